This is an optimization exercise on Yosys and OpenROAD, whose aim is small area and few clock cycles per item, not a production implementation. Only simulation tests tie the RTL to the original design; equivalence was not proved. Runs are listed by start time; runs that overlapped did not see each other's results, and the first one shown may already differ from the original design. The series may have gaps, and a smaller design here may also do less where the tests do not look. Power is estimated from default activity; no workload was simulated.

==> flow/design.v <==
`default_nettype none
package deq_pkg;
   localparam int WORD_W   = 64;
   localparam int FUNC_W   = 3;
   localparam int STATUS_W = 2;
   typedef enum logic [FUNC_W-1:0] {
      FUNC_PUSH_BACK  = 3'd0,
      FUNC_PUSH_FRONT = 3'd1,
      FUNC_POP_FRONT  = 3'd2,
      FUNC_POP_BACK   = 3'd3,
      FUNC_REVERSE    = 3'd4,
      FUNC_QUERY      = 3'd5
   } func_type;
   typedef enum logic [STATUS_W-1:0] {
      STATUS_OK    = 2'd0,
      STATUS_EMPTY = 2'd1,
      STATUS_FULL  = 2'd2
   } status_type;
endpackage : deq_pkg
`default_nettype wire
`default_nettype none
import deq_pkg::*;
module double_ended_queue
#(
   parameter int DEPTH = 16
) (
   input  wire                          clock,
   input  wire                          reset,
   input  wire                          start,
   output logic                         busy,
   input  wire  [FUNC_W-1:0]            req_func,
   input  wire  [WORD_W-1:0]            req_value,
   output logic                         rsp_valid,
   output logic [STATUS_W-1:0]          rsp_status,
   output logic [WORD_W-1:0]            rsp_front_value,
   output logic [WORD_W-1:0]            rsp_back_value,
   output logic [$clog2(DEPTH+1)-1:0]   rsp_count,
   output logic                         rsp_is_empty
);
   localparam int IDX_W = $clog2(DEPTH);
   localparam int CNT_W = $clog2(DEPTH + 1);
   localparam int SUM_W = IDX_W + 2;
   function automatic logic [IDX_W-1:0] ring_next(input logic [IDX_W-1:0] i);
      ring_next = (i == IDX_W'(DEPTH - 1)) ? '0 : IDX_W'(i + 1'b1);
   endfunction
   function automatic logic [IDX_W-1:0] ring_prev(input logic [IDX_W-1:0] i);
      ring_prev = (i == '0) ? IDX_W'(DEPTH - 1) : IDX_W'(i - 1'b1);
   endfunction
   function automatic logic [IDX_W-1:0] ring_wrap(input logic [SUM_W-1:0] x);
      logic [SUM_W-1:0] r;
      r = (x >= SUM_W'(DEPTH)) ? SUM_W'(x - SUM_W'(DEPTH)) : x;
      ring_wrap = r[IDX_W-1:0];
   endfunction
   logic                 req_valid_ff;
   deq_pkg::func_type    func_ff;
   logic [WORD_W-1:0]    value_ff;
   logic [IDX_W-1:0]     head_ff,     head_in;
   logic [CNT_W-1:0]     count_ff,    count_in;
   logic                 rev_ff,      rev_in;
   logic [WORD_W-1:0]    first_ff,    first_in;
   logic [WORD_W-1:0]    last_ff,     last_in;
   logic                 first_rd_ff, first_rd_in;
   logic                 last_rd_ff,  last_rd_in;
   logic [WORD_W-1:0]    ring_mem [DEPTH];
   logic [WORD_W-1:0]    rd_data_ff;
   logic                 wr_en;
   logic [IDX_W-1:0]     wr_addr;
   logic                 rd_en;
   logic [IDX_W-1:0]     rd_addr;
   logic                 rsp_valid_ff;
   deq_pkg::status_type  status_ff, status_in;
   logic                 is_empty;
   logic                 is_full;
   logic [WORD_W-1:0]    first_cur;
   logic [WORD_W-1:0]    last_cur;
   logic [SUM_W-1:0]     end_sum;
   logic [IDX_W-1:0]     tail_idx;
   assign busy = 1'b0;
   always_ff @(posedge clock) begin
      if (reset) begin
         req_valid_ff <= 1'b0;
      end else begin
         req_valid_ff <= start & ~busy;
      end
      func_ff  <= deq_pkg::func_type'(req_func);
      value_ff <= req_value;
   end
   assign first_cur = first_rd_ff ? rd_data_ff : first_ff;
   assign last_cur  = last_rd_ff  ? rd_data_ff : last_ff;
   assign is_empty  = (count_ff == '0);
   assign is_full   = (count_ff == CNT_W'(DEPTH));
   assign end_sum   = SUM_W'(head_ff) + SUM_W'(count_ff);
   assign tail_idx  = ring_wrap(SUM_W'(end_sum - SUM_W'(1)));
   always_comb begin
      head_in     = head_ff;
      count_in    = count_ff;
      rev_in      = rev_ff;
      first_in    = first_cur;
      last_in     = last_cur;
      first_rd_in = 1'b0;
      last_rd_in  = 1'b0;
      status_in   = STATUS_OK;
      wr_en       = 1'b0;
      wr_addr     = ring_wrap(end_sum);
      rd_en       = 1'b0;
      rd_addr     = ring_next(head_ff);
      case (func_ff)
         FUNC_PUSH_BACK, FUNC_PUSH_FRONT: begin
            if (is_full) begin
               status_in = STATUS_FULL;
            end else begin
               wr_en    = 1'b1;
               count_in = CNT_W'(count_ff + 1'b1);
               if ((func_ff == FUNC_PUSH_FRONT) ^ rev_ff) begin
                  head_in  = ring_prev(head_ff);
                  wr_addr  = ring_prev(head_ff);
                  first_in = value_ff;
                  if (is_empty) last_in = value_ff;
               end else begin
                  last_in = value_ff;
                  if (is_empty) first_in = value_ff;
               end
            end
         end
         FUNC_POP_FRONT, FUNC_POP_BACK: begin
            if (is_empty) begin
               status_in = STATUS_EMPTY;
            end else begin
               rd_en    = 1'b1;
               count_in = CNT_W'(count_ff - 1'b1);
               if ((func_ff == FUNC_POP_FRONT) ^ rev_ff) begin
                  head_in     = ring_next(head_ff);
                  first_rd_in = 1'b1;
               end else begin
                  rd_addr    = ring_prev(tail_idx);
                  last_rd_in = 1'b1;
               end
            end
         end
         FUNC_REVERSE: begin
            if (is_empty) status_in = STATUS_EMPTY;
            else          rev_in    = ~rev_ff;
         end
         default: begin
         end
      endcase
   end
   always_ff @(posedge clock) begin
      if (reset) begin
         head_ff      <= '0;
         count_ff     <= '0;
         rev_ff       <= 1'b0;
         first_rd_ff  <= 1'b0;
         last_rd_ff   <= 1'b0;
         rsp_valid_ff <= 1'b0;
      end else begin
         rsp_valid_ff <= req_valid_ff;
         if (req_valid_ff) begin
            head_ff     <= head_in;
            count_ff    <= count_in;
            rev_ff      <= rev_in;
            first_rd_ff <= first_rd_in;
            last_rd_ff  <= last_rd_in;
         end
      end
      if (req_valid_ff) begin
         first_ff  <= first_in;
         last_ff   <= last_in;
         status_ff <= status_in;
      end
   end
   always_ff @(posedge clock) begin
      if (req_valid_ff && wr_en) ring_mem[wr_addr] <= value_ff;
      if (req_valid_ff && rd_en) rd_data_ff <= ring_mem[rd_addr];
   end
   assign rsp_valid       = rsp_valid_ff;
   assign rsp_status      = status_ff;
   assign rsp_front_value = is_empty ? '0 : (rev_ff ? last_cur : first_cur);
   assign rsp_back_value  = is_empty ? '0 : (rev_ff ? first_cur : last_cur);
   assign rsp_count       = count_ff;
   assign rsp_is_empty    = is_empty;
endmodule
`default_nettype wire
==> flow/run.sh <==
#!/bin/bash
# synth_recipe.tcl (not shown) runs the flow's synth.tcl, then flattens the netlist and writes it again
# the make line also repeats each setting of config.mk as NAME=value (left out here)
make -C /OpenROAD-flow-scripts/flow DESIGN_CONFIG=/design/flow/config.mk WORK_HOME=/design/flow/orfs CLKGATE_MAP_FILE= SYNTH_SCRIPT=/design/flow/synth_recipe.tcl finish
==> flow/config.mk <==
export PLATFORM = sky130hd
export DESIGN_NAME = double_ended_queue
export DESIGN_NICKNAME = double_ended_queue
export VERILOG_FILES = /design/flow/design.v
export SDC_FILE = /design/flow/constraint.sdc
export NUM_CORES = 4
export LEC_CHECK = 0
export CAP_MARGIN = 20
export CORE_MARGIN = 2
export CORE_UTILIZATION = 45
export SLEW_MARGIN = 20
==> flow/constraint.sdc <==
create_clock -name core_clock -period 5.0 [get_ports {clock}]
set_input_delay 1.0000 -clock core_clock [delete_from_list [all_inputs] [get_ports {clock}]]
set_output_delay 1.0000 -clock core_clock [all_outputs]
set_load 0.01 [all_outputs]
==> impl_metrics.csv, run 1 <==
group,metric,value,unit
outcome,status,"timing/DRC/antenna clean",
synth,synthCells,3882,
synth,synth_top_area_share,69.7,%
timing,slew_violations,0,
synth,synth_enable_flop_cells,1218,
synth,synth.avg_cell_area,13.5,um^2
power,power_density,396,nW/um^2
timing,holdWs,566,ps
cells_and_area,multi_input_area,13200,um^2
floorplanning,die_w,346,um
detailed_routing,wl,144,mm
synth,yosysWarnings,1,
setup_path,path_class,"flip-flop to output port",
setup_path,path_max_fanout,32,
cells_and_area,areaGrowthSynthToFinish,16.7,%
placed_design,dp_hpwl,75.2,mm
synth,yosys.area.top_type,"edfxtp_1",
grt,grt_pass1_wl,213,mm
cells_and_area,fill_cells,9608,
cells_and_area,seqCellArea,38200,um^2
grt,grt_usage,23.7,%
detailed_routing,wl_per_cell,25.4,um
floorplanning,boundaryPins,208,
clocking,cts_buffer_depth,3,
setup_path,critPathArrivalTime,3560,ps
setup_path,max_stage_delay,910,ps
clocking,numCtsBuffers,140,
clocking,root_buffer,"clkbuf_16",
floorplanning,core-area,116000,um^2
timing,min_period_over_period,91.2,%
detailed_routing,drt_iter0_drc,3667,
clocking,htreeDepth,4,
grt,grt_overflow,0,
setup_path,critical_path.top_delay_family,"buffers and inverters",
timing,finalSetupViolations,0,
power,ir_worst_vdd,0.311,mV
grt,grt_max_degree,129,
synth,ys_top_cells_by_area,"edfxtp_1 70%, a21oi_1 6.8%, a221oi_1 4.3%",
clocking,postCtsHoldBufs,0,
synth,seq_area_frac_synth,72.8,%
timing,skew,35.8,ps
setup_path,end_kind,"output port",
synth,synth_area,52500,um^2
setup_path,cp_slowest_cell,"a211oi_1",
grt,grt_pass1_vias,31780,
detailed_routing,dr.pass1.iters,6,
cells_and_area,drive_above_1_share,8.06,%
flow_run,maxCapViolations,0,
clocking,numClockSinks,1299,
setup_path,start_kind,"flip-flop",
detailed_routing,drc_errors,0,
floorplanning,fp.dieArea,119000,um^2
timing,max-slew-margin-rel,23.0,%
synth,synthDistinctLibCells,54,
clocking,path_clk_slew,50,ps
timing,hold_viol_final,0,
setup_path,cp.required,4000,ps
cells_and_area,post-route-util,52.9,%
cells_and_area,fin_nets,4113,
detailed_routing,vias,33752,
timing,rsz0062_at_grt,"no",
grt,grt_antenna_before_repair,10,
synth,synth_ff_type,"edfxtp_1",
clocking,cts_setup_buffers,0,
detailed_routing,vias_per_cell,5.96,
clocking,cts_tree,"built",
clocking,postCtsResizedCells,0,
timing,timing.fmax,219,MHz
synth,syn-num-nets,3966,
timing,fin_crit,4560,ps
floorplanning,rows,125,
clocking,insertion_delay,750,ps
floorplanning,die_h,346,um
synth,yosys_register_bits,1299,
setup_path,crit_chain,"nor4_1 -> buf_4 -> nand2b_1 -> inv_4 -> a211oi_1 -> clkdlybuf4s50_1",
placed_design,place_congestion,0.765,
placed_design,portBuffers,206,
synth,async_reset_ff_share,0,%
floorplanning,start_util,45.3,%
min_path,worstHoldPathType,"flip-flop to flip-flop",
detailed_routing,ant_nets,0,
timing,worst_slew_pin_slew,1150,ps
setup_path,crit_buf_inv,3,
power,power_leakage,20.7,nW
-- cells in the mapped netlist (all sizes together), types with 7 or more instances --
| cell type | n |
|---|---|
| o21ai | 13 |
| dfxtp | 81 |
| inv | 9 |
| nor2b | 130 |
| edfxtp | 1218 |
| nor2 | 213 |
| clkbuf | 148 |
| buf | 154 |
| nand2 | 523 |
| ha | 12 |
| a221oi | 256 |
| nor3 | 81 |
| a211oi | 133 |
| mux2i | 133 |
| xnor2 | 7 |
| xor2 | 8 |
| a21oi | 718 |
-- power by group --
part	switching, mW	internal (mW)	leakage, nW
clock network	4.26	5.67	2.15
registers	0.184	12.1	11.7
logic	1.30	0.769	6.90
-- stage by stage --
step / total power, mW / setup WS, ps / instance area [um^2] / TNS, ps / cells
5_1_grt: 25.0 / 366 / 61300 / 0 / 5666
3_3_place_gp: 14.5 / 1020 / 56900 / 0 / 5410
2_1_floorplan: 13.7 / -356 / 52600 / -181650 / 3882
6_report: 24.2 / 438 / 61300 / 0 / 5667
3_5_place_dp: 14.5 / 931 / 56900 / 0 / 5410
4_1_cts: 24.4 / 521 / 61300 / 0 / 5665
-- flip-flops by register name, summed over array words and instances, names as in the netlist --
register and cells:
rd_data_ff 64, first_ff 64, first_rd_ff 1, rev_ff 1
last_rd_ff 1, rsp_valid_ff 1, head_ff 4, req_valid_ff 1
last_ff 64, value_ff 64, status_ff 2, ring_mem 1024
func_ff 3, count_ff 5
-- layout by cell type (no fill, tap or decap), types with 64 or more instances in the layout --
cell type	count
a211oi_1	133
clkbuf_16	144
nand2_1	523
dfxtp_1	77
nor3_1	64
nor2_1	213
mux2i_1	132
clkdlybuf4s50_1	206
edfxtp_1	1218
a221oi_1	256
nor2b_1	130
a21oi_1	717
-- worst register-to-register path, stage by stage, from the launching register on --
cell      delay (ps)
dfxtp_1          400
ha_1             260
fa_1             550
inv_1            100
ha_1             330
or3b_2           470
a21oi_1          210
a211oi_1         120
o32ai_4          370
buf_12           260
buf_12           340
a221oi_1         130
nor3_1           190
a21oi_1           70
-- path summary, 6_finish.rpt --
| kind | cells past startpoint | slack (ps) | end | startpoint |
|---|---|---|---|---|
| min reg2reg | 2 | 570 | count_ff[3]$_SDFFE_PP0P_ | count_ff[3]$_SDFFE_PP0P_ |
| max reg2reg | 13 | 910 | rd_data_ff[33]$_DFFE_PP_ | count_ff[0]$_SDFFE_PP0P_ |
| min | 2 | 570 | count_ff[3]$_SDFFE_PP0P_ | count_ff[3]$_SDFFE_PP0P_ |
| max | 6 | 440 | rsp_front_value[36] | count_ff[1]$_SDFFE_PP0P_ |
-- cell type report --
type	instances	area share, %
antenna	1	0.00408
clock buffer	184	6.22
clock inverter	71	0.980
inverter	10	0.0653
multi-input combinational	2271	21.5
sequential	1299	62.4
tap	1524	3.11
timing repair buffer	307	5.72
-- cell families after synthesis --
group                    share of synthesized area [%]
adder cells (fa/ha/maj)                          0.362
buffers and inverters                             2.61
multiplexers                                      2.56
XOR/XNOR                                         0.329
flip-flops                                        72.8
other                                          0.00714
AO/OA/AOI/OAI                                     13.6
AND/OR/NAND/NOR                                   7.78
-- per-layer routing --
layer	track usage, %	up-vias	wire [um]
met5	0	-	23
met4	5.87	4	2520
met3	3.52	184	11300
met2	35.8	1403	64600
met1	36.1	16994	65400
li1	-	15167	-
Testbench counts, summed over its fixed seeds: cycles 24,008, items 24,000.
==> run 2, diff against run 1 <==
==> flow/design.v (replaced) <==
`default_nettype none
package deq_pkg;
   localparam int WORD_W   = 64;
   localparam int FUNC_W   = 3;
   localparam int STATUS_W = 2;
   typedef enum logic [FUNC_W-1:0] {
      FUNC_PUSH_BACK  = 3'd0,
      FUNC_PUSH_FRONT = 3'd1,
      FUNC_POP_FRONT  = 3'd2,
      FUNC_POP_BACK   = 3'd3,
      FUNC_REVERSE    = 3'd4,
      FUNC_QUERY      = 3'd5
   } func_type;
   typedef enum logic [STATUS_W-1:0] {
      STATUS_OK    = 2'd0,
      STATUS_EMPTY = 2'd1,
      STATUS_FULL  = 2'd2
   } status_type;
endpackage : deq_pkg
`default_nettype wire
`default_nettype none
import deq_pkg::*;
module double_ended_queue
#(
   parameter int DEPTH = 16
) (
   input  wire                          clock,
   input  wire                          reset,
   input  wire                          start,
   output logic                         busy,
   input  wire  [FUNC_W-1:0]            req_func,
   input  wire  [WORD_W-1:0]            req_value,
   output logic                         rsp_valid,
   output logic [STATUS_W-1:0]          rsp_status,
   output logic [WORD_W-1:0]            rsp_front_value,
   output logic [WORD_W-1:0]            rsp_back_value,
   output logic [$clog2(DEPTH+1)-1:0]   rsp_count,
   output logic                         rsp_is_empty
);
   localparam int IDX_W = $clog2(DEPTH);
   localparam int CNT_W = $clog2(DEPTH + 1);
   function automatic logic [IDX_W-1:0] ring_step(input logic [IDX_W-1:0] i,
                                                  input logic up);
      if (up) ring_step = (i == IDX_W'(DEPTH - 1)) ? '0 : IDX_W'(i + 1'b1);
      else    ring_step = (i == '0) ? IDX_W'(DEPTH - 1) : IDX_W'(i - 1'b1);
   endfunction
   logic [IDX_W-1:0]     fp_ff, fp_in;      
   logic [IDX_W-1:0]     bp_ff, bp_in;      
   logic [CNT_W-1:0]     count_ff, count_in;
   logic                 rev_ff, rev_in;    
   logic                 nempty_ff;         
   logic [WORD_W-1:0]    ring_mem [DEPTH];
   logic                 wr_en;
   logic [IDX_W-1:0]     wr_addr;
   logic                 rsp_valid_ff;
   deq_pkg::status_type  status_ff, status_in;
   logic                 take;
   logic                 is_empty;
   logic                 is_full;
   logic [IDX_W-1:0]     f_out, f_inw, b_out, b_inw;
   assign busy = 1'b0;
   assign take = start & ~reset;
   assign is_empty = ~nempty_ff;
   assign is_full  = (count_ff == CNT_W'(DEPTH));
   assign f_out    = ring_step(fp_ff,  rev_ff);
   assign f_inw    = ring_step(fp_ff, ~rev_ff);
   assign b_out    = ring_step(bp_ff, ~rev_ff);
   assign b_inw    = ring_step(bp_ff,  rev_ff);
   always_comb begin
      fp_in     = fp_ff;
      bp_in     = bp_ff;
      count_in  = count_ff;
      rev_in    = rev_ff;
      status_in = STATUS_OK;
      wr_en     = 1'b0;
      wr_addr   = req_func[0] ? f_out : b_out;
      case (req_func)
         FUNC_PUSH_BACK, FUNC_PUSH_FRONT: begin
            if (is_full) begin
               status_in = STATUS_FULL;
            end else begin
               wr_en    = 1'b1;
               count_in = CNT_W'(count_ff + 1'b1);
               if (req_func[0]) fp_in = f_out;
               else             bp_in = b_out;
            end
         end
         FUNC_POP_FRONT, FUNC_POP_BACK: begin
            if (is_empty) begin
               status_in = STATUS_EMPTY;
            end else begin
               count_in = CNT_W'(count_ff - 1'b1);
               if (req_func[0]) bp_in = b_inw;
               else             fp_in = f_inw;
            end
         end
         FUNC_REVERSE: begin
            if (is_empty) begin
               status_in = STATUS_EMPTY;
            end else begin
               rev_in = ~rev_ff;
               fp_in  = bp_ff;
               bp_in  = fp_ff;
            end
         end
         default: begin
         end
      endcase
   end
   always_ff @(posedge clock) begin
      if (reset) begin
         fp_ff        <= '0;
         bp_ff        <= IDX_W'(DEPTH - 1);
         count_ff     <= '0;
         nempty_ff    <= 1'b0;
         rev_ff       <= 1'b0;
         rsp_valid_ff <= 1'b0;
      end else begin
         rsp_valid_ff <= take;
         if (take) begin
            fp_ff     <= fp_in;
            bp_ff     <= bp_in;
            count_ff  <= count_in;
            nempty_ff <= (count_in != '0);
            rev_ff    <= rev_in;
         end
      end
      if (take) status_ff <= status_in;
   end
   always_ff @(posedge clock) begin
      if (take && wr_en) ring_mem[wr_addr] <= req_value;
   end
   logic [DEPTH-1:0]     f_sel, b_sel;
   logic [WORD_W-1:0]    f_and [DEPTH];
   logic [WORD_W-1:0]    b_and [DEPTH];
   always_comb begin
      for (int i = 0; i < DEPTH; i++) begin
         f_sel[i] = nempty_ff & (fp_ff == IDX_W'(i));
         b_sel[i] = nempty_ff & (bp_ff == IDX_W'(i));
         f_and[i] = {WORD_W{f_sel[i]}} & ring_mem[i];
         b_and[i] = {WORD_W{b_sel[i]}} & ring_mem[i];
      end
   end
   assign rsp_front_value = ((f_and[0]  | f_and[1])  | (f_and[2]  | f_and[3]))
                          | ((f_and[4]  | f_and[5])  | (f_and[6]  | f_and[7]))
                          | ((f_and[8]  | f_and[9])  | (f_and[10] | f_and[11]))
                          | ((f_and[12] | f_and[13]) | (f_and[14] | f_and[15]));
   assign rsp_back_value  = ((b_and[0]  | b_and[1])  | (b_and[2]  | b_and[3]))
                          | ((b_and[4]  | b_and[5])  | (b_and[6]  | b_and[7]))
                          | ((b_and[8]  | b_and[9])  | (b_and[10] | b_and[11]))
                          | ((b_and[12] | b_and[13]) | (b_and[14] | b_and[15]));
   assign rsp_valid    = rsp_valid_ff;
   assign rsp_status   = status_ff;
   assign rsp_count    = count_ff;
   assign rsp_is_empty = is_empty;
endmodule
`default_nettype wire
--- a/flow/config.mk
+++ b/flow/config.mk
@@ -6,4 +6,5 @@
 export NUM_CORES = 4
 export LEC_CHECK = 0
+export ABC_AREA = 1
 export CAP_MARGIN = 20
 export CORE_MARGIN = 2
==> impl_metrics.csv, run 2 <==
group,metric,value,unit
detailed_routing,wl_per_cell,29.4,um
setup_path,r2r_start,"rev_ff$_SDFFE_PP0P_",
setup_path,max_stage_delay,600,ps
detailed_routing,drc_errors,0,
cells_and_area,multi_input_area,13300,um^2
setup_path,path_class,"flip-flop to output port",
setup_path,critical_path.top_delay_family,"buffers and inverters",
cells_and_area,regMostFlops,"ring_mem",
setup_path,worst-path-stages,9,
detailed_routing,vias,38150,
floorplanning,die_h,325,um
timing,fin_ws,75.9,ps
synth,synthCells,4439,
cells_and_area,seqCellArea,31100,um^2
placed_design,dp_hpwl,101,mm
synth,syn-num-nets,4521,
synth,synth_area,46300,um^2
synth,synthSimpleGateAreaFrac,20.9,%
clocking,postCtsHoldBufs,0,
cells_and_area,layout_commonest_cell,"nand2_1",
synth,synthXorXnorAreaFrac,0.132,%
clocking,insertion_delay,710,ps
synth,yosysMostFrequentCell,"nand2_1",
clocking,cts_tree,"built",
detailed_routing,dr.pass1.iters,10,
synth,synth_top_area_share,66.5,%
timing,skew,29.1,ps
timing,hold_viol_final,0,
clocking,root_buffer,"clkbuf_16",
timing,finalSetupViolations,0,
synth,synthAdderAreaFrac,0.324,%
timing,worst_slew_pin_slew,1160,ps
clocking,numClockSinks,1042,
setup_path,cp.required,4000,ps
synth,ys_top_cells_by_area,"edfxtp_1 67%, nand2_1 13%, nand4_1 3.1%",
clocking,htreeDepth,3,
cells_and_area,areaGrowthSynthToFinish,18.0,%
setup_path,cp_slowest_cell,"nor2_4",
power,power_density,349,nW/um^2
setup_path,reg2reg_slack,1530,ps
floorplanning,die_w,325,um
min_path,worstHoldPathType,"flip-flop to flip-flop",
cells_and_area,largest_reg_flops,1024,
grt,grt_overflow,0,
synth,synth_ff_type,"edfxtp_1",
synth,synthTopCellsByCount,"1626 x nand2_1, 1026 x edfxtp_1, 326 x inv_1, 271 x nor2_1, 233 x nand4_1",
synth,yosys.area.top_type,"edfxtp_1",
setup_path,path_max_fanout,13,
synth,async_reset_ff_share,0,%
timing,max-slew-margin-rel,22.7,%
synth,synth_compound_area_share,6.76,%
setup_path,crit_chain,"inv_1 -> ha_1 -> nand2_2 -> nor2_4 -> inv_2 -> o21ai_0 -> nor2_1 -> nand4_1 -> clkdlybuf4s50_1",
synth,yosys_register_bits,1042,
setup_path,end_kind,"output port",
setup_path,r2r_cells,7,
detailed_routing,vias_per_cell,6.20,
cells_and_area,fill_cells,8916,
cells_and_area,final_cell_mix,"1617 x nand2_1, 1026 x edfxtp_1, 325 x inv_1",
synth,synth.avg_cell_area,10.4,um^2
setup_path,critPathArrivalTime,3920,ps
synth,yosysWarnings,3,
cells_and_area,fin_area,54600,um^2
synth,synth.area.mux_share,0,%
clocking,path_clk_slew,60,ps
floorplanning,start_util,45.5,%
timing,rsz0062_at_grt,"no",
clocking,numCtsBuffers,109,
synth,synth_enable_flop_cells,1026,
floorplanning,boundaryPins,208,
synth,seq_area_frac_synth,67.2,%
detailed_routing,ant_nets,0,
timing,timing.fmax,203,MHz
placed_design,portBuffers,206,
cells_and_area,drive_above_1_share,7.77,%
grt,grt_usage,33.3,%
cells_and_area,fin_nets,4770,
synth,synthDistinctLibCells,32,
setup_path,endpoint,"rsp_front_value[8]",
timing,min_period_over_period,98.5,%
clocking,cts_buffer_depth,3,
grt,grt_antenna_before_repair,10,
power,power_leakage,19.5,nW
detailed_routing,wl,181,mm
synth,synth_comb_area_leader,"simple AND/OR/NAND/NOR gates",
timing,slew_violations,0,
flow_run,maxCapViolations,0,
grt,grt_pass1_vias,35323,
cells_and_area,reg_top3,"ring_mem (1024), count_ff (5)",
power,ir_worst_vdd,0.264,mV
setup_path,crit_buf_inv,3,
setup_path,worstSetupStartpoint,"fp_ff[0]$_SDFFE_PP0P_",
grt,grt_pass1_wl,252,mm
cells_and_area,fin_cells,6149,
floorplanning,fp.dieArea,106000,um^2
placed_design,dpl_worst_slack,742,ps
placed_design,place_congestion,0.898,
grt,grt_max_degree,56,
placed_design,dp_cells,5942,
timing,fin_crit,4920,ps
detailed_routing,drt_iter0_drc,6189,
floorplanning,core-area,102000,um^2
setup_path,r2r_end,"ring_mem[7][58]$_DFFE_PP_",
setup_path,start_kind,"flip-flop",
placed_design,dpl_cell_area,51100,um^2
floorplanning,rows,117,
outcome,status,"timing/DRC/antenna clean",
-- run 2: changes by cell type after synthesis, moves of 132 or more --
| cell | change |
|---|---|
| mux2i_1 | -132 |
| o21ai_0 | +135 |
| o22ai_1 | +140 |
| a221oi_1 | -235 |
| nand4_1 | +232 |
| edfxtp_1 | -192 |
| a21oi_1 | -694 |
| nand2_1 | +1103 |
| inv_1 | +317 |
-- run 2: worst min-delay path by stage --
stage	start	to	cells past startpoint
after floorplan	bp_ff[0]$_SDFFE_PP1P_	bp_ff[0]$_SDFFE_PP1P_	2
after global placement	bp_ff[1]$_SDFFE_PP1P_	bp_ff[1]$_SDFFE_PP1P_	2
after detailed placement	bp_ff[0]$_SDFFE_PP1P_	bp_ff[0]$_SDFFE_PP1P_	2
after CTS	bp_ff[0]$_SDFFE_PP1P_	bp_ff[0]$_SDFFE_PP1P_	2
after global routing	bp_ff[0]$_SDFFE_PP1P_	bp_ff[0]$_SDFFE_PP1P_	2
final	bp_ff[0]$_SDFFE_PP1P_	bp_ff[0]$_SDFFE_PP1P_	2
-- run 2: cells by family after synthesis --
group,after synthesis
AO/OA/AOI/OAI,482
adder cells (fa/ha/maj),12
XOR/XNOR,7
buffers and inverters,551
AND/OR/NAND/NOR,2344
other,1
flip-flops,1042
-- run 2: area by class of cell --
class / instances / area share [%]
tap: 1368 / 3.13
multi-input combinational: 2846 / 24.4
clock inverter: 70 / 1.25
clock buffer: 130 / 5.18
inverter: 349 / 2.41
antenna: 4 / 0.0183
sequential: 1042 / 57.0
timing repair buffer: 340 / 6.65
-- run 2: stage by stage --
step	power, mW	util [%]	hold slack [ps]	setup TNS [ps]
2_1_floorplan	10.3	-	543	-117780
3_3_place_gp	11.1	50.1	641	0
3_5_place_dp	11.1	50.1	612	0
4_1_cts	19.1	53.6	629	0
5_1_grt	19.5	53.6	659	0
6_report	19.1	53.6	640	0
-- run 2: layer usage --
layer	wire length (um)	vias up	part of all wire, %	track usage [%]
li1	-	16011	-	-
met1	67800	18402	38	45.3
met2	78500	3081	43	50.2
met3	24600	646	14	8.57
met4	9550	10	5.3	15.3
met5	67	-	0.037	0
-- run 2: repair_timing --
| action | in CTS | in global routing |
|---|---|---|
| endpoints found under the setup margin | 3 | 10 |
| pin swaps | 0 | 1 |
| setup buffers | 0 | 3 |
| gates resized for setup | 1 | 6 |
| cloned | 0 | 0 |
-- run 2: report_power, final --
part	switching (mW)	internal, mW
combinational	0.833	0.468
sequential	0.0333	9.63
clock	3.47	4.64
total	4.34	14.7
-- run 2: worst register-to-register path, delay by kind of cell (launching register included) --
kind,cells,cell delay (ps)
and+or+nand+nor,5,1590
buffers and inverters,2,830
DFF,1,720
Testbench counts for the RTL of run 2, summed over its fixed seeds: cycles 24,000, items 24,000.
==> run 3, diff against run 2 <==
==> flow/design.v (replaced) <==
`default_nettype none
package deq_pkg;
   localparam int WORD_W   = 64;
   localparam int FUNC_W   = 3;
   localparam int STATUS_W = 2;
   typedef enum logic [FUNC_W-1:0] {
      FUNC_PUSH_BACK  = 3'd0,
      FUNC_PUSH_FRONT = 3'd1,
      FUNC_POP_FRONT  = 3'd2,
      FUNC_POP_BACK   = 3'd3,
      FUNC_REVERSE    = 3'd4,
      FUNC_QUERY      = 3'd5
   } func_type;
   typedef enum logic [STATUS_W-1:0] {
      STATUS_OK    = 2'd0,
      STATUS_EMPTY = 2'd1,
      STATUS_FULL  = 2'd2
   } status_type;
endpackage : deq_pkg
`default_nettype wire
`default_nettype none
import deq_pkg::*;
module double_ended_queue
#(
   parameter int DEPTH = 16
) (
   input  wire                          clock,
   input  wire                          reset,
   input  wire                          start,
   output logic                         busy,
   input  wire  [FUNC_W-1:0]            req_func,
   input  wire  [WORD_W-1:0]            req_value,
   output logic                         rsp_valid,
   output logic [STATUS_W-1:0]          rsp_status,
   output logic [WORD_W-1:0]            rsp_front_value,
   output logic [WORD_W-1:0]            rsp_back_value,
   output logic [$clog2(DEPTH+1)-1:0]   rsp_count,
   output logic                         rsp_is_empty
);
   localparam int RING  = DEPTH - 2;           
   localparam int IDX_W = $clog2(RING);
   localparam int CNT_W = $clog2(DEPTH + 1);
   function automatic logic [IDX_W-1:0] ring_step(input logic [IDX_W-1:0] i,
                                                  input logic up);
      if (up) ring_step = (i == IDX_W'(RING - 1)) ? '0 : IDX_W'(i + 1'b1);
      else    ring_step = (i == '0) ? IDX_W'(RING - 1) : IDX_W'(i - 1'b1);
   endfunction
   logic [WORD_W-1:0]    front_ff, back_ff;
   logic [IDX_W-1:0]     rf_ff, rf_in;      
   logic [IDX_W-1:0]     rb_ff, rb_in;      
   logic [CNT_W-1:0]     count_ff, count_in;
   logic                 rev_ff, rev_in;    
   logic [WORD_W-1:0]    ring_mem [RING];
   logic                 wr_en;
   logic [IDX_W-1:0]     wr_addr;
   logic [WORD_W-1:0]    wr_data;
   logic                 rd_en;
   logic [IDX_W-1:0]     rd_addr;
   logic [WORD_W-1:0]    rd_data;
   logic                 rsp_valid_ff;
   deq_pkg::status_type  status_ff, status_in;
   logic [1:0]           front_src, back_src;
   logic                 take;
   logic                 is_empty, is_one, is_two, is_full;
   logic [IDX_W-1:0]     f_out, f_inw, b_out, b_inw;
   assign busy = 1'b0;
   assign take = start & ~reset;
   assign is_empty = (count_ff == CNT_W'(0));
   assign is_one   = (count_ff == CNT_W'(1));
   assign is_two   = (count_ff == CNT_W'(2));
   assign is_full  = (count_ff == CNT_W'(DEPTH));
   assign f_out    = ring_step(rf_ff,  rev_ff);
   assign f_inw    = ring_step(rf_ff, ~rev_ff);
   assign b_out    = ring_step(rb_ff, ~rev_ff);
   assign b_inw    = ring_step(rb_ff,  rev_ff);
   always_comb begin
      rf_in     = rf_ff;
      rb_in     = rb_ff;
      count_in  = count_ff;
      rev_in    = rev_ff;
      status_in = STATUS_OK;
      front_src = 2'd0;
      back_src  = 2'd0;
      wr_en     = 1'b0;
      wr_addr   = req_func[0] ? f_out : b_out;
      wr_data   = req_func[0] ? front_ff : back_ff;
      rd_en     = 1'b0;
      rd_addr   = req_func[0] ? rb_ff : rf_ff;
      case (req_func)
         FUNC_PUSH_BACK, FUNC_PUSH_FRONT: begin
            if (is_full) begin
               status_in = STATUS_FULL;
            end else begin
               count_in = CNT_W'(count_ff + 1'b1);
               wr_en    = ~is_empty & ~is_one;
               if (req_func[0]) begin
                  front_src = 2'd1;
                  if (is_empty) back_src = 2'd1;
                  if (wr_en) rf_in = f_out;
               end else begin
                  back_src = 2'd1;
                  if (is_empty) front_src = 2'd1;
                  if (wr_en) rb_in = b_out;
               end
            end
         end
         FUNC_POP_FRONT, FUNC_POP_BACK: begin
            if (is_empty) begin
               status_in = STATUS_EMPTY;
            end else begin
               count_in = CNT_W'(count_ff - 1'b1);
               rd_en    = ~is_one & ~is_two;
               if (req_func[0]) begin
                  back_src = is_two ? 2'd2 : 2'd3;
                  if (is_one) front_src = 2'd3;
                  if (rd_en) rb_in = b_inw;
               end else begin
                  front_src = is_two ? 2'd2 : 2'd3;
                  if (is_one) back_src = 2'd3;
                  if (rd_en) rf_in = f_inw;
               end
            end
         end
         FUNC_REVERSE: begin
            if (is_empty) begin
               status_in = STATUS_EMPTY;
            end else begin
               rev_in    = ~rev_ff;
               rf_in     = rb_ff;
               rb_in     = rf_ff;
               front_src = 2'd2;
               back_src  = 2'd2;
            end
         end
         default: begin
         end
      endcase
      if (!take) begin
         front_src = 2'd0;
         back_src  = 2'd0;
         wr_en     = 1'b0;
         rd_en     = 1'b0;
      end
      if (reset) begin
         front_src = 2'd3;
         back_src  = 2'd3;
      end
   end
   always_comb begin
      rd_data = '0;
      for (int i = 0; i < RING; i++) begin
         rd_data = rd_data | ({WORD_W{rd_en && rd_addr == IDX_W'(i)}} & ring_mem[i]);
      end
   end
   always_ff @(posedge clock) begin
      if (reset) begin
         rf_ff        <= '0;
         rb_ff        <= IDX_W'(RING - 1);
         count_ff     <= '0;
         rev_ff       <= 1'b0;
         rsp_valid_ff <= 1'b0;
      end else begin
         rsp_valid_ff <= take;
         if (take) begin
            rf_ff    <= rf_in;
            rb_ff    <= rb_in;
            count_ff <= count_in;
            rev_ff   <= rev_in;
         end
      end
      if (take) status_ff <= status_in;
      case (front_src)
         2'd1:    front_ff <= req_value;
         2'd2:    front_ff <= back_ff;
         2'd3:    front_ff <= rd_data;
         default: ;
      endcase
      case (back_src)
         2'd1:    back_ff <= req_value;
         2'd2:    back_ff <= front_ff;
         2'd3:    back_ff <= rd_data;
         default: ;
      endcase
   end
   always_ff @(posedge clock) begin
      if (wr_en) ring_mem[wr_addr] <= wr_data;
   end
   assign rsp_valid       = rsp_valid_ff;
   assign rsp_status      = status_ff;
   assign rsp_front_value = front_ff;
   assign rsp_back_value  = back_ff;
   assign rsp_count       = count_ff;
   assign rsp_is_empty    = is_empty;
endmodule
`default_nettype wire
--- a/flow/config.mk
+++ b/flow/config.mk
@@ -6,5 +6,4 @@
 export NUM_CORES = 4
 export LEC_CHECK = 0
-export ABC_AREA = 1
 export CAP_MARGIN = 20
 export CORE_MARGIN = 2
==> impl_metrics.csv, run 3 <==
group,metric,value,unit
timing,finalSetupViolations,0,
cells_and_area,seqCellArea,31100,um^2
cells_and_area,fin_nets,2911,
grt,grt_overflow,0,
clocking,insertion_delay,680,ps
setup_path,start_kind,"flip-flop",
clocking,numClockSinks,1041,
synth,synth.avg_cell_area,15.9,um^2
cells_and_area,drive_above_1_share,12.8,%
cells_and_area,fin_area,49000,um^2
detailed_routing,top_layer,"met4",
placed_design,dp_hpwl,67.9,mm
detailed_routing,routed-wl-met2,58.5,mm
synth,synthDistinctLibCells,68,
timing,totalNegativeSetupSlack,0,ps
placed_design,place_congestion,0.794,
synth,yosysMostFrequentCell,"edfxtp_1",
timing,hold_viol_final,0,
cells_and_area,areaGrowthSynthToFinish,17.5,%
cells_and_area,fill_cells,7286,
grt,grt_antenna_before_repair,1,
floorplanning,die_h,308,um
timing,fin_ws,996,ps
timing,worst_slew_pin_slew,1100,ps
clocking,root_buffer,"clkbuf_16",
detailed_routing,vias,26443,
setup_path,path_max_fanout,24,
synth,yosys.area.top_type,"edfxtp_1",
detailed_routing,vias_per_cell,6.35,
synth,yosys_register_bits,1041,
power,ir_worst_vdd,0.328,mV
setup_path,crit_chain,"nor2b_1 -> o21ai_0 -> a32oi_1 -> o21ai_0 -> mux2i_1 -> nand2_1 -> nor2_4 -> buf_4",
grt,grt_max_degree,129,
setup_path,crit_top_cell,"o21ai_0",
floorplanning,boundaryPins,208,
power,power_leakage,15.8,nW
detailed_routing,met3_length,12.5,mm
timing,skew,26.7,ps
synth,synthCells,2628,
setup_path,end_kind,"flip-flop",
setup_path,cp.required,5330,ps
grt,grt_pass1_wl,181,mm
synth,seq_area_frac_synth,74.6,%
cells_and_area,largest_reg_flops,896,
power,power_density,378,nW/um^2
synth,ys_top_cells_by_area,"edfxtp_1 74%, a22oi_1 6.6%, a22o_1 2.1%",
clocking,cts_setup_buffers,0,
detailed_routing,drc_errors,0,
detailed_routing,dr.pass1.iters,6,
outcome,status,"timing/DRC/antenna clean",
setup_path,max_stage_delay,780,ps
clocking,cts_buffer_depth,3,
floorplanning,rows,111,
synth,synthTopCellsByCount,"1026 x edfxtp_1, 364 x a22oi_1, 189 x nand2_1, 98 x a22o_1, 86 x buf_2",
detailed_routing,ant_nets,0,
cells_and_area,regMostFlops,"ring_mem",
clocking,numCtsBuffers,105,
floorplanning,fp.dieArea,95100,um^2
detailed_routing,wl_per_cell,30.2,um
setup_path,cp_slowest_cell,"dfxtp_1",
setup_path,path_class,"flip-flop to flip-flop",
clocking,htreeDepth,3,
timing,min_period_over_period,80.1,%
detailed_routing,drt_iter0_drc,3805,
placed_design,dpl_worst_slack,549,ps
synth,synth_enable_flop_cells,1026,
clocking,postCtsResizedCells,0,
timing,max-slew-margin-rel,26.8,%
cells_and_area,multi_input_area,9710,um^2
floorplanning,core-area,91800,um^2
placed_design,dpl_cell_area,45600,um^2
cells_and_area,final_cell_mix,"1026 x edfxtp_1, 364 x a22oi_1, 204 x clkdlybuf4s50_1",
detailed_routing,met1_length,52.4,mm
timing,timing.fmax,250,MHz
cells_and_area,layout_commonest_cell,"edfxtp_1",
setup_path,critPathArrivalTime,4340,ps
power,total_power,18.5,mW
timing,slew_violations,0,
floorplanning,die_w,308,um
clocking,cts_tree,"built",
flow_run,maxCapViolations,0,
synth,syn-num-nets,2703,
detailed_routing,wl,126,mm
grt,grt_pass1_vias,26158,
placed_design,portBuffers,206,
cells_and_area,reg_top3,"ring_mem (896), back_ff (64), front_ff (64)",
synth,async_reset_ff_share,0,%
synth,synth_ff_type,"edfxtp_1",
synth,synth_top_area_share,73.9,%
grt,grt_usage,26.1,%
clocking,path_clk_slew,70,ps
timing,fin_crit,4000,ps
floorplanning,start_util,45.4,%
synth,yosysWarnings,1,
synth,synth_area,41700,um^2
clocking,postCtsHoldBufs,0,
timing,rsz0062_at_grt,"no",
min_path,worstHoldPathType,"flip-flop to flip-flop",
run 3: report_power, final:
part | internal (mW) | switching (mW) | leakage, nW
combinational | 0.355 | 0.583 | 4.58
clock | 4.37 | 3.29 | 1.61
sequential | 9.80 | 0.0971 | 9.55
total | 14.5 | 3.97 | 15.8
run 3: worst paths after layout:
path,start,to,slack (ps),cells past startpoint
setup / recovery,rb_ff[0]$_SDFFE_PP1P_,ring_mem[0][5]$_DFFE_PP_,1000,8
hold / removal,count_ff[2]$_SDFFE_PP0P_,count_ff[2]$_SDFFE_PP0P_,620,2
setup reg to reg,rb_ff[0]$_SDFFE_PP1P_,ring_mem[0][5]$_DFFE_PP_,1000,8
hold reg to reg,count_ff[2]$_SDFFE_PP0P_,count_ff[2]$_SDFFE_PP0P_,620,2
run 3: cell type report:
class	instances	area share [%]
Clock buffer	132	5.70
Sequential cell	1041	63.5
Antenna cell	1	0.00511
Timing Repair Buffer	301	6.58
Multi-Input combinational cell	1376	19.8
Inverter	11	0.0869
Clock inverter	56	1.10
Tap cell	1243	3.18
run 3: kinds of logic after synthesis:
family | after synthesis | synth area share [%]
adders and majority gates | 5 | 0.150
and+or+nand+nor | 509 | 6.35
muxes | 71 | 1.90
xor gates and xnor gates | 7 | 0.147
buffers and inverters | 211 | 2.56
DFF | 1041 | 74.6
AOI/OAI and AO/OA | 783 | 14.3
other | 1 | 0.00900
run 3: stage by stage:
stage | util (%) | hold WS (ps) | instances
floorplan | - | 592 | 2628
global placement | 49.7 | 593 | 3972
detailed placement | 49.7 | 606 | 3972
CTS | 53.3 | 615 | 4160
global route | 53.3 | 662 | 4160
finish | 53.3 | 618 | 4161
run 3: per-layer routing:
| metal | GRT usage (%) | up-vias |
|---|---|---|
| met5 | 0 | - |
| met4 | 6.07 | 0 |
| met3 | 5.01 | 173 |
| met2 | 41.3 | 1464 |
| met1 | 37.6 | 13686 |
| li1 | - | 11120 |
run 3: worst max-delay path, delay by kind of cell (launching register included):
kind | cells | cell delay (ps)
buffers and inverters | 1 | 420
DFF | 1 | 780
AOI/OAI and AO/OA | 3 | 490
muxes | 1 | 660
and+or+nand+nor | 3 | 1290
Testbench counts for the RTL of run 3, summed over its fixed seeds: cycles 24,000, items 24,000.
==> run 4, diff against run 3 <==
==> flow/flow/run.sh (new file) <==
#!/bin/bash
# Standard layout with three changes: ports get the smallest buffer, the
# clock tree uses clkbuf_8 buffers and CTS adds no dummy loads.
set -euo pipefail
export BUFFER_PORTS_ARGS="-buffer_cell sky130_fd_sc_hd__buf_1"
export CTS_ARGS="-sink_clustering_enable -repair_clock_nets -dont_use_dummy_load -buf_list sky130_fd_sc_hd__clkbuf_8"
bash standard.sh > standard.log 2>&1
==> flow/standard.sh (new file) <==
#!/bin/bash
# synth_recipe.tcl (not shown) runs the flow's synth.tcl, then flattens the netlist and writes it again
# the make line also repeats each setting of config.mk as NAME=value (left out here)
make -C /OpenROAD-flow-scripts/flow DESIGN_CONFIG=/design/flow/config.mk WORK_HOME=/design/flow/orfs CLKGATE_MAP_FILE= SYNTH_SCRIPT=/design/flow/synth_recipe.tcl "${@:-finish}"
removed: flow/run.sh
==> impl_metrics.csv, run 4 <==
group,metric,value,unit
clocking,htreeDepth,4,
cells_and_area,fin_area,46600,um^2
cells_and_area,layout_commonest_cell,"edfxtp_1",
grt,grt_max_degree,129,
timing,skew,67.8,ps
cells_and_area,drive_above_1_share,13.3,%
synth,yosysWarnings,1,
synth,seq_area_frac_synth,74.6,%
synth,yosys.area.top_type,"edfxtp_1",
placed_design,place_congestion,0.791,
grt,grt_overflow,0,
grt,grt_antenna_before_repair,2,
clocking,postCtsHoldBufs,0,
synth,synth.avg_cell_area,15.9,um^2
timing,hold_viol_final,0,
grt,grt_usage,25.5,%
detailed_routing,ant_nets,0,
outcome,status,"timing/DRC/antenna clean",
power,seqPwrFrac,59.8,%
synth,synth_top_area_share,73.9,%
synth,synthTopCellsByCount,"1026 x edfxtp_1, 364 x a22oi_1, 189 x nand2_1, 98 x a22o_1, 86 x buf_2",
setup_path,path_max_fanout,26,
timing,worst_slew_pin_slew,1070,ps
detailed_routing,vias_per_cell,6.39,
synth,yosysMostFrequentCell,"edfxtp_1",
cells_and_area,final_cell_mix,"1026 x edfxtp_1, 364 x a22oi_1, 204 x buf_1",
synth,synth_ff_type,"edfxtp_1",
detailed_routing,wl_per_cell,29.6,um
floorplanning,start_util,45.4,%
synth,synth_area,41700,um^2
min_path,worstHoldPathType,"input pin to flip-flop",
synth,synth_enable_flop_cells,1026,
synth,synthDistinctLibCells,68,
clocking,numCtsBuffers,167,
clocking,postCtsResizedCells,0,
synth,yosys_register_bits,1041,
timing,holdWs,482,ps
grt,grt_pass1_wl,176,mm
grt,grt_pass1_vias,26094,
cells_and_area,reg_top3,"ring_mem (896), back_ff (64), front_ff (64)",
clocking,cts_setup_buffers,0,
placed_design,portBuffers,206,
clocking,path_clk_slew,50,ps
placed_design,dp_hpwl,65.0,mm
cells_and_area,regMostFlops,"ring_mem",
setup_path,critPathArrivalTime,4390,ps
timing,fin_crit,3940,ps
power,combinationalPowerShare,4.8,%
power,ir_worst_vdd,0.264,mV
cells_and_area,largest_reg_flops,896,
floorplanning,die_h,308,um
setup_path,start_kind,"flip-flop",
cells_and_area,areaGrowthSynthToFinish,11.9,%
timing,slew_violations,0,
timing,timing.fmax,254,MHz
timing,totalNegativeSetupSlack,0,ps
flow_run,maxCapViolations,0,
timing,rsz0062_at_grt,"no",
placed_design,dpl_cell_area,44300,um^2
setup_path,end_kind,"flip-flop",
detailed_routing,wl,123,mm
clocking,cts_tree,"built",
power,clockPowerShare,35.3,%
clocking,insertion_delay,810,ps
power,power_density,355,nW/um^2
synth,synthCells,2628,
synth,ys_top_cells_by_area,"edfxtp_1 74%, a22oi_1 6.6%, a22o_1 2.1%",
setup_path,cp.required,5450,ps
setup_path,path_class,"flip-flop to flip-flop",
synth,async_reset_ff_share,0,%
cells_and_area,fin_nets,2965,
clocking,root_buffer,"clkbuf_8",
timing,min_period_over_period,78.8,%
floorplanning,core-area,91800,um^2
floorplanning,rows,111,
floorplanning,fp.dieArea,95100,um^2
detailed_routing,vias,26430,
power,power_switching,3.60,mW
detailed_routing,drt_iter0_drc,3522,
timing,max-slew-margin-rel,28.6,%
detailed_routing,dr.pass1.iters,6,
floorplanning,boundaryPins,208,
power,power_leakage,14.8,nW
timing,finalSetupViolations,0,
power,total_power,16.6,mW
power,sw_frac_of_total,21.7,%
power,p_int,13.0,mW
floorplanning,die_w,308,um
clocking,cts_buffer_depth,3,
synth,syn-num-nets,2703,
detailed_routing,drc_errors,0,
clocking,numClockSinks,1041,
==> run 4: changes by cell type in the layout (fill, tap and decap cells not counted), sizes merged <==
cell,before,now
clkinvlp,6,0
diode,1,2
bufinv,8,0
clkbuf,132,169
inv,12,9
clkinv,41,2
buf,97,291
clkdlybuf4s50,204,0
==> run 4: power by group through the flow <==
| stage | sequential [mW] | combinational, mW | clock, mW |
|---|---|---|---|
| 3_5_place_dp | 10.1 | 0.786 | 0 |
| 2_1_floorplan | 10.1 | 0.431 | 0 |
| 3_3_place_gp | 10.1 | 0.755 | 0 |
| 5_1_grt | 9.91 | 0.860 | 6.26 |
| 6_report | 9.91 | 0.801 | 5.85 |
| 4_1_cts | 9.91 | 0.788 | 5.94 |
==> run 4: cells by family after synthesis <==
| family | share of synthesized area [%] |
|---|---|
| compound gates | 14.3 |
| other cells | 0.00900 |
| xor+xnor | 0.147 |
| buf+inv | 2.56 |
| mux | 1.90 |
| flops | 74.6 |
| fa+ha+maj | 0.150 |
| simple gates | 6.35 |
==> run 4: critical path, cell delays in order (launching register included) <==
cell and delay, ps:
dfxtp_1 840, inv_1 320, nor4b_1 330, o21ai_0 110, o211ai_1 210, mux2i_1 310
nand2b_1 410, nor2_4 670, buf_12 310
==> run 4: metal layers <==
metal	vias up	routed length, um	track usage (%)
met4	2	2750	7.62
met5	-	10	0
li1	11126	-	-
met1	13504	51000	36.3
met3	211	11800	4.89
met2	1587	57000	39.9
==> run 4: area by class of cell <==
cell class                      count  area [um^2]
Antenna cell                        2         5.00
Clock buffer                      167         2300
Fill cell                        7534        45200
Inverter                           11         42.5
Multi-Input combinational cell   1376         9720
Sequential cell                  1041        31100
Tap cell                         1243         1560
Timing Repair Buffer              293         1910
==> run 4: path summary, 6_finish.rpt <==
path                                                   to  depth (start not counted)  slack, ps                      from
worst max-delay path            ring_mem[8][32]$_DFFE_PP_                          8       1060       rev_ff$_SDFFE_PP0P_
worst min-delay path                rf_ff[0]$_SDFFE_PP0P_                          2        480                     reset
worst max register to register  ring_mem[8][32]$_DFFE_PP_                          8       1060       rev_ff$_SDFFE_PP0P_
worst min register to register   count_ff[2]$_SDFFE_PP0P_                          2        610  count_ff[2]$_SDFFE_PP0P_
==> run 4: per-stage QoR <==
stage | setup slack [ps] | instances | utilization (%)
2_1_floorplan | -222 | 2628 | -
3_3_place_gp | 949 | 3964 | 48.3
3_5_place_dp | 927 | 3964 | 48.3
4_1_cts | 1070 | 4131 | 50.8
5_1_grt | 720 | 4132 | 50.8
6_report | 1060 | 4133 | 50.8
==> run 5, diff against run 4 <==
--- a/flow/design.v
+++ b/flow/design.v
@@ -57,8 +57,9 @@
    logic                 rd_en;
    logic [IDX_W-1:0]     rd_addr;
-   logic [WORD_W-1:0]    rd_data;
    logic                 rsp_valid_ff;
    deq_pkg::status_type  status_ff, status_in;
-   logic [1:0]           front_src, back_src;
+   logic                 front_en, back_en;     
+   logic                 front_oth, back_oth;   
+   logic                 val_sel;               
    logic                 take;
    logic                 is_empty, is_one, is_two, is_full;
@@ -80,6 +81,9 @@
       rev_in    = rev_ff;
       status_in = STATUS_OK;
-      front_src = 2'd0;
-      back_src  = 2'd0;
+      front_en  = 1'b0;
+      back_en   = 1'b0;
+      front_oth = 1'b0;
+      back_oth  = 1'b0;
+      val_sel   = 1'b0;
       wr_en     = 1'b0;
       wr_addr   = req_func[0] ? f_out : b_out;
@@ -94,11 +98,12 @@
                count_in = CNT_W'(count_ff + 1'b1);
                wr_en    = ~is_empty & ~is_one;
+               val_sel  = 1'b1;
                if (req_func[0]) begin
-                  front_src = 2'd1;
-                  if (is_empty) back_src = 2'd1;
+                  front_en = 1'b1;
+                  back_en  = is_empty;
                   if (wr_en) rf_in = f_out;
                end else begin
-                  back_src = 2'd1;
-                  if (is_empty) front_src = 2'd1;
+                  back_en  = 1'b1;
+                  front_en = is_empty;
                   if (wr_en) rb_in = b_out;
                end
@@ -112,10 +117,12 @@
                rd_en    = ~is_one & ~is_two;
                if (req_func[0]) begin
-                  back_src = is_two ? 2'd2 : 2'd3;
-                  if (is_one) front_src = 2'd3;
+                  back_en  = 1'b1;
+                  back_oth = is_two;
+                  front_en = is_one;
                   if (rd_en) rb_in = b_inw;
                end else begin
-                  front_src = is_two ? 2'd2 : 2'd3;
-                  if (is_one) back_src = 2'd3;
+                  front_en  = 1'b1;
+                  front_oth = is_two;
+                  back_en   = is_one;
                   if (rd_en) rf_in = f_inw;
                end
@@ -129,6 +136,8 @@
                rf_in     = rb_ff;
                rb_in     = rf_ff;
-               front_src = 2'd2;
-               back_src  = 2'd2;
+               front_en  = 1'b1;
+               back_en   = 1'b1;
+               front_oth = 1'b1;
+               back_oth  = 1'b1;
             end
          end
@@ -137,19 +146,35 @@
       endcase
       if (!take) begin
-         front_src = 2'd0;
-         back_src  = 2'd0;
-         wr_en     = 1'b0;
-         rd_en     = 1'b0;
+         front_en = 1'b0;
+         back_en  = 1'b0;
+         wr_en    = 1'b0;
+         rd_en    = 1'b0;
+         val_sel  = 1'b0;
       end
       if (reset) begin
-         front_src = 2'd3;
-         back_src  = 2'd3;
-      end
-   end
+         front_en  = 1'b1;
+         back_en   = 1'b1;
+         front_oth = 1'b0;
+         back_oth  = 1'b0;
+      end
+   end
+   logic [RING:0]        bus_sel;
+   logic [WORD_W-1:0]    front_d, back_d;
    always_comb begin
-      rd_data = '0;
-      for (int i = 0; i < RING; i++) begin
-         rd_data = rd_data | ({WORD_W{rd_en && rd_addr == IDX_W'(i)}} & ring_mem[i]);
-      end
+      for (int i = 0; i < RING; i++) bus_sel[i] = rd_en && rd_addr == IDX_W'(i);
+      bus_sel[RING] = val_sel;
+   end
+   for (genvar b = 0; b < WORD_W; b++) begin : g_bit
+      logic [RING:0] bus_in;
+      for (genvar i = 0; i < RING; i++) begin : g_in
+         assign bus_in[i] = ring_mem[i][b];
+      end
+      assign bus_in[RING] = req_value[b];
+      deq_load_bit #(.N(RING + 1)) u_load (
+         .sel(bus_sel), .d(bus_in),
+         .front_oth(front_oth), .back_oth(back_oth),
+         .front_q(front_ff[b]), .back_q(back_ff[b]),
+         .front_d(front_d[b]), .back_d(back_d[b])
+      );
    end
    always_ff @(posedge clock) begin
@@ -170,16 +195,6 @@
       end
       if (take) status_ff <= status_in;
-      case (front_src)
-         2'd1:    front_ff <= req_value;
-         2'd2:    front_ff <= back_ff;
-         2'd3:    front_ff <= rd_data;
-         default: ;
-      endcase
-      case (back_src)
-         2'd1:    back_ff <= req_value;
-         2'd2:    back_ff <= front_ff;
-         2'd3:    back_ff <= rd_data;
-         default: ;
-      endcase
+      if (front_en) front_ff <= front_d;
+      if (back_en)  back_ff  <= back_d;
    end
    always_ff @(posedge clock) begin
@@ -193,3 +208,54 @@
    assign rsp_is_empty    = is_empty;
 endmodule
-`default_nettype wire
+module deq_load_bit
+#(
+   parameter int N = 15
+) (
+   input  wire  [N-1:0] sel,
+   input  wire  [N-1:0] d,
+   input  wire          front_oth,
+   input  wire          back_oth,
+   input  wire          front_q,
+   input  wire          back_q,
+   output logic         front_d,
+   output logic         back_d
+);
+   logic [4:0] grp_n;     
+   logic       lo, hi;    
+   for (genvar g = 0; g < 5; g++) begin : g_grp
+      deq_aoi222 u_aoi (
+         .a1(sel[3*g]),   .a2(d[3*g]),
+         .b1(sel[3*g+1]), .b2(d[3*g+1]),
+         .c1(sel[3*g+2]), .c2(d[3*g+2]),
+         .y(grp_n[g])
+      );
+   end
+   deq_nand3 u_lo (.a(grp_n[0]), .b(grp_n[1]), .c(grp_n[2]), .y(lo));
+   deq_nand2 u_hi (.a(grp_n[3]), .b(grp_n[4]), .y(hi));
+   deq_ao211 u_front (.a1(front_oth), .a2(back_q),  .b(lo), .c(hi), .y(front_d));
+   deq_ao211 u_back  (.a1(back_oth),  .a2(front_q), .b(lo), .c(hi), .y(back_d));
+endmodule
+module deq_aoi222 (
+   input  wire  a1, a2, b1, b2, c1, c2,
+   output logic y
+);
+   assign y = ~((a1 & a2) | (b1 & b2) | (c1 & c2));
+endmodule
+module deq_nand3 (
+   input  wire  a, b, c,
+   output logic y
+);
+   assign y = ~(a & b & c);
+endmodule
+module deq_nand2 (
+   input  wire  a, b,
+   output logic y
+);
+   assign y = ~(a & b);
+endmodule
+module deq_ao211 (
+   input  wire  a1, a2, b, c,
+   output logic y
+);
+   assign y = (a1 & a2) | b | c;
+endmodule
==> flow/run.sh (new file) <==
#!/bin/bash
# synth_recipe.tcl (not shown) runs the flow's synth.tcl, then flattens the netlist and writes it again
# the make line also repeats each setting of config.mk as NAME=value (left out here)
make -C /OpenROAD-flow-scripts/flow DESIGN_CONFIG=/design/flow/config.mk WORK_HOME=/design/flow/orfs CLKGATE_MAP_FILE= SYNTH_SCRIPT=/design/flow/synth_recipe.tcl finish
--- a/flow/config.mk
+++ b/flow/config.mk
@@ -10,2 +10,4 @@
 export CORE_UTILIZATION = 45
 export SLEW_MARGIN = 20
+export SYNTH_HIERARCHICAL = 1
+export SYNTH_MINIMUM_KEEP_SIZE = 0
removed: flow/flow/run.sh
removed: flow/standard.sh
==> impl_metrics.csv, run 5 <==
group,metric,value,unit
setup_path,crit_top_cell,"buf_4",
cells_and_area,fin_nets,2370,
timing,totalNegativeSetupSlack,0,ps
synth,synthTopCellsByCount,"1026 x edfxtp_1, 320 x a222oi_1, 128 x a211o_1, 83 x nand2_1, 81 x nand3_1",
power,power_leakage,15.8,nW
setup_path,worstSetupStartpoint,"req_func[1]",
timing,fin_crit,3860,ps
power,power_density,397,nW/um^2
flow_run,maxCapViolations,0,
cells_and_area,multi_input_area,7410,um^2
placed_design,place_congestion,0.789,
grt,grt_usage,24.0,%
grt,grt_antenna_before_repair,0,
clocking,cts_tree,"built",
detailed_routing,drc_errors,0,
synth,async_reset_ff_share,0,%
synth,yosysMostFrequentCell,"edfxtp_1",
cells_and_area,seqCellArea,31100,um^2
timing,min_period_over_period,77.2,%
setup_path,path_max_fanout,64,
cells_and_area,final_cell_mix,"1026 x edfxtp_1, 320 x a222oi_1, 205 x clkdlybuf4s50_1",
timing,skew,22.4,ps
detailed_routing,dr.pass1.iters,9,
power,ir_worst_vdd,0.250,mV
clocking,numClockSinks,1041,
timing,slew_violations,0,
synth,synth_ff_type,"edfxtp_1",
min_path,hp-start,"back_ff[62]$_DFFE_PP_",
setup_path,crit_chain,"clkdlybuf4s50_1 -> nor2b_1 -> buf_4 -> o2111a_1 -> nand2_1 -> nor2_4 -> buf_4 -> a222oi_1 -> nand3_1 -> a211o_1",
cells_and_area,num_antenna_cells,0,
floorplanning,die_w,296,um
setup_path,max_stage_delay,860,ps
synth,yosysWarnings,7,
cells_and_area,drive_above_1_share,13.3,%
setup_path,cp.required,5550,ps
setup_path,critPathArrivalTime,4410,ps
detailed_routing,wl_per_cell,30.3,um
cells_and_area,largest_reg_flops,896,
power,total_power,18.3,mW
grt,grt_pass1_vias,22854,
clocking,cts_buffer_depth,3,
setup_path,cp_slowest_cell,"buf_4",
synth,synth_enable_flop_cells,1026,
detailed_routing,vias_per_cell,6.52,
setup_path,r2r_start,"rb_ff[2]$_SDFFE_PP1P_",
timing,timing.fmax,259,MHz
cells_and_area,layout_commonest_cell,"edfxtp_1",
synth,ys_top_cells_by_area,"edfxtp_1 80%, a222oi_1 8.3%, a211o_1 2.9%",
cells_and_area,fill_cells,6604,
setup_path,path_class,"input pin to flip-flop",
clocking,path_clk_slew,60,ps
clocking,postCtsResizedCells,0,
timing,hold_viol_final,0,
grt,grt_pass1_wl,153,mm
detailed_routing,vias,22953,
placed_design,portBuffers,206,
detailed_routing,wl,107,mm
clocking,htreeDepth,3,
cells_and_area,regMostFlops,"ring_mem",
timing,rsz0062_at_grt,"no",
clocking,root_buffer,"clkbuf_16",
grt,grt_max_degree,65,
timing,worst_slew_pin_slew,1160,ps
detailed_routing,ant_nets,0,
floorplanning,start_util,45.3,%
synth,synth_top_area_share,80.2,%
outcome,status,"timing/DRC/antenna clean",
clocking,postCtsHoldBufs,0,
synth,synth.avg_cell_area,19.6,um^2
floorplanning,rows,107,
timing,finalSetupViolations,0,
floorplanning,fp.dieArea,87700,um^2
floorplanning,die_h,296,um
synth,yosys.area.top_type,"edfxtp_1",
setup_path,start_kind,"input pin",
detailed_routing,drt_iter0_drc,3813,
synth,yosys_register_bits,1041,
synth,seq_area_frac_synth,81.0,%
synth,syn-num-nets,2035,
synth,synth_area,38400,um^2
min_path,worstHoldPathType,"flip-flop to flip-flop",
grt,grt_overflow,0,
synth,synthDistinctLibCells,72,
cells_and_area,areaGrowthSynthToFinish,19.8,%
floorplanning,core-area,84900,um^2
clocking,numCtsBuffers,102,
placed_design,dp_hpwl,53.5,mm
floorplanning,boundaryPins,208,
cells_and_area,reg_top3,"ring_mem (896), back_ff (64), front_ff (64)",
timing,max-slew-margin-rel,22.4,%
setup_path,end_kind,"flip-flop",
synth,synthCells,1960,
clocking,cts_setup_buffers,0,
clocking,insertion_delay,670,ps
run 5: changes by cell type in the layout (fill, tap and decap cells not counted), sizes merged, moves of 38 or more:
cell,previous run,this run
clkdlybuf4s50,0,205
nand2,190,84
o21ai,72,17
clkbuf,169,127
buf,291,57
clkinv,2,40
a22oi,364,0
a222oi,1,320
a31oi,67,4
a221oi,49,1
a22o,98,0
a211o,2,128
o2bb2ai,53,0
nor2b,74,2
run 5: metal layers:
metal	routed length, um	vias up	share of wire, %	track usage, %
met3	11800	151	11	4.34
met5	0	-	0	0
met1	43200	11826	40	34.8
met4	2370	0	2.2	7.02
met2	49300	1394	46	37.3
li1	-	9582	-	-
run 5: logic make-up after synthesis:
logic type,share of synthesized area (%)
muxes,1.98
xor gates and xnor gates,0.228
other,0.00976
and+or+nand+nor,3.28
buffers and inverters,0.446
DFF,81.0
AOI/OAI and AO/OA,12.9
adders and majority gates,0.163
run 5: where the power goes:
group	internal [mW]	switching, mW
Combinational	0.309	0.491
Clock	4.36	3.24
Sequential	9.78	0.0980
run 5: cell type report:
type / instances / share of cell area (%)
clock buffer: 127 / 5.79
clock inverter: 57 / 1.38
inverter: 10 / 0.0815
multi-input combinational: 878 / 16.1
sequential: 1041 / 67.6
tap: 1144 / 3.11
timing repair buffer: 262 / 5.97
run 5: per-module statistics from Yosys (local to each module, per instance), excerpt:
module / cell area [um^2] / cells inside / times used / flip-flops and latches
deq_nand3: 5.00 / 1 / 64 / 0
deq_aoi222: 10.0 / 1 / 320 / 0
deq_ao211: 8.76 / 1 / 128 / 0
double_ended_queue: 33500 / 1384 / 1 / 1041
deq_nand2: 3.75 / 1 / 64 / 0
run 5: worst max-delay path, delay by kind of cell:
| family | cells | cell delay (ps) |
|---|---|---|
| buf+inv | 3 | 1810 |
| compound gates | 3 | 660 |
| simple gates | 4 | 900 |
run 5: path summary, 6_finish.rpt:
kind / end / slack, ps / cells after the start
hold / removal: front_ff[62]$_DFFE_PP_ / 590 / 1
hold reg to reg: front_ff[62]$_DFFE_PP_ / 590 / 1
setup reg to reg: back_ff[9]$_DFFE_PP_ / 1290 / 7
setup / recovery: front_ff[53]$_DFFE_PP_ / 1140 / 10
run 5: stage by stage:
stage	instances	utilization (%)	instance area (um^2)	setup WS (ps)	hold WS, ps
after global placement	3333	50.3	42700	591	572
after detailed placement	3334	50.3	42700	558	571
after CTS	3518	54.2	46000	1250	585
after global routing	3519	54.2	46000	1000	612
after floorplan	1960	-	38400	-2170	598
final	3519	54.2	46000	1140	588
Testbench counts for the RTL of run 5, summed over its fixed seeds: cycles 24,000, items 24,000.
==> run 6, diff against run 5 <==
==> flow/flow/run.sh (new file) <==
#!/bin/bash
# Standard layout (standard.sh) with two changes: ports get the smallest
# buffer (buf_1), and the clock tree is built from clkbuf_8 buffers with
# clusters of up to 14 sinks and no dummy loads.
set -euo pipefail
export BUFFER_PORTS_ARGS="-buffer_cell sky130_fd_sc_hd__buf_1"
export CTS_ARGS="-sink_clustering_enable -repair_clock_nets -dont_use_dummy_load -buf_list sky130_fd_sc_hd__clkbuf_8 -sink_clustering_size 14 -sink_clustering_max_diameter 50"
bash standard.sh > standard.log 2>&1
==> flow/standard.sh (new file) <==
#!/bin/bash
# synth_recipe.tcl (not shown) runs the flow's synth.tcl, then flattens the netlist and writes it again
# the make line also repeats each setting of config.mk as NAME=value (left out here)
make -C /OpenROAD-flow-scripts/flow DESIGN_CONFIG=/design/flow/config.mk WORK_HOME=/design/flow/orfs CLKGATE_MAP_FILE= SYNTH_SCRIPT=/design/flow/synth_recipe.tcl "${@:-finish}"
--- a/flow/config.mk
+++ b/flow/config.mk
@@ -8,5 +8,5 @@
 export CAP_MARGIN = 20
 export CORE_MARGIN = 2
-export CORE_UTILIZATION = 45
+export CORE_UTILIZATION = 65
 export SLEW_MARGIN = 20
 export SYNTH_HIERARCHICAL = 1
removed: flow/run.sh
==> impl_metrics.csv, run 6 <==
group,metric,value,unit
outcome,status,"timing/DRC/antenna clean",
synth,synthCells,1960,
timing,slew_violations,0,
cells_and_area,layout_commonest_cell,"edfxtp_1",
synth,synthAdderAreaFrac,0.163,%
synth,synth.area.mux_share,1.98,%
clocking,insertion_delay,730,ps
floorplanning,rows,89,
clocking,postCtsHoldBufs,0,
grt,grt_usage,33.9,%
clocking,postCtsResizedCells,0,
synth,ys_top_cells_by_area,"edfxtp_1 80%, a222oi_1 8.3%, a211o_1 2.9%",
cells_and_area,fin_nets,2378,
timing,fin_crit,3660,ps
clocking,path_clk_slew,90,ps
timing,timing.fmax,273,MHz
clocking,root_buffer,"clkbuf_8",
placed_design,dpl_worst_slack,833,ps
clocking,cts_setup_buffers,0,
cells_and_area,reg_top3,"ring_mem (896), back_ff (64), front_ff (64)",
floorplanning,start_util,65.5,%
setup_path,path_class,"flip-flop to flip-flop",
detailed_routing,vias,23177,
synth,synth_compound_area_share,12.9,%
cells_and_area,final_cell_mix,"1026 x edfxtp_1, 320 x a222oi_1, 205 x buf_1",
placed_design,dp_hpwl,53.2,mm
synth,synthXorXnorAreaFrac,0.228,%
floorplanning,fp.dieArea,61100,um^2
grt,grt_pass1_vias,22460,
flow_run,maxCapViolations,0,
synth,syn-num-nets,2035,
setup_path,crit_chain,"inv_1 -> ha_1 -> nor3_1 -> o211ai_1 -> nor2_1 -> nand2_1 -> nor2_4 -> buf_12 -> a222oi_1 -> nand3_1 -> a211o_1",
detailed_routing,wl_per_cell,33.7,um
synth,synthDistinctLibCells,72,
clocking,htreeDepth,3,
setup_path,critPathArrivalTime,4190,ps
setup_path,start_kind,"flip-flop",
placed_design,portBuffers,206,
placed_design,dp_cells,2982,
timing,finalSetupViolations,0,
setup_path,cp.required,5530,ps
placed_design,dpl_cell_area,41100,um^2
detailed_routing,vias_per_cell,7.54,
setup_path,end_kind,"flip-flop",
synth,synth_ff_type,"edfxtp_1",
synth,yosys.area.top_type,"edfxtp_1",
detailed_routing,wl,104,mm
synth,synth_top_area_share,80.2,%
min_path,worstHoldPathType,"flip-flop to flip-flop",
synth,synth_comb_area_leader,"compound AO/OA/AOI/OAI gates",
synth,seq_area_frac_synth,81.0,%
timing,max-slew-margin-rel,19.0,%
power,ir_worst_vdd,0.292,mV
timing,skew,80.3,ps
grt,grt_overflow,0,
synth,yosysMostFrequentCell,"edfxtp_1",
clocking,cts_buffer_depth,3,
synth,synth_enable_flop_cells,1026,
clocking,cts_tree,"built",
clocking,numClockSinks,1041,
cells_and_area,num_antenna_cells,0,
floorplanning,boundaryPins,208,
timing,rsz0062_at_grt,"no",
cells_and_area,regMostFlops,"ring_mem",
floorplanning,die_h,247,um
cells_and_area,fin_area,42400,um^2
grt,grt_max_degree,65,
floorplanning,die_w,247,um
synth,synth.avg_cell_area,19.6,um^2
detailed_routing,drt_iter0_drc,3897,
setup_path,cp_slowest_cell,"nor2_4",
setup_path,path_max_fanout,41,
setup_path,max_stage_delay,890,ps
grt,grt_pass1_wl,149,mm
cells_and_area,multi_input_area,7400,um^2
cells_and_area,fill_cells,3593,
cells_and_area,fin_cells,3074,
timing,totalNegativeSetupSlack,0,ps
synth,async_reset_ff_share,0,%
timing,hold_viol_final,0,
timing,fin_ws,1340,ps
grt,grt_antenna_before_repair,0,
floorplanning,core-area,58700,um^2
detailed_routing,drc_errors,0,
cells_and_area,areaGrowthSynthToFinish,10.2,%
clocking,numCtsBuffers,92,
power,power_density,347,nW/um^2
synth,yosys_register_bits,1041,
timing,min_period_over_period,73.2,%
synth,synthTopCellsByCount,"1026 x edfxtp_1, 320 x a222oi_1, 128 x a211o_1, 83 x nand2_1, 81 x nand3_1",
detailed_routing,ant_nets,0,
synth,synth_area,38400,um^2
synth,synthSimpleGateAreaFrac,3.28,%
cells_and_area,seqCellArea,31100,um^2
cells_and_area,largest_reg_flops,896,
synth,yosysWarnings,7,
placed_design,place_congestion,0.857,
detailed_routing,dr.pass1.iters,7,
power,power_leakage,14.4,nW
timing,worst_slew_pin_slew,1220,ps
cells_and_area,drive_above_1_share,12.1,%
setup_path,reg2reg_slack,1340,ps
run 6: kinds of logic (layout without fill, tap and decap cells):
family                     Yosys count  in the layout
DFF                               1041           1041
AOI/OAI and AO/OA                  535            535
and+or+nand+nor                    259            259
muxes                               68             68
buffers and inverters               41            382
xor gates and xnor gates            10             10
adders and majority gates            5              5
other                                1              1
run 6: final timing paths:
check / from / to / cells past startpoint
worst min register to register: back_ff[33]$_DFFE_PP_ / front_ff[33]$_DFFE_PP_ / 1
worst max register to register: count_ff[0]$_SDFFE_PP0P_ / back_ff[11]$_DFFE_PP_ / 11
worst max-delay path: count_ff[0]$_SDFFE_PP0P_ / back_ff[11]$_DFFE_PP_ / 11
worst min-delay path: back_ff[33]$_DFFE_PP_ / front_ff[33]$_DFFE_PP_ / 1
run 6: per-stage QoR:
step / hold WS, ps / power, mW / util (%)
floorplan: 598 / 10.4 / -
finish: 567 / 14.7 / 72.2
CTS: 572 / 14.7 / 72.2
global route: 605 / 15.1 / 72.2
detailed placement: 577 / 10.7 / 70.0
global placement: 561 / 10.7 / 70.0
run 6: worst max-delay path, delay by kind of cell, from the launching register on:
| family | cells | cell delay, ps |
|---|---|---|
| AOI/OAI and AO/OA | 3 | 410 |
| adders and majority gates | 1 | 340 |
| buffers and inverters | 2 | 520 |
| DFF | 1 | 440 |
| and+or+nand+nor | 5 | 1750 |
run 6: power breakdown:
| group | internal (mW) | switching (mW) |
|---|---|---|
| clock network | 1.64 | 2.52 |
| logic | 0.181 | 0.484 |
| registers | 9.77 | 0.0921 |
| total | 11.6 | 3.09 |
run 6: per-module statistics from Yosys (local to each module, per instance), a selection:
module              cell area (um^2)  times used
double_ended_queue             33500           1
deq_aoi222                      10.0         320
deq_nand3                       5.00          64
deq_nand2                       3.75          64
deq_ao211                       8.76         128
run 6: area by class of cell:
type	count	area share, %
flip-flops and latches	1041	73.5
multi-input cells	878	17.5
repair buffers	280	3.71
clock buffers	92	2.99
well taps	773	2.28
inverters	10	0.0886
run 6: metal layers:
metal  global-route usage, %  vias up  share of wire (%)
li1                        -     9483                  -
met1                    50.4    11807                 37
met2                    52.1     1717                 47
met3                    7.11      170                 14
met4                    8.98        0                2.2
met5                       0        -                  0
==> run 7, diff against run 6 <==
--- a/flow/design.v
+++ b/flow/design.v
@@ -88,5 +88,4 @@
       wr_en     = 1'b0;
       wr_addr   = req_func[0] ? f_out : b_out;
-      wr_data   = req_func[0] ? front_ff : back_ff;
       rd_en     = 1'b0;
       rd_addr   = req_func[0] ? rb_ff : rf_ff;
@@ -165,4 +164,8 @@
       bus_sel[RING] = val_sel;
    end
+   for (genvar b = 0; b < WORD_W; b++) begin : g_wr
+      deq_ao22 u_wr (.a1(req_func[0]), .a2(front_ff[b]),
+                     .b1(~req_func[0]), .b2(back_ff[b]), .y(wr_data[b]));
+   end
    for (genvar b = 0; b < WORD_W; b++) begin : g_bit
       logic [RING:0] bus_in;
@@ -254,4 +257,10 @@
    assign y = ~(a & b);
 endmodule
+module deq_ao22 (
+   input  wire  a1, a2, b1, b2,
+   output logic y
+);
+   assign y = (a1 & a2) | (b1 & b2);
+endmodule
 module deq_ao211 (
    input  wire  a1, a2, b, c,
==> flow/flow/run.sh (replaced) <==
#!/bin/bash
# Standard layout (standard.sh) with two changes: ports get the smallest
# buffer (buf_1), and the clock tree is built from clkbuf_8 buffers with
# clusters of up to 18 sinks and no dummy loads.
set -euo pipefail
export BUFFER_PORTS_ARGS="-buffer_cell sky130_fd_sc_hd__buf_1"
export CTS_ARGS="-sink_clustering_enable -repair_clock_nets -dont_use_dummy_load -buf_list sky130_fd_sc_hd__clkbuf_8 -sink_clustering_size 18 -sink_clustering_max_diameter 55"
bash standard.sh > standard.log 2>&1
==> impl_metrics.csv, run 7 <==
group,metric,value,unit
timing,min_period_over_period,82.3,%
power,power_density,343,nW/um^2
floorplanning,fp.dieArea,60900,um^2
setup_path,crit_top_cell,"nand3_1",
clocking,path_clk_slew,110,ps
cells_and_area,areaGrowthSynthToFinish,9.39,%
grt,grt_pass1_wl,146,mm
setup_path,start_kind,"flip-flop",
synth,synthCells,1971,
cells_and_area,final_cell_mix,"1026 x edfxtp_1, 320 x a222oi_1, 205 x buf_1",
setup_path,worst-path-stages,11,
setup_path,critPathArrivalTime,4640,ps
clocking,numCtsBuffers,72,
placed_design,portBuffers,206,
grt,grt_max_degree,65,
timing,skew,96.8,ps
cells_and_area,reg_top3,"ring_mem (896), back_ff (64), front_ff (64)",
synth,seq_area_frac_synth,81.2,%
setup_path,r2r_start,"count_ff[0]$_SDFFE_PP0P_",
synth,syn-num-nets,2046,
clocking,insertion_delay,700,ps
timing,slew_violations,0,
timing,rsz0062_at_grt,"no",
timing,fin_crit,4110,ps
cells_and_area,drive_above_1_share,8.13,%
detailed_routing,dr.pass1.iters,9,
clocking,postCtsResizedCells,0,
clocking,root_buffer,"clkbuf_8",
cells_and_area,regMostFlops,"ring_mem",
outcome,status,"timing/DRC/antenna clean",
floorplanning,boundaryPins,208,
power,power_leakage,14.2,nW
setup_path,worstSetupStartpoint,"count_ff[0]$_SDFFE_PP0P_",
detailed_routing,wl,99.8,mm
clocking,cts_setup_buffers,0,
timing,timing.fmax,243,MHz
setup_path,reg2reg_slack,890,ps
timing,hold_viol_final,0,
setup_path,cp_slowest_cell,"buf_4",
floorplanning,rows,88,
grt,grt_pass1_vias,22900,
cells_and_area,fin_nets,2364,
cells_and_area,fill_cells,3641,
setup_path,r2r_end,"front_ff[24]$_DFFE_PP_",
cells_and_area,largest_reg_flops,896,
grt,grt_antenna_before_repair,1,
setup_path,endpoint,"front_ff[24]$_DFFE_PP_",
synth,synthTopCellsByCount,"1026 x edfxtp_1, 320 x a222oi_1, 128 x a211o_1, 89 x nand2_1, 77 x nand3_1",
synth,yosys.area.top_type,"edfxtp_1",
setup_path,max_stage_delay,610,ps
setup_path,crit_chain,"inv_1 -> ha_1 -> or4b_1 -> nand2_1 -> nor3b_1 -> nand3_1 -> nor2_4 -> buf_4 -> a222oi_1 -> nand3_1 -> a211o_1",
floorplanning,core-area,57900,um^2
detailed_routing,vias,23323,
clocking,postCtsHoldBufs,0,
cells_and_area,layout_commonest_cell,"edfxtp_1",
detailed_routing,wl_per_cell,32.7,um
placed_design,place_congestion,0.832,
synth,synthDistinctLibCells,64,
timing,worst_slew_pin_slew,1140,ps
min_path,worstHoldPathType,"flip-flop to flip-flop",
synth,yosysMostFrequentCell,"edfxtp_1",
setup_path,critical_path.top_delay_family,"simple AND/OR/NAND/NOR gates",
clocking,numClockSinks,1041,
setup_path,path_max_fanout,44,
cells_and_area,fin_area,41900,um^2
detailed_routing,ant_nets,0,
placed_design,dpl_cell_area,40900,um^2
detailed_routing,vias_per_cell,7.64,
synth,synth_area,38300,um^2
synth,yosysWarnings,7,
placed_design,dp_hpwl,53.0,mm
synth,synth_enable_flop_cells,1026,
setup_path,cp.required,5530,ps
setup_path,path_class,"flip-flop to flip-flop",
flow_run,maxCapViolations,0,
floorplanning,die_h,247,um
setup_path,end_kind,"flip-flop",
timing,finalSetupViolations,0,
detailed_routing,drt_iter0_drc,3745,
clocking,cts_tree,"built",
setup_path,crit_buf_inv,2,
grt,grt_overflow,0,
floorplanning,die_w,247,um
synth,synth.avg_cell_area,19.4,um^2
synth,ys_top_cells_by_area,"edfxtp_1 80%, a222oi_1 8.4%, a211o_1 2.9%",
grt,grt_usage,32.9,%
timing,totalNegativeSetupSlack,0,ps
setup_path,r2r_cells,11,
clocking,cts_buffer_depth,3,
synth,async_reset_ff_share,0,%
clocking,htreeDepth,3,
timing,max-slew-margin-rel,23.9,%
synth,synth_ff_type,"edfxtp_1",
synth,yosys_register_bits,1041,
floorplanning,start_util,66.1,%
detailed_routing,drc_errors,0,
synth,synth_top_area_share,80.5,%
power,ir_worst_vdd,0.262,mV
run 7: cell count changes in the layout (fill, tap and decap cells not counted), moves of 6 or more:
| cell | before | now |
|---|---|---|
| a211oi_4 | 10 | 4 |
| a21oi_4 | 0 | 8 |
| a22o_1 | 0 | 66 |
| clkbuf_8 | 92 | 72 |
| mux2_2 | 65 | 1 |
| nand2_1 | 82 | 89 |
| nor3_1 | 8 | 16 |
| nor3_2 | 9 | 0 |
run 7: worst min path at each step:
stage | from | endpoint | slack [ps] | cells past startpoint
floorplan | rev_ff$_SDFFE_PP0P_ | rev_ff$_SDFFE_PP0P_ | 600 | 3
global placement | front_ff[9]$_DFFE_PP_ | back_ff[9]$_DFFE_PP_ | 570 | 1
detailed placement | front_ff[46]$_DFFE_PP_ | back_ff[46]$_DFFE_PP_ | 580 | 1
CTS | back_ff[19]$_DFFE_PP_ | front_ff[19]$_DFFE_PP_ | 580 | 1
global route | back_ff[19]$_DFFE_PP_ | front_ff[19]$_DFFE_PP_ | 600 | 1
finish | back_ff[19]$_DFFE_PP_ | front_ff[19]$_DFFE_PP_ | 590 | 1
run 7: logic make-up after synthesis:
family / Yosys count / share of synthesized area [%]
xor gates and xnor gates: 9 / 0.206
AOI/OAI and AO/OA: 606 / 14.5
and+or+nand+nor: 261 / 3.29
adders and majority gates: 5 / 0.163
muxes: 4 / 0.121
buffers and inverters: 44 / 0.493
other: 1 / 0.00979
DFF: 1041 / 81.2
run 7: Yosys stat by module (local to each module, per instance), a selection:
module | cells inside | copies in the design
deq_ao22 | 1 | 64
double_ended_queue | 1331 | 1
deq_aoi222 | 1 | 320
deq_nand3 | 1 | 64
deq_ao211 | 1 | 128
deq_nand2 | 1 | 64
run 7: cell type report:
| type | instances | area [um^2] | area share, % |
|---|---|---|---|
| sequential | 1041 | 31100 | 74.3 |
| timing repair buffer | 274 | 1480 | 3.52 |
| multi-input combinational | 886 | 7300 | 17.4 |
| tap | 765 | 957 | 2.29 |
| inverter | 14 | 52.6 | 0.125 |
| clock buffer | 72 | 991 | 2.37 |
| antenna | 1 | 2.50 | 0.00597 |
run 7: report_power, final:
part | switching, mW | leakage [nW] | total, mW | internal (mW)
combinational | 0.535 | 4.08 | 0.716 | 0.180
sequential | 0.107 | 9.57 | 9.92 | 9.82
clock | 2.43 | 0.518 | 3.73 | 1.30
total | 3.07 | 14.2 | 14.4 | 11.3
run 7: through the flow:
stage                     std cells  hold WS (ps)  util, %  setup slack, ps  total power, mW
after global routing           3052           603     72.3              698             14.8
after detailed placement       2980           576     70.6              743             10.8
after floorplan                1971           598        -              123             10.5
final                          3053           585     72.3              886             14.4
after CTS                      3052           584     72.3              969             14.4
after global placement         2980           570     70.6              831             10.8
run 7: per-layer routing:
metal / routed length, um / share of wire [%] / track usage [%]
met1: 37400 / 37 / 47.8
met2: 47900 / 48 / 52.7
met3: 12300 / 12 / 5.80
met4: 2190 / 2.2 / 9.05
met5: 0 / 0 / 0
Testbench counts for the RTL of run 7, summed over its fixed seeds: cycles 24,000, items 24,000.
==> run 8, diff against run 7 <==
--- a/flow/design.v
+++ b/flow/design.v
@@ -64,5 +64,8 @@
    logic                 take;
    logic                 is_empty, is_one, is_two, is_full;
-   logic [IDX_W-1:0]     f_out, f_inw, b_out, b_inw;
+   logic                 act_front;    
+   logic                 act_up;       
+   logic [IDX_W-1:0]     act_ptr;      
+   logic [IDX_W-1:0]     act_next;     
    assign busy = 1'b0;
    assign take = start & ~reset;
@@ -71,8 +74,8 @@
    assign is_two   = (count_ff == CNT_W'(2));
    assign is_full  = (count_ff == CNT_W'(DEPTH));
-   assign f_out    = ring_step(rf_ff,  rev_ff);
-   assign f_inw    = ring_step(rf_ff, ~rev_ff);
-   assign b_out    = ring_step(rb_ff, ~rev_ff);
-   assign b_inw    = ring_step(rb_ff,  rev_ff);
+   assign act_front = req_func[0] ^ req_func[1];
+   assign act_up    = ~(rev_ff ^ req_func[1] ^ act_front);
+   assign act_ptr   = act_front ? rf_ff : rb_ff;
+   assign act_next  = ring_step(act_ptr, act_up);
    always_comb begin
       rf_in     = rf_ff;
@@ -87,7 +90,7 @@
       val_sel   = 1'b0;
       wr_en     = 1'b0;
-      wr_addr   = req_func[0] ? f_out : b_out;
+      wr_addr   = act_next;
       rd_en     = 1'b0;
-      rd_addr   = req_func[0] ? rb_ff : rf_ff;
+      rd_addr   = act_ptr;
       case (req_func)
          FUNC_PUSH_BACK, FUNC_PUSH_FRONT: begin
@@ -101,9 +104,9 @@
                   front_en = 1'b1;
                   back_en  = is_empty;
-                  if (wr_en) rf_in = f_out;
+                  if (wr_en) rf_in = act_next;
                end else begin
                   back_en  = 1'b1;
                   front_en = is_empty;
-                  if (wr_en) rb_in = b_out;
+                  if (wr_en) rb_in = act_next;
                end
             end
@@ -119,10 +122,10 @@
                   back_oth = is_two;
                   front_en = is_one;
-                  if (rd_en) rb_in = b_inw;
+                  if (rd_en) rb_in = act_next;
                end else begin
                   front_en  = 1'b1;
                   front_oth = is_two;
                   back_en   = is_one;
-                  if (rd_en) rf_in = f_inw;
+                  if (rd_en) rf_in = act_next;
                end
             end
==> impl_metrics.csv, run 8 <==
group,metric,value,unit
outcome,status,"timing/DRC/antenna clean",
clocking,root_buffer,"clkbuf_8",
power,ir_worst_vdd,0.299,mV
synth,yosys.area.top_type,"edfxtp_1",
cells_and_area,largest_reg_flops,896,
floorplanning,die_w,246,um
floorplanning,core-area,57800,um^2
setup_path,crit_chain,"inv_1 -> ha_1 -> o31a_1 -> nor3_1 -> nand3_1 -> nor2_4 -> buf_4 -> a222oi_1 -> nand3_1 -> a211o_1",
clocking,insertion_delay,690,ps
synth,yosys_register_bits,1041,
grt,grt_pass1_wl,144,mm
timing,worst_slew_pin_slew,1260,ps
detailed_routing,dr.pass1.iters,7,
synth,seq_area_frac_synth,81.8,%
power,power_density,337,nW/um^2
detailed_routing,wl_per_cell,32.8,um
synth,synth_top_area_share,81.0,%
setup_path,cp.required,5520,ps
detailed_routing,wl,98.6,mm
power,power_leakage,14.2,nW
cells_and_area,fill_cells,3548,
placed_design,portBuffers,206,
detailed_routing,vias_per_cell,7.55,
timing,slew_violations,0,
cells_and_area,drive_above_1_share,8.57,%
placed_design,dpl_worst_slack,-133,ps
cells_and_area,num_antenna_cells,0,
setup_path,crit_top_cell,"nand3_1",
setup_path,path_max_fanout,33,
synth,yosysMostFrequentCell,"edfxtp_1",
floorplanning,fp.dieArea,60500,um^2
floorplanning,rows,88,
placed_design,dp_cells,2932,
synth,synth_ff_type,"edfxtp_1",
timing,fin_crit,4580,ps
setup_path,path_class,"flip-flop to flip-flop",
setup_path,critPathArrivalTime,5100,ps
detailed_routing,ant_nets,0,
synth,yosysWarnings,7,
grt,grt_antenna_before_repair,1,
synth,synth_enable_flop_cells,1026,
timing,min_period_over_period,91.6,%
detailed_routing,drt_iter0_drc,3855,
cells_and_area,post-route-util,72.3,%
clocking,path_clk_slew,90,ps
cells_and_area,areaGrowthSynthToFinish,9.82,%
timing,skew,89.7,ps
cells_and_area,layout_commonest_cell,"edfxtp_1",
clocking,postCtsHoldBufs,0,
min_path,worstHoldPathType,"flip-flop to flip-flop",
floorplanning,die_h,246,um
setup_path,cp_slowest_cell,"nor2_4",
cells_and_area,fin_nets,2321,
synth,synth_area,38000,um^2
detailed_routing,vias,22700,
placed_design,place_congestion,0.840,
cells_and_area,fin_cells,3005,
placed_design,dp_hpwl,54.0,mm
synth,synthTopCellsByCount,"1026 x edfxtp_1, 320 x a222oi_1, 130 x a211o_1, 87 x nand2_1, 78 x nand3_1",
synth,synthDistinctLibCells,64,
cells_and_area,final_cell_mix,"1026 x edfxtp_1, 320 x a222oi_1, 205 x buf_1",
synth,synth.avg_cell_area,19.9,um^2
detailed_routing,drc_errors,0,
synth,async_reset_ff_share,0,%
grt,grt_pass1_vias,22390,
setup_path,end_kind,"flip-flop",
clocking,numCtsBuffers,71,
cells_and_area,reg_top3,"ring_mem (896), back_ff (64), front_ff (64)",
grt,grt_usage,32.9,%
clocking,cts_tree,"built",
setup_path,start_kind,"flip-flop",
timing,max-slew-margin-rel,16.1,%
setup_path,max_stage_delay,910,ps
synth,ys_top_cells_by_area,"edfxtp_1 81%, a222oi_1 8.4%, a211o_1 3.0%",
setup_path,critical_path.top_delay_family,"simple AND/OR/NAND/NOR gates",
clocking,cts_buffer_depth,3,
clocking,postCtsResizedCells,0,
synth,syn-num-nets,1992,
cells_and_area,regMostFlops,"ring_mem",
timing,hold_viol_final,0,
timing,fin_ws,422,ps
floorplanning,boundaryPins,208,
grt,grt_overflow,0,
grt,grt_max_degree,69,
synth,synthCells,1913,
clocking,numClockSinks,1041,
timing,finalSetupViolations,0,
clocking,htreeDepth,3,
clocking,cts_setup_buffers,0,
floorplanning,start_util,65.8,%
flow_run,maxCapViolations,0,
setup_path,crit_buf_inv,2,
timing,rsz0062_at_grt,"no",
timing,timing.fmax,218,MHz
-- run 8: cell count changes after synthesis, sizes merged, moves of 5 or more --
cell    change
a21oi       -8
o21ai      -12
buf        -10
and3        -5
xnor2       -6
nor3        +6
inv         -6
clkbuf     -10
mux2i       +5
-- run 8: path summary, 6_finish.rpt --
| check | startpoint | end | slack (ps) | cells past startpoint |
|---|---|---|---|---|
| setup reg to reg | count_ff[1]$_SDFFE_PP0P_ | front_ff[51]$_DFFE_PP_ | 420 | 10 |
| setup / recovery | count_ff[1]$_SDFFE_PP0P_ | front_ff[51]$_DFFE_PP_ | 420 | 10 |
| hold / removal | rf_ff[1]$_SDFFE_PP0P_ | rf_ff[1]$_SDFFE_PP0P_ | 550 | 2 |
| hold reg to reg | rf_ff[1]$_SDFFE_PP0P_ | rf_ff[1]$_SDFFE_PP0P_ | 550 | 2 |
-- run 8: stage by stage --
step | TNS [ps] | hold WS (ps) | power [mW] | area, um^2
2_1_floorplan | -583460 | 488 | 10.3 | 38300
3_3_place_gp | -68.6 | 514 | 10.5 | 40700
3_5_place_dp | -4830 | 537 | 10.6 | 40700
4_1_cts | 0 | 549 | 14.1 | 41700
5_1_grt | 0 | 578 | 14.5 | 41800
6_report | 0 | 550 | 14.1 | 41800
-- run 8: routing by layer --
metal	share of wire [%]	GRT usage [%]
met1	38	47.5
met2	47	51.5
met5	0.013	0
met4	2.4	9.64
met3	13	6.90
-- run 8: layout make-up --
| class | instances | area (um^2) | share of cell area, % |
|---|---|---|---|
| multi-input combinational | 855 | 7290 | 17.4 |
| inverter | 7 | 30.0 | 0.0719 |
| timing repair buffer | 266 | 1410 | 3.37 |
| sequential | 1041 | 31100 | 74.5 |
| tap | 765 | 957 | 2.29 |
| clock buffer | 71 | 977 | 2.34 |
-- run 8: logic make-up after synthesis --
family / count (synthesis) / synth area share [%]
muxes: 13 / 0.414
other: 1 / 0.00986
and+or+nand+nor: 256 / 3.16
DFF: 1041 / 81.8
adders and majority gates: 9 / 0.296
AOI/OAI and AO/OA: 569 / 13.9
buffers and inverters: 17 / 0.201
xor gates and xnor gates: 7 / 0.237
-- run 8: worst register-to-register path: cells and delay by family (launching register included) --
kind	cells	cell delay, ps
and+or+nand+nor	4	2200
buffers and inverters	2	840
AOI/OAI and AO/OA	3	690
DFF	1	480
adders and majority gates	1	290
-- run 8: modules after synthesis (local to each module, per instance), excerpt --
module | times used | flops+latches | cells inside | area [um^2]
double_ended_queue | 1 | 1041 | 1273 | 32600
deq_ao211 | 128 | 0 | 1 | 8.76
deq_nand2 | 64 | 0 | 1 | 3.75
deq_ao22 | 64 | 0 | 1 | 8.76
deq_aoi222 | 320 | 0 | 1 | 10.0
deq_nand3 | 64 | 0 | 1 | 5.00
-- run 8: where the power goes --
part           internal [mW]  leakage, nW  switching [mW]
Sequential              9.69         9.61          0.0608
Clock                   1.28        0.510            2.41
Combinational          0.159         4.12           0.455
Testbench counts for the RTL of run 8, summed over its fixed seeds: cycles 24,000, items 24,000.
==> run 9, diff against run 8 <==
--- a/flow/design.v
+++ b/flow/design.v
@@ -200,5 +200,5 @@
          end
       end
-      if (take) status_ff <= status_in;
+      status_ff <= status_in;    
       if (front_en) front_ff <= front_d;
       if (back_en)  back_ff  <= back_d;
==> impl_metrics.csv, run 9 <==
group,metric,value,unit
outcome,status,"timing/DRC/antenna clean",
synth,synth_top_area_share,81.2,%
synth,synth_ff_type,"edfxtp_1",
placed_design,dpl_cell_area,40700,um^2
setup_path,cp_slowest_cell,"buf_4",
setup_path,end_kind,"flip-flop",
setup_path,start_kind,"flip-flop",
placed_design,dpl_worst_slack,351,ps
grt,grt_max_degree,65,
timing,fin_ws,1040,ps
clocking,path_clk_slew,90,ps
synth,synth_area,37900,um^2
setup_path,critical_path.top_delay_family,"simple AND/OR/NAND/NOR gates",
cells_and_area,largest_reg_flops,896,
floorplanning,start_util,65.7,%
placed_design,portBuffers,206,
cells_and_area,reg_top3,"ring_mem (896), back_ff (64), front_ff (64)",
grt,grt_overflow,0,
detailed_routing,drc_errors,0,
clocking,htreeDepth,3,
grt,grt_antenna_before_repair,1,
detailed_routing,wl_per_cell,32.2,um
cells_and_area,regMostFlops,"ring_mem",
timing,hold_viol_final,0,
setup_path,crit_buf_inv,3,
setup_path,crit_chain,"inv_1 -> ha_1 -> or4b_1 -> nand2_2 -> nor3_1 -> buf_4 -> nand3_1 -> nor2_4 -> buf_4 -> a222oi_1 -> nand2_1 -> a211o_1",
timing,fin_crit,3960,ps
grt,grt_pass1_wl,141,mm
power,total_power,14.2,mW
flow_run,maxCapViolations,0,
setup_path,path_class,"flip-flop to flip-flop",
clocking,numCtsBuffers,73,
detailed_routing,vias_per_cell,7.53,
clocking,root_buffer,"clkbuf_8",
synth,yosysMostFrequentCell,"edfxtp_1",
clocking,postCtsHoldBufs,0,
synth,synthDistinctLibCells,64,
cells_and_area,final_cell_mix,"1024 x edfxtp_1, 320 x a222oi_1, 205 x buf_1",
cells_and_area,fill_cells,3513,
grt,grt_pass1_vias,22169,
timing,min_period_over_period,79.3,%
cells_and_area,fin_area,41800,um^2
synth,seq_area_frac_synth,82.1,%
floorplanning,die_w,245,um
timing,rsz0062_at_grt,"no",
cells_and_area,drive_above_1_share,9.58,%
power,ir_worst_vdd,0.283,mV
floorplanning,die_h,245,um
setup_path,path_max_fanout,47,
floorplanning,core-area,57600,um^2
cells_and_area,fin_nets,2313,
setup_path,worstSetupStartpoint,"count_ff[0]$_SDFFE_PP0P_",
timing,worst_slew_pin_slew,1110,ps
floorplanning,fp.dieArea,60200,um^2
placed_design,dp_hpwl,54.1,mm
setup_path,critPathArrivalTime,4520,ps
clocking,insertion_delay,710,ps
detailed_routing,vias,22589,
setup_path,cp.required,5560,ps
setup_path,crit_top_cell,"buf_4",
cells_and_area,seqCellArea,31100,um^2
floorplanning,boundaryPins,208,
floorplanning,rows,88,
grt,grt_usage,32.1,%
detailed_routing,ant_nets,0,
synth,yosys_register_bits,1041,
detailed_routing,dr.pass1.iters,9,
synth,synthCells,1885,
clocking,numClockSinks,1041,
clocking,cts_buffer_depth,3,
timing,slew_violations,0,
synth,synthTopCellsByCount,"1024 x edfxtp_1, 320 x a222oi_1, 128 x a211o_1, 83 x nand2_1, 77 x nand3_1",
synth,async_reset_ff_share,0,%
power,power_leakage,14.3,nW
synth,yosysWarnings,7,
placed_design,place_congestion,0.847,
cells_and_area,post-route-util,72.5,%
clocking,cts_setup_buffers,0,
timing,timing.fmax,252,MHz
synth,ys_top_cells_by_area,"edfxtp_1 81%, a222oi_1 8.5%, a211o_1 3.0%",
timing,max-slew-margin-rel,26.0,%
synth,synth_enable_flop_cells,1024,
cells_and_area,layout_commonest_cell,"edfxtp_1",
synth,yosys.area.top_type,"edfxtp_1",
min_path,worstHoldPathType,"flip-flop to flip-flop",
detailed_routing,wl,96.5,mm
synth,syn-num-nets,1963,
setup_path,max_stage_delay,720,ps
detailed_routing,drt_iter0_drc,3875,
clocking,postCtsResizedCells,0,
clocking,cts_tree,"built",
power,power_density,340,nW/um^2
min_path,hp-start,"rf_ff[1]$_SDFFE_PP0P_",
timing,finalSetupViolations,0,
cells_and_area,multi_input_area,7070,um^2
timing,skew,89.0,ps
setup_path,r2r_start,"count_ff[0]$_SDFFE_PP0P_",
cells_and_area,areaGrowthSynthToFinish,10.3,%
synth,synth.avg_cell_area,20.1,um^2
[run 9: cell types whose count changed after synthesis, moves of 3 or more]
cell,change
and4_1,-3
clkbuf_1,-6
inv_1,+4
nand2_1,-4
nand2b_1,-3
nand4b_1,-3
nor2b_1,-4
nor3_1,-6
o21ai_0,+6
o21bai_1,-4
or3_1,-3
xnor2_1,+4
[run 9: modules after synthesis (local to each module, per instance), a selection]
module | flip-flops and latches | cell area [um^2] | cells inside
deq_nand2 | 0 | 3.75 | 1
deq_aoi222 | 0 | 10.0 | 1
double_ended_queue | 1041 | 32400 | 1245
deq_ao211 | 0 | 8.76 | 1
deq_ao22 | 0 | 8.76 | 1
deq_nand3 | 0 | 5.00 | 1
[run 9: cell families (layout without fill, tap and decap cells)]
| kind of cell | Yosys count | after routing | synth area share, % |
|---|---|---|---|
| flip-flops | 1041 | 1041 | 82.1 |
| AND/OR/NAND/NOR | 227 | 227 | 2.77 |
| buffers and inverters | 21 | 369 | 0.268 |
| AO/OA/AOI/OAI | 568 | 568 | 13.9 |
| other | 1 | 2 | 0.00991 |
| XOR/XNOR | 10 | 10 | 0.334 |
| adder cells (fa/ha/maj) | 8 | 8 | 0.264 |
| multiplexers | 9 | 9 | 0.281 |
[run 9: per-stage QoR]
step,cells,hold slack (ps),setup TNS [ps]
2_1_floorplan,1885,469,-368170
3_3_place_gp,2922,504,0
3_5_place_dp,2924,501,0
4_1_cts,2997,508,0
5_1_grt,2999,552,0
6_report,2999,521,0
[run 9: worst paths after layout]
path                                               to  slack [ps]  cells past startpoint
worst max-delay path             back_ff[1]$_DFFE_PP_        1040                     12
worst min-delay path            rb_ff[1]$_SDFFE_PP0P_         520                      2
worst max register to register   back_ff[1]$_DFFE_PP_        1040                     12
worst min register to register  rb_ff[1]$_SDFFE_PP0P_         520                      2
[run 9: layout make-up]
type | count | share of cell area (%)
repair buffers | 283 | 3.78
diodes | 1 | 0.00599
inverters | 13 | 0.126
multi-input cells | 823 | 16.9
flip-flops and latches | 1041 | 74.5
clock buffers | 73 | 2.41
well taps | 765 | 2.29
[run 9: power breakdown]
group          switching (mW)  internal [mW]  leakage (nW)  total (mW)
clock network            2.43           1.32         0.525        3.75
logic                   0.490          0.177          4.15       0.667
registers              0.0686           9.72          9.62        9.79
[run 9: worst min-delay path, delay by kind of cell (launching register included)]
| family | cells | cell delay (ps) |
|---|---|---|
| AO/OA/AOI/OAI | 1 | 70 |
| AND/OR/NAND/NOR | 1 | 60 |
| flip-flops | 1 | 340 |
[run 9: per-layer routing]
| layer | up-vias | wire (um) | track usage, % |
|---|---|---|---|
| li1 | 9285 | - | - |
| met2 | 1549 | 45800 | 50.0 |
| met1 | 11571 | 36300 | 46.0 |
| met3 | 184 | 11500 | 7.02 |
| met4 | 0 | 2880 | 10.8 |
| met5 | - | 0 | 0 |
Testbench counts for the RTL of run 9, summed over its fixed seeds: cycles 24,000, items 24,000.
==> run 10, diff against run 9 <==
==> flow/flow/run.sh (replaced) <==
#!/bin/bash
# Standard layout (standard.sh) with two changes: ports get the smallest
# buffer (buf_1), and the clock tree is built from clkbuf_8 buffers with
# clusters of up to 20 sinks and no dummy loads.
set -euo pipefail
export BUFFER_PORTS_ARGS="-buffer_cell sky130_fd_sc_hd__buf_1"
export CTS_ARGS="-sink_clustering_enable -repair_clock_nets -dont_use_dummy_load -buf_list sky130_fd_sc_hd__clkbuf_8 -sink_clustering_size 20 -sink_clustering_max_diameter 60"
bash standard.sh > standard.log 2>&1
==> impl_metrics.csv, run 10 <==
group,metric,value,unit
cells_and_area,areaGrowthSynthToFinish,9.82,%
setup_path,reg2reg_slack,990,ps
min_path,min_to,"rb_ff[1]$_SDFFE_PP0P_",
setup_path,end_kind,"flip-flop",
cells_and_area,regMostFlops,"ring_mem",
detailed_routing,wl_per_cell,32.3,um
timing,slew_violations,0,
synth,synth_area,37900,um^2
synth,synthSimpleGateAreaFrac,2.77,%
synth,yosys_register_bits,1041,
min_path,hp-start,"rf_ff[1]$_SDFFE_PP0P_",
setup_path,path_max_fanout,47,
setup_path,cp.required,5570,ps
clocking,postCtsResizedCells,0,
synth,async_reset_ff_share,0,%
setup_path,critPathArrivalTime,4580,ps
detailed_routing,wl,96.4,mm
cells_and_area,largest_reg_flops,896,
min_path,worstHoldPathType,"flip-flop to flip-flop",
clocking,path_clk_slew,90,ps
clocking,htreeDepth,2,
synth,synthTopCellsByCount,"1024 x edfxtp_1, 320 x a222oi_1, 128 x a211o_1, 83 x nand2_1, 77 x nand3_1",
synth,synth_compound_area_share,13.9,%
detailed_routing,drt_iter0_drc,3901,
synth,yosys.area.top_type,"edfxtp_1",
timing,worst_slew_pin_slew,1120,ps
outcome,status,"timing/DRC/antenna clean",
cells_and_area,layout_commonest_cell,"edfxtp_1",
synth,synthAdderAreaFrac,0.264,%
synth,synth_enable_flop_cells,1024,
placed_design,dp_hpwl,54.1,mm
timing,min_period_over_period,80.1,%
grt,grt_usage,32.0,%
synth,yosysWarnings,7,
min_path,min_path_cells,2,
detailed_routing,ant_nets,0,
clocking,insertion_delay,750,ps
placed_design,place_congestion,0.847,
floorplanning,rows,88,
synth,ys_top_cells_by_area,"edfxtp_1 81%, a222oi_1 8.5%, a211o_1 3.0%",
clocking,numClockSinks,1041,
setup_path,r2r_start,"count_ff[0]$_SDFFE_PP0P_",
grt,grt_overflow,0,
synth,seq_area_frac_synth,82.1,%
cells_and_area,reg_top3,"ring_mem (896), back_ff (64), front_ff (64)",
cells_and_area,final_cell_mix,"1024 x edfxtp_1, 320 x a222oi_1, 205 x buf_1",
setup_path,start_kind,"flip-flop",
clocking,numCtsBuffers,60,
floorplanning,die_h,245,um
power,ir_worst_vdd,0.299,mV
synth,synth_top_area_share,81.2,%
floorplanning,core-area,57600,um^2
timing,totalNegativeSetupSlack,0,ps
synth,synth_comb_area_leader,"compound AO/OA/AOI/OAI gates",
synth,yosysMostFrequentCell,"edfxtp_1",
clocking,postCtsHoldBufs,0,
synth,syn-num-nets,1963,
setup_path,path_class,"flip-flop to flip-flop",
power,power_leakage,14.2,nW
timing,max-slew-margin-rel,25.1,%
detailed_routing,dr.pass1.iters,10,
timing,fin_crit,4010,ps
grt,grt_pass1_vias,22162,
floorplanning,fp.dieArea,60200,um^2
timing,hold_viol_final,0,
detailed_routing,drc_errors,0,
synth,synth_ff_type,"edfxtp_1",
flow_run,maxCapViolations,0,
clocking,cts_buffer_depth,3,
clocking,root_buffer,"clkbuf_8",
grt,grt_max_degree,65,
detailed_routing,vias_per_cell,7.56,
timing,rsz0062_at_grt,"no",
power,total_power,13.9,mW
grt,grt_pass1_wl,141,mm
cells_and_area,drive_above_1_share,9.05,%
synth,synth.area.mux_share,0.281,%
setup_path,r2r_cells,12,
clocking,cts_tree,"built",
timing,skew,81.2,ps
timing,finalSetupViolations,0,
timing,holdWs,517,ps
timing,timing.fmax,250,MHz
floorplanning,die_w,245,um
power,power_density,334,nW/um^2
clocking,cts_setup_buffers,0,
floorplanning,start_util,65.7,%
synth,synthDistinctLibCells,64,
detailed_routing,vias,22573,
synth,synthCells,1885,
setup_path,r2r_end,"front_ff[17]$_DFFE_PP_",
floorplanning,boundaryPins,208,
cells_and_area,fin_nets,2300,
synth,synthXorXnorAreaFrac,0.334,%
synth,synth.avg_cell_area,20.1,um^2
grt,grt_antenna_before_repair,1,
placed_design,portBuffers,206,
run 10: cell types whose count changed in the layout (fill, tap and decap cells not counted), sizes merged:
cell / delta
clkbuf: -13
run 10: layer usage:
metal	routed length [um]	share of wire [%]	GRT usage [%]	vias to the layer above
met4	2530	2.6	9.07	0
li1	-	-	-	9244
met3	12000	12	5.98	171
met1	35900	37	46.3	11580
met5	0	0	0	-
met2	46000	48	50.7	1578
run 10: worst max-delay path by stage:
stage / start / slack, ps / end / depth (start not counted)
detailed placement: req_func[1] / 350 / back_ff[1]$_DFFE_PP_ / 10
global route: count_ff[0]$_SDFFE_PP0P_ / 910 / front_ff[17]$_DFFE_PP_ / 12
finish: count_ff[0]$_SDFFE_PP0P_ / 990 / front_ff[17]$_DFFE_PP_ / 12
floorplan: req_func[0] / -670 / front_ff[0]$_DFFE_PP_ / 10
CTS: count_ff[0]$_SDFFE_PP0P_ / 1120 / front_ff[17]$_DFFE_PP_ / 12
global placement: req_func[1] / 430 / front_ff[38]$_DFFE_PP_ / 10
run 10: worst max-delay path, cell delays in order (launching register included):
cell	delay, ps
dfxtp_1	440
inv_1	140
ha_1	320
or4b_1	280
nand2_2	140
nor3_1	280
buf_4	190
nand3_1	260
nor2_4	590
buf_4	730
a222oi_1	150
nand2_1	190
a211o_1	130
run 10: stage by stage:
stage	setup WS [ps]	utilization, %	instances	cell area, um^2
floorplan	-675	-	1885	38100
global placement	433	70.6	2922	40700
detailed placement	351	70.7	2924	40700
CTS	1120	72.1	2984	41500
global route	913	72.2	2986	41600
finish	993	72.2	2986	41600
run 10: modules after synthesis, one instance, submodules excluded, a selection:
module | copies in the design | cell area [um^2] | cells
double_ended_queue | 1 | 32400 | 1245
deq_ao22 | 64 | 8.76 | 1
deq_nand2 | 64 | 3.75 | 1
deq_aoi222 | 320 | 10.0 | 1
deq_ao211 | 128 | 8.76 | 1
deq_nand3 | 64 | 5.00 | 1
run 10: final cells by class:
class / count / area, um^2
sequential: 1041 / 31100
inverter: 13 / 52.6
clock buffer: 60 / 826
fill: 3518 / 16000
multi-input combinational: 823 / 7070
timing repair buffer: 283 / 1580
antenna: 1 / 2.50
tap: 765 / 957
run 10: cells by family (layout without fill, tap and decap cells):
| logic type | Yosys count | count (layout) |
|---|---|---|
| DFF | 1041 | 1041 |
| AOI/OAI and AO/OA | 568 | 568 |
| and+or+nand+nor | 227 | 227 |
| buffers and inverters | 21 | 356 |
| xor gates and xnor gates | 10 | 10 |
| muxes | 9 | 9 |
| adders and majority gates | 8 | 8 |
| other | 1 | 2 |
run 10: where the power goes:
part | total (mW) | internal [mW] | switching, mW
sequential | 9.78 | 9.72 | 0.0680
combinational | 0.668 | 0.177 | 0.491
clock | 3.45 | 1.08 | 2.37
total | 13.9 | 11.0 | 2.93

[what the ideal ports hide]
No port has a modelled driver above. Below, the same layouts with a new extraction and two added sets of constraints.
Step 1 sets driving cells, clkbuf_16 on the clock port and buf_2 on the other inputs (assumed; they add their load-dependent delay and slew).
Step 2, shift: input delay + t, output delay - t, t = (earliest + latest rising clock arrival at the registers) / 2. This alone moves slack from input paths to output paths.
a / b / c = ideal ports / drivers / drivers and shift; a / b = the first two.
run | t, ns | setup WS [ns] | hold WS [ns]
run 1 | 0.806 | 0.438 / 0.368 / 0.907 | 0.566 / 0.566 / 0.566
run 2 | 0.776 | 0.076 / 0.000 / 0.672 | 0.640 / 0.640 / 0.640
run 3 | 0.732 | 0.996 / 0.996 / 0.494 | 0.618 / 0.618 / 0.618
run 4 | 0.848 | 1.058 / 1.058 / 0.798 | 0.482 / 0.438 / 0.614
run 5 | 0.728 | 1.138 / 1.174 / 0.446 | 0.588 / 0.588 / 0.588
run 6 | 0.746 | 1.340 / 1.340 / 0.712 | 0.567 / 0.567 / 0.567
run 7 | 0.713 | 0.886 / 0.886 / 0.653 | 0.585 / 0.585 / 0.585
run 8 | 0.709 | 0.422 / 0.422 / -0.228 | 0.550 / 0.550 / 0.550
run 9 | 0.730 | 1.037 / 1.037 / 0.364 | 0.521 / 0.521 / 0.521
run 10 | 0.772 | 0.993 / 0.993 / 0.342 | 0.517 / 0.517 / 0.517
With both steps, setup timing fails in run 8, where it was met with ideal ports. The setup slack of run 5, which loses most, moves by +0.036 ns with the drivers and by -0.692 ns with both steps.
